Context: an optimization exercise on an open-source flow, tuned for a short achievable clock period and few clock cycles. The choices shown serve that exercise and are no tape-out recipe.
Where RTL was checked, it was by simulation tests only, not by an equivalence proof against the original.
Runs are listed by start time; runs that overlapped did not see each other's results, and the first one shown may already differ from the original design.
Not every run is shown, and edits may drop behaviour that the tests do not exercise.
The RTL of run 1 was laid out without a check of its function.
Power is estimated from default activity; no workload was simulated.

$ cat config.mk
export PLATFORM = sky130hd
export DESIGN_NAME = cpuCore
export DESIGN_NICKNAME = cpuCore
export VERILOG_FILES = /design/flow/design.v
export SDC_FILE = /design/flow/constraint.sdc
export NUM_CORES = 4
export LEC_CHECK = 0
export CAP_MARGIN = 20
export CORE_MARGIN = 2
export CORE_UTILIZATION = 40
export SLEW_MARGIN = 20
$ cat constraint.sdc
create_clock -name core_clock -period 10.5 [get_ports {Clk}]
set_input_delay 2.1000 -clock core_clock [delete_from_list [all_inputs] [get_ports {Clk}]]
set_output_delay 2.1000 -clock core_clock [all_outputs]
set_load 0.01 [all_outputs]
$ cat design.v
package cpuPkg;
    typedef logic [31:0] wordT;       
    typedef logic [4:0]  regIdxT;     
    typedef logic [5:0]  opcodeT;     
    typedef logic [5:0]  functT;      
    localparam opcodeT OpRType = 6'b000000;   
    localparam opcodeT OpAddi  = 6'b001000;   
    localparam opcodeT OpLw    = 6'b100011;   
    localparam opcodeT OpSw    = 6'b101011;   
    localparam opcodeT OpBeq   = 6'b000100;   
    localparam opcodeT OpBne   = 6'b000101;   
    localparam opcodeT OpJ     = 6'b000010;   
    typedef enum logic [2:0] {
        AluAnd = 3'b000,       
        AluOr  = 3'b001,       
        AluAdd = 3'b010,       
        AluSub = 3'b110,       
        AluSlt = 3'b111        
    } aluOpE;
    typedef struct packed {
        logic  aluSrc;         
        logic  regDst;         
        logic  memWrite;       
        logic  memRead;        
        logic  beq;            
        logic  bne;            
        logic  jump;           
        logic  memToReg;       
        logic  regWrite;       
        aluOpE aluOp;          
    } ctrlS;
    typedef struct packed {
        logic write;           
        wordT addr;            
        wordT wdata;           
    } memReqS;
endpackage
`timescale 1ns/1ps
module cpuCore #(
    parameter cpuPkg::wordT ResetPc = 32'h0000_0000
) (
    input  logic   Clk,
    input  logic   reset,
    output cpuPkg::wordT   imemAddr,
    input  cpuPkg::wordT   imemData,
    output logic   memReqWrite,    
    output cpuPkg::wordT   memReqAddr,     
    output cpuPkg::wordT   memReqWdata,    
    output logic   memReqValid,
    input  logic   memReqReady,
    input  cpuPkg::wordT   memRdata
);
    localparam logic [5:0] FnAdd = 6'b100000;
    localparam logic [5:0] FnSub = 6'b100010;
    localparam logic [5:0] FnAnd = 6'b100100;
    localparam logic [5:0] FnOr  = 6'b100101;
    localparam logic [5:0] FnSlt = 6'b101010;
    logic [29:0] pcF;            
    logic        validD;
    logic [31:0] irD;
    logic [29:0] pc1D;           
    logic        predD;          
    logic        validE;
    logic [31:0] aE;             
    logic [31:0] bE;             
    logic [31:0] cE;             
    logic [4:0]  destE;
    logic        wrE;            
    logic        loadE;
    logic        storeE;
    logic        beqE;
    logic        bneE;
    logic        predE;
    logic [29:0] altE;           
    logic        opAddE;
    logic        opSubE;
    logic        opAndE;
    logic        opOrE;
    logic        opSltE;
    logic        memValidM;      
    logic        writeM;
    logic [31:0] addrM;          
    logic [31:0] wdataM;
    logic [4:0]  destM;
    logic        wrM;
    logic        loadM;
    logic [31:0] regs [1:31];
    logic freeze;                
    logic mispredict;
    logic loadUse;
    assign freeze = memValidM & ~memReqReady;
    logic [29:0] pc1F;
    logic [5:0]  opF;
    logic        jF;
    logic        beqF;
    logic        bneF;
    logic        sameF;
    logic        predF;
    logic [29:0] jTgtF;
    logic [29:0] bTgtF;
    logic [16:0] bLoF;
    logic [13:0] hiF;
    logic [13:0] hiP1F;
    logic [13:0] hiM1F;
    logic [29:0] nextF;
    assign imemAddr = {pcF, 2'b00};
    assign pc1F     = pcF + 30'd1;
    assign opF      = imemData[31:26];
    assign jF       = (opF == cpuPkg::OpJ);
    assign beqF     = (opF == cpuPkg::OpBeq);
    assign bneF     = (opF == cpuPkg::OpBne);
    assign sameF    = (imemData[25:21] == imemData[20:16]);
    assign predF    = (beqF & (imemData[15] | sameF)) | (bneF & imemData[15] & ~sameF);
    assign jTgtF    = {pc1F[29:26], imemData[25:0]};
    assign hiF   = pc1F[29:16];
    assign hiP1F = hiF + 14'd1;
    assign hiM1F = hiF - 14'd1;
    assign bLoF  = {1'b0, pc1F[15:0]} + {1'b0, imemData[15:0]};
    always_comb begin
        case ({bLoF[16], imemData[15]})
            2'b10:   bTgtF = {hiP1F, bLoF[15:0]};
            2'b01:   bTgtF = {hiM1F, bLoF[15:0]};
            default: bTgtF = {hiF, bLoF[15:0]};
        endcase
    end
    always_comb begin
        if (jF) begin
            nextF = jTgtF;
        end else if (predF) begin
            nextF = bTgtF;
        end else begin
            nextF = pc1F;
        end
    end
    always_ff @(posedge Clk) begin
        if (reset) begin
            pcF <= ResetPc[31:2];
        end else if (!freeze) begin
            if (mispredict) begin
                pcF <= altE;
            end else if (!loadUse) begin
                pcF <= nextF;
            end
        end
    end
    always_ff @(posedge Clk) begin
        if (reset) begin
            validD <= 1'b0;
        end else if (!freeze) begin
            if (mispredict) begin
                validD <= 1'b0;
            end else if (!loadUse) begin
                validD <= 1'b1;
            end
        end
    end
    always_ff @(posedge Clk) begin
        if (!freeze && !loadUse) begin
            irD   <= imemData;
            pc1D  <= pc1F;
            predD <= predF | jF;
        end
    end
    logic [5:0]  opD;
    logic [5:0]  fnD;
    logic [4:0]  rsD;
    logic [4:0]  rtD;
    logic [4:0]  rdD;
    logic [31:0] immD;
    logic        rTypeD;
    logic        addiD;
    logic        lwD;
    logic        swD;
    logic        beqD;
    logic        bneD;
    logic        fnAddD;
    logic        fnSubD;
    logic        fnAndD;
    logic        fnOrD;
    logic        fnSltD;
    logic        rKnownD;
    logic        useRsD;
    logic        useRtD;
    logic        useImmD;
    logic [4:0]  destD;
    logic        wrD;
    logic [29:0] bTgtD;
    logic [31:0] exRes;          
    logic [31:0] memRes;         
    logic        hitAE;
    logic        hitAM;
    logic        hitBE;
    logic        hitBM;
    logic [31:0] rfA;
    logic [31:0] rfB;
    logic [31:0] valA;
    logic [31:0] valB;
    assign opD   = irD[31:26];
    assign fnD   = irD[5:0];
    assign rsD   = irD[25:21];
    assign rtD   = irD[20:16];
    assign rdD   = irD[15:11];
    assign immD  = {{16{irD[15]}}, irD[15:0]};
    assign rTypeD  = (opD == cpuPkg::OpRType);
    assign addiD   = (opD == cpuPkg::OpAddi);
    assign lwD     = (opD == cpuPkg::OpLw);
    assign swD     = (opD == cpuPkg::OpSw);
    assign beqD    = (opD == cpuPkg::OpBeq);
    assign bneD    = (opD == cpuPkg::OpBne);
    assign fnAddD  = rTypeD & (fnD == FnAdd);
    assign fnSubD  = rTypeD & (fnD == FnSub);
    assign fnAndD  = rTypeD & (fnD == FnAnd);
    assign fnOrD   = rTypeD & (fnD == FnOr);
    assign fnSltD  = rTypeD & (fnD == FnSlt);
    assign rKnownD = fnAddD | fnSubD | fnAndD | fnOrD | fnSltD;
    assign useRsD  = rKnownD | addiD | lwD | swD | beqD | bneD;
    assign useRtD  = rKnownD | swD | beqD | bneD;
    assign useImmD = addiD | lwD | swD;
    assign destD   = rTypeD ? rdD : rtD;
    assign wrD     = (rKnownD | addiD | lwD) & (destD != 5'd0);
    assign bTgtD = pc1D + immD[29:0];
    assign memRes = loadM ? memRdata : addrM;
    assign hitAE = validE & wrE & (destE == rsD);
    assign hitAM = wrM & (destM == rsD);
    assign hitBE = validE & wrE & (destE == rtD);
    assign hitBM = wrM & (destM == rtD);
    assign rfA = (rsD == 5'd0) ? 32'd0 : regs[rsD];
    assign rfB = (rtD == 5'd0) ? 32'd0 : regs[rtD];
    always_comb begin
        if (hitAE) begin
            valA = exRes;
        end else if (hitAM) begin
            valA = memRes;
        end else begin
            valA = rfA;
        end
        if (hitBE) begin
            valB = exRes;
        end else if (hitBM) begin
            valB = memRes;
        end else begin
            valB = rfB;
        end
    end
    assign loadUse = validD & validE & loadE &
                     ((useRsD & (destE == rsD)) | (useRtD & (destE == rtD)));
    always_ff @(posedge Clk) begin
        if (reset) begin
            validE <= 1'b0;
        end else if (!freeze) begin
            validE <= validD & ~mispredict & ~loadUse;
        end
    end
    always_ff @(posedge Clk) begin
        if (!freeze) begin
            aE     <= valA;
            bE     <= useImmD ? immD : valB;
            cE     <= valB;
            destE  <= destD;
            wrE    <= wrD;
            loadE  <= lwD;
            storeE <= swD;
            beqE   <= beqD;
            bneE   <= bneD;
            predE  <= predD;
            altE   <= predD ? pc1D : bTgtD;
            opAddE <= fnAddD | addiD | lwD | swD;
            opSubE <= fnSubD;
            opAndE <= fnAndD;
            opOrE  <= fnOrD;
            opSltE <= fnSltD;
        end
    end
    logic [31:0] sumE;
    logic [31:0] diffE;
    logic        lessE;
    logic        takenE;
    assign sumE  = aE + bE;
    assign diffE = aE - bE;
    assign lessE = (aE[31] ^ bE[31]) ? aE[31] : diffE[31];
    assign exRes = ({32{opAddE}} & sumE) |
                   ({32{opSubE}} & diffE) |
                   ({32{opAndE}} & (aE & bE)) |
                   ({32{opOrE}}  & (aE | bE)) |
                   {31'd0, opSltE & lessE};
    assign takenE     = beqE ? (aE == bE) : (aE != bE);
    assign mispredict = validE & (beqE | bneE) & (takenE ^ predE);
    always_ff @(posedge Clk) begin
        if (reset) begin
            memValidM <= 1'b0;
            wrM       <= 1'b0;
        end else if (!freeze) begin
            memValidM <= validE & (loadE | storeE);
            wrM       <= validE & wrE;
        end
    end
    always_ff @(posedge Clk) begin
        if (!freeze) begin
            writeM <= storeE;
            addrM  <= exRes;
            wdataM <= cE;
            destM  <= destE;
            loadM  <= loadE;
        end
    end
    assign memReqValid = memValidM;
    assign memReqWrite = writeM;
    assign memReqAddr  = addrM;
    assign memReqWdata = wdataM;
    always_ff @(posedge Clk) begin
        if (reset) begin
            for (int i = 1; i < 32; i++) begin
                regs[i] <= '0;
            end
        end else if (wrM && !freeze) begin
            regs[destM] <= memRes;
        end
    end
endmodule
$ cat run.sh
#!/bin/bash
# synth_recipe.tcl (not shown) runs the flow's synth.tcl, then flattens the netlist and writes it again
# the make line also repeats each setting of config.mk as NAME=value (left out here)
make -C /OpenROAD-flow-scripts/flow DESIGN_CONFIG=/design/flow/config.mk WORK_HOME=/design/flow/orfs CLKGATE_MAP_FILE= SYNTH_SCRIPT=/design/flow/synth_recipe.tcl finish
==> results of run 1 <==
power by group through the flow:
stage | registers (mW) | clock network [mW] | logic [mW]
2_1_floorplan | 6.44 | 0 | 1.62
3_3_place_gp | 6.52 | 0 | 2.57
3_5_place_dp | 6.53 | 0 | 2.60
4_1_cts | 6.42 | 5.53 | 2.61
5_1_grt | 6.46 | 5.72 | 2.78
6_report | 6.42 | 5.47 | 2.63
final timing paths:
kind | startpoint | endpoint | slack (ns) | cells past startpoint
setup / recovery | imemData[0] | pcF[28] | 2.76 | 28
setup reg to reg | pcF[0] | pcF[28] | 3.57 | 27
hold / removal | cE[18] | wdataM[18] | 0.41 | 0
hold reg to reg | cE[18] | wdataM[18] | 0.41 | 0
cells in the mapped netlist, drive strengths merged (8+ instances only):
| cell type | count | area, um2 |
|---|---|---|
| edfxtp | 1300 | 39000 |
| nor2 | 1167 | 4390 |
| mux4 | 640 | 14400 |
| clkbuf | 352 | 1320 |
| nand2 | 221 | 835 |
| inv | 215 | 807 |
| a21oi | 203 | 1020 |
| ha | 148 | 1850 |
| o21ai | 136 | 688 |
| buf | 113 | 492 |
| mux2 | 69 | 777 |
| mux2i | 67 | 671 |
| xnor2 | 67 | 602 |
| a221oi | 54 | 510 |
| nand2b | 52 | 325 |
| nand3 | 47 | 235 |
| dfxtp | 44 | 881 |
| nor3 | 43 | 236 |
| xor2 | 39 | 349 |
| a21o | 36 | 270 |
| and3 | 29 | 188 |
| o22ai | 28 | 181 |
| o211ai | 27 | 208 |
| a31oi | 23 | 144 |
| a211oi | 22 | 180 |
| nand4 | 19 | 149 |
| nor4 | 19 | 138 |
| and2 | 18 | 114 |
| o21bai | 18 | 135 |
| or3 | 16 | 105 |
| o221ai | 15 | 138 |
| nor2b | 14 | 87.6 |
| o31ai | 13 | 116 |
| a221o | 11 | 110 |
| o21a | 11 | 82.6 |
| a311oi | 9 | 85.1 |
| nor3b | 9 | 72.6 |
| a21boi | 8 | 71.3 |
| a22oi | 8 | 60.1 |
| o221a | 8 | 90.1 |
| o31a | 8 | 70.1 |
| or4 | 8 | 60.1 |
per-stage QoR:
step / area, um2 / hold slack, ns
2_1_floorplan: 73200 / 0.400
4_1_cts: 82900 / 0.407
5_1_grt: 82900 / 0.418
6_report: 82900 / 0.407
3_3_place_gp: 77800 / 0.401
3_5_place_dp: 77800 / 0.405
cell usage in the layout (no fill, tap or decap), types with 33 or more instances in the layout:
| master | n |
|---|---|
| nor2_1 | 1165 |
| a21oi_1 | 201 |
| nor3_1 | 40 |
| nand3_1 | 46 |
| clkbuf_16 | 154 |
| ha_1 | 148 |
| mux2_2 | 68 |
| clkinv_1 | 33 |
| buf_4 | 133 |
| mux4_2 | 640 |
| a21o_1 | 36 |
| edfxtp_1 | 1300 |
| a221oi_1 | 48 |
| o21ai_0 | 124 |
| nand2_1 | 188 |
| xor2_1 | 38 |
| mux2i_1 | 35 |
| xnor2_1 | 65 |
| clkdlybuf4s50_1 | 161 |
| inv_1 | 209 |
| dfxtp_1 | 34 |
flip-flops by register name, summed over array words and instances, names as in the netlist, 5 cells and up, named ones only:
signal / count
regs: 1024
aE: 32
addrM: 32
bE: 32
cE: 32
irD: 32
wdataM: 32
altE: 30
pc1D: 30
pcF: 30
destE: 5
destM: 5
area by class of cell:
type / count / area [um2]
Fill cell: 16100 / 99600
Sequential cell: 1344 / 40000
Multi-Input combinational cell: 3423 / 31300
Clock buffer: 189 / 4020
Tap cell: 2385 / 2980
Timing Repair Buffer: 304 / 2810
Clock inverter: 88 / 1060
Inverter: 216 / 818
layer usage:
layer / wire, um / vias up / track usage, %
li1: - / 20700 / -
met1: 94200 / 25500 / 34.8
met2: 110000 / 2786 / 39.4
met3: 21700 / 438 / 4.26
met4: 11800 / 4 / 11.7
met5: 26 / - / 0
kinds of logic after synthesis:
group / count (synthesis) / share of synthesized area [%]
compound gates: 699 / 6.50
xor+xnor: 106 / 1.30
fa+ha+maj: 154 / 2.69
buf+inv: 681 / 3.58
flops: 1344 / 54.5
mux: 776 / 21.7
other cells: 1 / 0.00512
simple gates: 1686 / 9.74
worst reg2reg max path, delay by kind of cell, from the launching register on:
| family | cells | cell delay (ns) |
|---|---|---|
| AO/OA/AOI/OAI | 13 | 3.38 |
| XOR/XNOR | 1 | 0.32 |
| adder cells (fa/ha/maj) | 4 | 1.18 |
| buffers and inverters | 1 | 0.27 |
| flip-flops | 1 | 0.45 |
| multiplexers | 1 | 0.25 |
| AND/OR/NAND/NOR | 7 | 0.94 |
==> results.ini, run 1 <==
[sta]
hold_violations = 0
relSlewSlack_pct = 18.9
final.period_utilization_pct = 73.7
rsz0062_at_grt = no
fmaxAchievable_ghz = 0.129
min_period_ns = 7.74
worst_clock_skew_ns = 0.0513
slew_viol_final = 0
fin_tns_setup_ns = 0
fin_ws_ns = 2.76
worst_pin_slew_ns = 1.21
setup_violations = 0

[clocking]
cts_setup_buffers = 0
cts_max_level = 4
clockBufferDepth = 3
cts.sinks = 1344
clkTransAtPathRegs_ns = 0.06
cts_buffers = 150
clock-root-buffer = clkbuf_16
hold_buffers = 0
ctsResizeCount = 0
cts_tree = done
clk_latency_ns = 0.82

[drt]
drc = 0
post_drt_wl_per_cell_um = 29.9
first_iter_violations = 6461
dr.pass1.iters = 8
via_count = 49500
drt-total-wl_mm = 238
viasPerCell = 6.23
detail-route-antenna-nets = 0

[layout]
fin_util_pct = 45.4
nets = 5660
antenna-diode-count = 0
drive_above_1_share_pct = 22.4
areaGrowthSynthToFinish_pct = 13.3
stdcell_count = 7949

[critical_path]
worstSetupPathType = input port to flop
cp_slowest_cell = a221oi_1
end_kind = flop
cpPeakStageDelay_ns = 0.48
cp_top_family = compound AO/OA/AOI/OAI gates
start_kind = input port
path_max_fanout = 20
cp_data_arrival_time_ns = 8.41
worstPathRequired_ns = 11.16
crit_buf_inv = 3
critPathMostFrequentCell = o21ai_0

[yosys]
ys_seq_area_share_pct = 54.5
ys.flop_type = edfxtp_1
ys_seq_elements = 1344
synth_area_per_cell_um2 = 13.4
syn-instance-count = 5447
yosysWarnings = 1
synthArstFlopShare_pct = 0
ys_types = 110
synth_edf_count = 1300
synth_area_um2 = 73200

[die]
die_height_um = 432
die_w_um = 432
core_um2 = 182000
io_pins = 165
core.rowCount = 157
start_util_pct = 40.1
die-area_um2 = 186000

[power]
internal_power_mw = 10.3
power_switching_mw = 4.19
clkPwrFrac_pct = 37.7
pwr_density_cell_nw_per_um2 = 175
peakVddDrop_mv = 0.155
pwr-share-comb_pct = 18.1
leakage_nw = 29.2
seq_power_share_pct = 44.2
p_sw_share_pct = 28.8
power_mw = 14.5

[job]
maxCapViolCount = 0

[place]
dp_cells = 7670
dp_hpwl_mm = 147
preCtsSetupSlack_ns = 2.12
io_buffers = 162
gpl.final_weighted_congestion = 0.930

[global_routing]
antenna_found_initial = 11
grt_usage_pct = 25.3
grt_pass1_wl_mm = 342
overflow = 0
grt_pass1_vias = 49100
grt_start_max_net_pins = 92

[outcome]
outcome = complete, no violations

[hold_path]
hp-class = flop to flop

==> run 2: changes to the inputs <==
--- a/design.v
+++ b/design.v
@@ -58,6 +58,2 @@
     logic [29:0] pcF;            
-    logic        validD;
-    logic [31:0] irD;
-    logic [29:0] pc1D;           
-    logic        predD;          
     logic        validE;
@@ -145,20 +141,6 @@
     end
-    always_ff @(posedge Clk) begin
-        if (reset) begin
-            validD <= 1'b0;
-        end else if (!freeze) begin
-            if (mispredict) begin
-                validD <= 1'b0;
-            end else if (!loadUse) begin
-                validD <= 1'b1;
-            end
-        end
-    end
-    always_ff @(posedge Clk) begin
-        if (!freeze && !loadUse) begin
-            irD   <= imemData;
-            pc1D  <= pc1F;
-            predD <= predF | jF;
-        end
-    end
+    logic [31:0] irD;
+    logic [29:0] pc1D;
+    logic        predD;
+    logic        validD;
     logic [5:0]  opD;
@@ -186,3 +168,2 @@
     logic        wrD;
-    logic [29:0] bTgtD;
     logic [31:0] exRes;          
@@ -197,2 +178,6 @@
     logic [31:0] valB;
+    assign irD    = imemData;
+    assign pc1D   = pc1F;
+    assign predD  = predF | jF;
+    assign validD = 1'b1;
     assign opD   = irD[31:26];
@@ -220,3 +205,2 @@
     assign wrD     = (rKnownD | addiD | lwD) & (destD != 5'd0);
-    assign bTgtD = pc1D + immD[29:0];
     assign memRes = loadM ? memRdata : addrM;
@@ -265,3 +249,3 @@
             predE  <= predD;
-            altE   <= predD ? pc1D : bTgtD;
+            altE   <= predD ? pc1D : bTgtF;
             opAddE <= fnAddD | addiD | lwD | swD;
--- a/config.mk
+++ b/config.mk
@@ -7,2 +7,3 @@
 export LEC_CHECK = 0
+export ABC_CLOCK_PERIOD_IN_PS = 3000
 export CAP_MARGIN = 20
@@ -10,2 +11,3 @@
 export CORE_UTILIZATION = 40
+export SETUP_SLACK_MARGIN = 5
 export SLEW_MARGIN = 20
==> run 2 against run 1 <==
Critical path depth increased by 1. Clock-buffer cell count down 3. Combinational power barely moved. Synthesized cell count increased by 0.79%. Via count increased by 2.1%. Die area down 4.6%. Core utilization grew 0.41 points. Flip-flop and latch count decreased by 74. Non-clock buffer count up 45. Power decreased by 6.2%.
==> results.ini, run 2 <==
[outcome]
outcome = complete, no violations

[critical_path]
path_max_fanout = 5  ; -75%
end_kind = flop
critPathLaunch = imemData[0]
critPathMostFrequentCell = ha_4
worstSetupPathType = input port to flop
cp_data_arrival_time_ns = 6.56  ; -1.85 ns
reg2reg_to = pcF[23]
worstPathRequired_ns = 11.17  ; about the same
cp_slowest_cell = fa_2
cpPeakStageDelay_ns = 0.36  ; -0.12 ns
start_kind = input port
r2r_cells = 28  ; +3.7%
r2r_start = pcF[0]
crit_end = pcF[28]
r2r_slack_ns = 4.77  ; +1.20 ns

[clocking]
cts_max_level = 4  ; unchanged
hold_buffers = 0  ; unchanged
clkTransAtPathRegs_ns = 0.06  ; about the same
cts_tree = done
clk_latency_ns = 0.79  ; -0.03 ns
clockBufferDepth = 3  ; unchanged
cts_buffers = 144  ; -4.0%
cts.sinks = 1270  ; -5.5%
clock-root-buffer = clkbuf_16

[yosys]
synth_commonest_cells = edfxtp_1 (1237), nor2_1 (1182), mux4_2 (482)
synth_edf_count = 1237  ; -4.8%
synthTopCellsByArea = edfxtp_1 (53%), mux4_2 (16%), nor2_1 (6.4%)
ys_seq_area_share_pct = 54.2  ; -0.35 points
syn-instance-count = 5490  ; +0.79%
synth_compound_area_share_pct = 8.56  ; +2.1 points
ys_seq_elements = 1270  ; -5.5%
synthAdderAreaFrac_pct = 2.27  ; -0.43 points
synth-simple-area-share_pct = 10.1  ; +0.40 points
synth.mux.area_fraction_pct = 20.0  ; -1.7 points
ys_types = 94  ; -15%
yosys.cell_count.top_type = edfxtp_1
synth.largest_area_cell = edfxtp_1
synth_area_per_cell_um2 = 12.7  ; -5.4%
synth_comb_area_leader = multiplexers
synthArstFlopShare_pct = 0  ; unchanged
yosysWarnings = 1  ; unchanged
synthXorXnorAreaFrac_pct = 1.13  ; -0.17 points
synth_top_area_share_pct = 53.2  ; -0.093 points
synth_area_um2 = 69800  ; -4.7%
ys.flop_type = edfxtp_1

[die]
core.rowCount = 153  ; -2.5%
die-area_um2 = 178000  ; -4.6%
die_height_um = 422  ; -2.3%
start_util_pct = 40.2  ; +0.074 points
die_w_um = 422  ; -2.3%
core_um2 = 174000  ; -4.9%
io_pins = 165  ; unchanged

[sta]
slew_viol_final = 0  ; unchanged
fin_ws_ns = 4.61  ; +1.85 ns
setup_violations = 0  ; unchanged
worst_clock_skew_ns = 0.0438  ; -0.00758 ns
min_period_ns = 5.89  ; -1.85 ns
hold_violations = 0  ; unchanged
final.period_utilization_pct = 56.1  ; -18 points
fin_tns_setup_ns = 0  ; unchanged
rsz0062_at_grt = yes
relSlewSlack_pct = 26.0  ; +7.1 points
fmaxAchievable_ghz = 0.170  ; +31%
worst_pin_slew_ns = 1.11  ; -0.107 ns

[job]
maxCapViolCount = 0  ; unchanged

[layout]
areaGrowthSynthToFinish_pct = 14.1
nets = 5668  ; +0.14%
drive_above_1_share_pct = 21.0  ; -1.4 points
layout_commonest_cell = edfxtp_1
mostFrequentLayoutCells = edfxtp_1 (1237), nor2_1 (1176), mux4_2 (482)
multi_input_area_um2 = 30500  ; -2.4%
top_register = regs
nFillCells = 15500  ; -3.8%
largest_register_ff_count = 1024  ; unchanged
seqCellArea_um2 = 37800  ; -5.4%

[power]
peakVddDrop_mv = 0.175  ; +13%
power_mw = 13.6  ; -6.2%
pwr_density_cell_nw_per_um2 = 171  ; -2.3%
leakage_nw = 28.3  ; -3.2%

[global_routing]
grt_start_max_net_pins = 147  ; +60%
grt_usage_pct = 27.3  ; +2.0 points
overflow = 0  ; unchanged
grt_pass1_vias = 49400  ; +0.72%
antenna_found_initial = 6  ; -5
grt_pass1_wl_mm = 355  ; +3.6%

[drt]
via_count = 50600  ; +2.1%
post_drt_wl_per_cell_um = 31.4  ; +5.0%
drc = 0  ; unchanged
first_iter_violations = 7305  ; +13%
detail-route-antenna-nets = 0  ; unchanged
dr.pass1.iters = 9  ; +1
viasPerCell = 6.38  ; +2.5%
drt-total-wl_mm = 249  ; +4.6%

[place]
io_buffers = 162  ; unchanged
preCtsSetupSlack_ns = 2.62  ; +0.496 ns
gpl.final_weighted_congestion = 0.941  ; +1.2%
dp_hpwl_mm = 151  ; +2.7%

[hold_path]
hp-class = flop to flop

run 2: layout make-up:
cell class,instances,share of cell area [%]
Antenna cell,2,0.00629
Timing Repair inverter,1,0.00629
Sequential cell,1270,47.5
Multi-Input combinational cell,3543,38.4
Tap cell,2325,3.65
Clock buffer,186,4.83
Clock inverter,75,0.778
Inverter,168,0.830
Timing Repair Buffer,349,4.05
run 2: through the flow:
step / util, % / std cells / hold WS [ns] / cell area (um2)
after global routing: 45.9 / 7918 / 0.421 / 79600
after floorplan: - / 5491 / 0.400 / 70200
final: 45.9 / 7919 / 0.416 / 79600
after global placement: 42.8 / 7612 / 0.401 / 74400
after CTS: 45.7 / 7905 / 0.411 / 79300
after detailed placement: 42.8 / 7612 / 0.405 / 74400
run 2: critical path, delay by kind of cell:
family,cells,cell delay [ns]
AOI/OAI and AO/OA,12,2.01
and+or+nand+nor,5,0.65
xor gates and xnor gates,1,0.15
muxes,1,0.14
buffers and inverters,6,0.68
adders and majority gates,4,0.83
run 2: what timing repair did:
action                     4_1_cts  5_1_grt
pin swaps                       35       29
gates resized for setup         65       40
setup buffers                   30        9
setup endpoints to repair       70       76
cloned                           2        1
run 2: worst min-delay path by stage:
stage / endpoint / cells after the start / start
3_3_place_gp: wdataM[19] / 0 / cE[19]
5_1_grt: wdataM[12] / 0 / cE[12]
2_1_floorplan: wdataM[0] / 0 / cE[0]
4_1_cts: wdataM[12] / 0 / cE[12]
6_report: wdataM[8] / 0 / cE[8]
3_5_place_dp: wdataM[19] / 0 / cE[19]
run 2: routing by layer:
layer | part of all wire (%) | global-route usage [%]
met1 | 38 | 36.4
met2 | 47 | 43.3
met3 | 11 | 6.35
met4 | 4.2 | 10.7
met5 | 0.021 | 0
run 2: kinds of logic (layout without fill, tap and decap cells):
| group | Yosys count | count (layout) |
|---|---|---|
| other | 1 | 4 |
| buffers and inverters | 679 | 779 |
| multiplexers | 780 | 780 |
| AND/OR/NAND/NOR | 1692 | 1693 |
| XOR/XNOR | 90 | 90 |
| flip-flops | 1270 | 1270 |
| AO/OA/AOI/OAI | 854 | 854 |
| adder cells (fa/ha/maj) | 124 | 124 |
run 2: power by group:
part	switching [mW]	leakage (nW)	total [mW]	internal (mW)
Sequential	0.196	13.2	6.06	5.86
Clock	2.16	2.18	4.92	2.77
Combinational	1.72	12.9	2.64	0.923
Testbench counts for the RTL of run 2, summed over its fixed seeds: cycles 68,236.
==> run 3: changes to the inputs <==
==> design.v (replaced) <==
package cpuPkg;
    typedef logic [31:0] wordT;       
    typedef logic [4:0]  regIdxT;     
    typedef logic [5:0]  opcodeT;     
    typedef logic [5:0]  functT;      
    localparam opcodeT OpRType = 6'b000000;   
    localparam opcodeT OpAddi  = 6'b001000;   
    localparam opcodeT OpLw    = 6'b100011;   
    localparam opcodeT OpSw    = 6'b101011;   
    localparam opcodeT OpBeq   = 6'b000100;   
    localparam opcodeT OpBne   = 6'b000101;   
    localparam opcodeT OpJ     = 6'b000010;   
    typedef enum logic [2:0] {
        AluAnd = 3'b000,       
        AluOr  = 3'b001,       
        AluAdd = 3'b010,       
        AluSub = 3'b110,       
        AluSlt = 3'b111        
    } aluOpE;
    typedef struct packed {
        logic  aluSrc;         
        logic  regDst;         
        logic  memWrite;       
        logic  memRead;        
        logic  beq;            
        logic  bne;            
        logic  jump;           
        logic  memToReg;       
        logic  regWrite;       
        aluOpE aluOp;          
    } ctrlS;
    typedef struct packed {
        logic write;           
        wordT addr;            
        wordT wdata;           
    } memReqS;
endpackage
`timescale 1ns/1ps
module claBlock (
    input  logic [15:0] a,
    input  logic [15:0] b,
    output logic [15:0] sum,
    output logic        cout
);
    logic [15:0] g [5];
    logic [15:0] p [5];
    assign g[0] = a & b;
    assign p[0] = a ^ b;
    for (genvar l = 0; l < 4; l++) begin : genLevel
        for (genvar i = 0; i < 16; i++) begin : genBit
            if (i >= (1 << l)) begin : genMerge
                assign g[l+1][i] = g[l][i] | (p[l][i] & g[l][i - (1 << l)]);
                assign p[l+1][i] = p[l][i] & p[l][i - (1 << l)];
            end else begin : genPass
                assign g[l+1][i] = g[l][i];
                assign p[l+1][i] = p[l][i];
            end
        end
    end
    assign sum  = p[0] ^ {g[4][14:0], 1'b0};
    assign cout = g[4][15];
endmodule
`timescale 1ns/1ps
module aluCla (
    input  logic [31:0] a,
    input  logic [31:0] b,
    input  logic        opAdd,
    input  logic        opSub,
    input  logic        opAnd,
    input  logic        opOr,
    input  logic        opSlt,
    output logic [31:0] result
);
    logic [31:0] sum;
    logic [31:0] diff;
    logic        less;
    assign sum  = a + b;
    assign diff = a - b;
    assign less = (a[31] ^ b[31]) ? a[31] : diff[31];
    assign result = ({32{opAdd}} & sum) |
                    ({32{opSub}} & diff) |
                    ({32{opAnd}} & (a & b)) |
                    ({32{opOr}}  & (a | b)) |
                    {31'd0, opSlt & less};
endmodule
`timescale 1ns/1ps
module fetchUnit (
    input  logic [29:0] pc,
    input  logic [31:0] instr,
    output logic [29:0] pc1,
    output logic [29:0] brTgt,
    output logic [29:0] jTgt
);
    logic [13:0] hiM1;
    logic [13:0] hi0;
    logic [13:0] hiP1;
    logic [15:0] lo;
    logic        carry;
    fetchHigh fetchHigh_inst (
        .pc   (pc),
        .pc1  (pc1),
        .hiM1 (hiM1),
        .hi0  (hi0),
        .hiP1 (hiP1)
    );
    claBlock claBlock_inst (
        .a    (pc1[15:0]),
        .b    (instr[15:0]),
        .sum  (lo),
        .cout (carry)
    );
    fetchSelect fetchSelect_inst (
        .carry (carry),
        .sign  (instr[15]),
        .hiM1  (hiM1),
        .hi0   (hi0),
        .hiP1  (hiP1),
        .hi    (brTgt[29:16])
    );
    assign brTgt[15:0] = lo;
    assign jTgt        = {pc1[29:26], instr[25:0]};
endmodule
module fetchHigh (
    input  logic [29:0] pc,
    output logic [29:0] pc1,
    output logic [13:0] hiM1,
    output logic [13:0] hi0,
    output logic [13:0] hiP1
);
    assign pc1  = pc + 30'd1;
    assign hi0  = pc1[29:16];
    assign hiP1 = pc1[29:16] + 14'd1;
    assign hiM1 = pc1[29:16] - 14'd1;
endmodule
module fetchSelect (
    input  logic        carry,
    input  logic        sign,
    input  logic [13:0] hiM1,
    input  logic [13:0] hi0,
    input  logic [13:0] hiP1,
    output logic [13:0] hi
);
    always_comb begin
        if (carry & ~sign) begin
            hi = hiP1;
        end else if (~carry & sign) begin
            hi = hiM1;
        end else begin
            hi = hi0;
        end
    end
endmodule
module pcSelect (
    input  logic [29:0] pc,
    input  logic [29:0] pc1,
    input  logic [29:0] jTgt,
    input  logic [29:0] brTgt,
    input  logic [29:0] alt,
    input  logic        mispredict,
    input  logic        hold,
    input  logic        jump,
    input  logic        pred,
    output logic [29:0] nextPc
);
    logic [29:0] early;
    logic        takeBr;
    always_comb begin
        if (mispredict) begin
            early = alt;
        end else if (hold) begin
            early = pc;
        end else if (jump) begin
            early = jTgt;
        end else begin
            early = pc1;
        end
    end
    assign takeBr = pred & ~jump & ~hold & ~mispredict;
    assign nextPc = takeBr ? brTgt : early;
endmodule
`timescale 1ns/1ps
module registerFile (
    input  logic [1023:0] regs,      
    input  logic [31:1]   sel,       
    output logic [31:0]   data
);
    always_comb begin
        data = '0;
        for (int i = 1; i < 32; i++) begin
            data = data | (regs[32*i +: 32] & {32{sel[i]}});
        end
    end
endmodule
module regSelect (
    input  logic [4:0]  idx,
    output logic [31:1] sel
);
    for (genvar i = 1; i < 32; i++) begin : genSel
        assign sel[i] = (idx == i);
    end
endmodule
module bypassMux (
    input  logic [31:0] rf,
    input  logic [31:0] exRes,
    input  logic [31:0] memRes,
    input  logic        hitE,
    input  logic        hitM,
    output logic [31:0] data
);
    logic [31:0] early;
    assign early = hitM ? memRes : rf;
    assign data  = hitE ? exRes : early;
endmodule
`timescale 1ns/1ps
module cpuCore #(
    parameter cpuPkg::wordT ResetPc = 32'h0000_0000
) (
    input  logic   Clk,
    input  logic   reset,
    output cpuPkg::wordT   imemAddr,
    input  cpuPkg::wordT   imemData,
    output logic   memReqWrite,    
    output cpuPkg::wordT   memReqAddr,     
    output cpuPkg::wordT   memReqWdata,    
    output logic   memReqValid,
    input  logic   memReqReady,
    input  cpuPkg::wordT   memRdata
);
    localparam logic [5:0] FnAdd = 6'b100000;
    localparam logic [5:0] FnSub = 6'b100010;
    localparam logic [5:0] FnAnd = 6'b100100;
    localparam logic [5:0] FnOr  = 6'b100101;
    localparam logic [5:0] FnSlt = 6'b101010;
    logic [29:0] pcF;            
    logic        validE;
    logic [31:0] aE;             
    logic [31:0] bE;             
    logic [31:0] cE;             
    logic [4:0]  destE;
    logic        wrE;            
    logic        loadE;
    logic        storeE;
    logic        beqE;
    logic        bneE;
    logic        predE;
    logic        staticE;        
    logic [5:0]  bhtIdxE;
    logic [29:0] altE;           
    logic        opAddE;
    logic        opSubE;
    logic        opAndE;
    logic        opOrE;
    logic        opSltE;
    logic        memValidM;      
    logic        writeM;
    logic [31:0] addrM;          
    logic [31:0] wdataM;
    logic [4:0]  destM;
    logic        wrM;
    logic        loadM;
    logic [31:0] regs [1:31];
    logic [1:0]  bht [64];       
    logic freeze;                
    logic mispredict;
    logic loadUse;
    assign freeze = memValidM & ~memReqReady;
    logic [31:0] ir;
    logic [5:0]  op;
    logic        jF;
    logic        beqF;
    logic        bneF;
    logic        sameF;
    logic        brF;
    logic        staticF;
    logic        predF;
    logic [29:0] pc1F;
    logic [29:0] jTgtF;
    logic [29:0] bTgtF;
    logic [29:0] nextF;
    assign ir       = imemData;
    assign imemAddr = {pcF, 2'b00};
    assign op       = ir[31:26];
    assign jF       = (op == cpuPkg::OpJ);
    assign beqF     = (op == cpuPkg::OpBeq);
    assign bneF     = (op == cpuPkg::OpBne);
    assign sameF    = (ir[25:21] == ir[20:16]);
    assign brF      = (beqF | bneF) & ~sameF;
    assign staticF  = ir[15];
    assign predF    = (beqF & sameF) | (brF & (staticF ^ bht[pcF[5:0]][1]));
    fetchUnit fetchUnit_inst (
        .pc    (pcF),
        .instr (ir),
        .pc1   (pc1F),
        .brTgt (bTgtF),
        .jTgt  (jTgtF)
    );
    pcSelect pcSelect_inst (
        .pc         (pcF),
        .pc1        (pc1F),
        .jTgt       (jTgtF),
        .brTgt      (bTgtF),
        .alt        (altE),
        .mispredict (mispredict),
        .hold       (loadUse),
        .jump       (jF),
        .pred       (predF),
        .nextPc     (nextF)
    );
    always_ff @(posedge Clk) begin
        if (reset) begin
            pcF <= ResetPc[31:2];
        end else if (!freeze) begin
            pcF <= nextF;
        end
    end
    logic [5:0]  fn;
    logic [4:0]  rs;
    logic [4:0]  rt;
    logic [4:0]  rd;
    logic [31:0] imm;
    logic        rType;
    logic        addi;
    logic        lw;
    logic        sw;
    logic        fnAdd;
    logic        fnSub;
    logic        fnAnd;
    logic        fnOr;
    logic        fnSlt;
    logic        rKnown;
    logic        useRs;
    logic        useRt;
    logic        useImm;
    logic [4:0]  dest;
    logic        wr;
    logic [31:0] exRes;          
    logic [31:0] memRes;         
    logic        hitAE;
    logic        hitAM;
    logic        hitBE;
    logic        hitBM;
    logic [1023:0] regsFlat;
    logic [31:1] selA;
    logic [31:1] selB;
    logic [31:0] rfA;
    logic [31:0] rfB;
    logic [31:0] valA;
    logic [31:0] valB;
    assign fn    = ir[5:0];
    assign rs    = ir[25:21];
    assign rt    = ir[20:16];
    assign rd    = ir[15:11];
    assign imm   = {{16{ir[15]}}, ir[15:0]};
    assign rType  = (op == cpuPkg::OpRType);
    assign addi   = (op == cpuPkg::OpAddi);
    assign lw     = (op == cpuPkg::OpLw);
    assign sw     = (op == cpuPkg::OpSw);
    assign fnAdd  = rType & (fn == FnAdd);
    assign fnSub  = rType & (fn == FnSub);
    assign fnAnd  = rType & (fn == FnAnd);
    assign fnOr   = rType & (fn == FnOr);
    assign fnSlt  = rType & (fn == FnSlt);
    assign rKnown = fnAdd | fnSub | fnAnd | fnOr | fnSlt;
    assign useRs  = rKnown | addi | lw | sw | beqF | bneF;
    assign useRt  = rKnown | sw | beqF | bneF;
    assign useImm = addi | lw | sw;
    assign dest   = rType ? rd : rt;
    assign wr     = (rKnown | addi | lw) & (dest != 5'd0);
    assign memRes = loadM ? memRdata : addrM;
    assign hitAE = validE & wrE & (destE == rs);
    assign hitAM = wrM & (destM == rs);
    assign hitBE = validE & wrE & (destE == rt);
    assign hitBM = wrM & (destM == rt);
    assign regsFlat[31:0] = 32'd0;
    for (genvar i = 1; i < 32; i++) begin : genFlat
        assign regsFlat[32*i +: 32] = regs[i];
    end
    regSelect selectA (
        .idx (rs),
        .sel (selA)
    );
    regSelect selectB (
        .idx (rt),
        .sel (selB)
    );
    registerFile readA (
        .regs (regsFlat),
        .sel  (selA),
        .data (rfA)
    );
    registerFile readB (
        .regs (regsFlat),
        .sel  (selB),
        .data (rfB)
    );
    bypassMux bypassA (
        .rf     (rfA),
        .exRes  (exRes),
        .memRes (memRes),
        .hitE   (hitAE),
        .hitM   (hitAM),
        .data   (valA)
    );
    bypassMux bypassB (
        .rf     (rfB),
        .exRes  (exRes),
        .memRes (memRes),
        .hitE   (hitBE),
        .hitM   (hitBM),
        .data   (valB)
    );
    assign loadUse = validE & loadE &
                     ((useRs & (destE == rs)) | (useRt & (destE == rt)));
    always_ff @(posedge Clk) begin
        if (reset) begin
            validE <= 1'b0;
        end else if (!freeze) begin
            validE <= ~mispredict & ~loadUse;
        end
    end
    always_ff @(posedge Clk) begin
        if (!freeze) begin
            aE      <= valA;
            bE      <= useImm ? imm : valB;
            cE      <= valB;
            destE   <= dest;
            wrE     <= wr;
            loadE   <= lw;
            storeE  <= sw;
            beqE    <= beqF;
            bneE    <= bneF;
            predE   <= predF | jF;
            staticE <= staticF;
            bhtIdxE <= pcF[5:0];
            altE    <= (predF | jF) ? pc1F : bTgtF;
            opAddE  <= fnAdd | addi | lw | sw;
            opSubE  <= fnSub;
            opAndE  <= fnAnd;
            opOrE   <= fnOr;
            opSltE  <= fnSlt;
        end
    end
    logic takenE;
    aluCla aluCla_inst (
        .a      (aE),
        .b      (bE),
        .opAdd  (opAddE),
        .opSub  (opSubE),
        .opAnd  (opAndE),
        .opOr   (opOrE),
        .opSlt  (opSltE),
        .result (exRes)
    );
    assign takenE     = beqE ? (aE == bE) : (aE != bE);
    assign mispredict = validE & (beqE | bneE) & (takenE ^ predE);
    always_ff @(posedge Clk) begin
        if (reset) begin
            for (int i = 0; i < 64; i++) begin
                bht[i] <= 2'd1;
            end
        end else if (!freeze && validE && (beqE || bneE)) begin
            if (takenE == staticE) begin
                if (bht[bhtIdxE] != 2'd0) bht[bhtIdxE] <= bht[bhtIdxE] - 2'd1;
            end else begin
                if (bht[bhtIdxE] != 2'd3) bht[bhtIdxE] <= bht[bhtIdxE] + 2'd1;
            end
        end
    end
    always_ff @(posedge Clk) begin
        if (reset) begin
            memValidM <= 1'b0;
            wrM       <= 1'b0;
        end else if (!freeze) begin
            memValidM <= validE & (loadE | storeE);
            wrM       <= validE & wrE;
        end
    end
    always_ff @(posedge Clk) begin
        if (!freeze) begin
            writeM <= storeE;
            addrM  <= exRes;
            wdataM <= cE;
            destM  <= destE;
            loadM  <= loadE;
        end
    end
    assign memReqValid = memValidM;
    assign memReqWrite = writeM;
    assign memReqAddr  = addrM;
    assign memReqWdata = wdataM;
    always_ff @(posedge Clk) begin
        if (reset) begin
            for (int i = 1; i < 32; i++) begin
                regs[i] <= '0;
            end
        end else if (wrM) begin
            regs[destM] <= memRes;
        end
    end
endmodule
==> flow/run.sh (new file) <==
#!/bin/bash
set -euo pipefail
export SETUP_SLACK_MARGIN=7
bash standard.sh > standard.log 2>&1
==> standard.sh (new file) <==
#!/bin/bash
# synth_recipe.tcl (not shown) runs the flow's synth.tcl, then flattens the netlist and writes it again
# the make line also repeats each setting of config.mk as NAME=value (left out here)
make -C /OpenROAD-flow-scripts/flow DESIGN_CONFIG=/design/flow/config.mk WORK_HOME=/design/flow/orfs CLKGATE_MAP_FILE= SYNTH_SCRIPT=/design/flow/synth_recipe.tcl "${@:-finish}"
--- a/config.mk
+++ b/config.mk
@@ -7,3 +7,2 @@
 export LEC_CHECK = 0
-export ABC_CLOCK_PERIOD_IN_PS = 3000
 export CAP_MARGIN = 20
@@ -11,3 +10,3 @@
 export CORE_UTILIZATION = 40
-export SETUP_SLACK_MARGIN = 5
 export SLEW_MARGIN = 20
+export SYNTH_HIERARCHICAL = 1
removed: run.sh
==> run 3 against run 2 <==
Final cell count is 20% higher. Sequential power grew 9.2%. Register-to-register slack better by 1.5 ns. Clock power increased by 11%. Area after synthesis is 5.1% higher. Clock-buffer cell count is 2 lower. Via count is 30% higher. Clock skew increased by 0.013 ns. Non-clock buffer count grew 548. Critical path depth shrank 16. Critical endpoint is now bE[31]. Highest routed layer unchanged.
==> results.ini, run 3 <==
[outcome]
outcome = complete, no violations

[clocking]
clkTransAtPathRegs_ns = 0.06  ; about the same
hold_buffers = 0  ; unchanged
clock-root-buffer = clkbuf_16
cts_tree = done
clk_latency_ns = 0.88  ; +0.09 ns
cts_buffers = 153  ; +6.3%
cts_max_level = 4  ; unchanged
clockBufferDepth = 3  ; unchanged
cts.sinks = 1385  ; +9.1%

[power]
power_switching_mw = 4.72  ; +16%
peakVddDrop_mv = 0.180  ; +3.0%
pwr-share-comb_pct = 20.9  ; +1.5 points
pwr_density_cell_nw_per_um2 = 161  ; -5.6%
leakage_nw = 33.5  ; +18%
p_sw_share_pct = 30.9  ; +1.0 points
internal_power_mw = 10.6  ; +10%
seq_power_share_pct = 43.3  ; -1.2 points
clkPwrFrac_pct = 35.7  ; -0.4 points

[critical_path]
critPathLaunch = imemData[17]
cp_data_arrival_time_ns = 5.08  ; -1.48 ns
worstSetupPathType = input port to flop
path_max_fanout = 7  ; +2
end_kind = flop
r2r_start = bE[0]
start_kind = input port
r2r_cells = 20  ; -29%
worstPathRequired_ns = 11.11  ; -0.06 ns

[yosys]
synth_top_area_share_pct = 54.8  ; +1.6 points
synth.largest_area_cell = edfxtp_1
ys.flop_type = edfxtp_1
yosys.cell_count.top_type = edfxtp_1
synth_area_per_cell_um2 = 11.2  ; -12%
synth_edf_count = 1340  ; +8.3%
synthTopCellsByArea = edfxtp_1 (55%), a22oi_1 (7.9%), nor2_1 (6.0%)
ys_seq_elements = 1385  ; +9.1%
synthArstFlopShare_pct = 0  ; unchanged
ys_types = 111  ; +18%
synth_commonest_cells = edfxtp_1 (1340), nor2_1 (1180), a22oi_1 (776)
syn-instance-count = 6532  ; +19%
ys_seq_area_share_pct = 56.1  ; +1.9 points
yosysWarnings = 13  ; +12
synth_area_um2 = 73400  ; +5.1%

[die]
core_um2 = 183000  ; +5.2%
io_pins = 165  ; unchanged
die_w_um = 432  ; +2.5%
start_util_pct = 40.2  ; about the same
die-area_um2 = 187000  ; +5.1%
core.rowCount = 157  ; +2.6%
die_height_um = 432  ; +2.5%

[hold_path]
hold_depth = 0  ; unchanged
min_from = cE[9]
hp-class = flop to flop

[layout]
areaGrowthSynthToFinish_pct = 28.9
top_register = regs
layout_commonest_cell = edfxtp_1
largest_register_ff_count = 992  ; -3.1%
nets = 7173  ; +27%
fin_util_pct = 51.8  ; +5.9 points
reg_top3 = regs x992, bht x128
drive_above_1_share_pct = 29.8  ; +8.8 points
stdcell_count = 9519  ; +20%
mostFrequentLayoutCells = edfxtp_1 (1340), nor2_1 (1106), a22oi_1 (625)

[drt]
viasPerCell = 6.92  ; +8.4%
via_count = 65900  ; +30%
detail-route-antenna-nets = 0  ; unchanged
drc = 0  ; unchanged
drt-total-wl_mm = 349  ; +40%
dr.pass1.iters = 12  ; +3
first_iter_violations = 12900  ; +76%
post_drt_wl_per_cell_um = 36.7  ; +17%

[global_routing]
grt_pass1_vias = 60700  ; +23%
grt_usage_pct = 35.5  ; +8.1 points
antenna_found_initial = 34  ; +28
grt_start_max_net_pins = 150  ; +2.0%
overflow = 0  ; unchanged
grt_pass1_wl_mm = 469  ; +32%

[sta]
final.period_utilization_pct = 42.6  ; -14 points
min_period_ns = 4.47  ; -1.42 ns
slew_viol_final = 0  ; unchanged
fin_tns_setup_ns = 0  ; unchanged
setup_violations = 0  ; unchanged
holdWs_ns = 0.410  ; -0.00603 ns
rsz0062_at_grt = yes
relSlewSlack_pct = 23.1  ; -2.9 points
fmaxAchievable_ghz = 0.224  ; +32%
worst_pin_slew_ns = 1.15  ; +0.0471 ns
worst_clock_skew_ns = 0.0568  ; +0.0130 ns
hold_violations = 0  ; unchanged
fin_ws_ns = 6.03  ; +1.42 ns

[place]
gpl.final_weighted_congestion = 0.970  ; +3.1%
dp_hpwl_mm = 184  ; +22%
dp_cells = 8636  ; +13%
preCtsSetupSlack_ns = 4.31  ; +1.69 ns
io_buffers = 162  ; unchanged

[job]
maxCapViolCount = 0  ; unchanged

==> run 3: cell types whose count changed after synthesis, moves of 93 or more <==
cell,before,now
nand3_1,35,176
nand2_1,208,349
mux4_2,482,50
edfxtp_1,1237,1340
nand4_1,14,172
a22oi_1,17,776
a222oi_1,1,94
==> run 3: path summary, 6_finish.rpt <==
kind | end | slack [ns]
max | bE[31] | 6.03
min | wdataM[9] | 0.41
max reg2reg | bE[31] | 6.22
min reg2reg | wdataM[9] | 0.41
==> run 3: stage by stage <==
stage | cell area, um2 | total power, mW
2_1_floorplan | 75600 | 8.07
3_3_place_gp | 78800 | 9.13
3_5_place_dp | 78900 | 9.17
4_1_cts | 91600 | 14.9
5_1_grt | 94600 | 15.5
6_report | 94600 | 15.3
==> run 3: power by group through the flow <==
stage               clock (mW)  sequential (mW)  combinational (mW)
finish                    5.46             6.62                3.20
global route              5.65             6.64                3.25
floorplan                    0             6.64                1.43
global placement             0             6.76                2.37
detailed placement           0             6.77                2.40
CTS                       5.44             6.61                2.88
==> run 3: logic make-up after synthesis <==
logic type | count (synthesis) | synth area share (%)
mux | 290 | 5.07
fa+ha+maj | 118 | 2.05
buf+inv | 790 | 4.88
compound gates | 1556 | 16.3
other cells | 1 | 0.00511
simple gates | 2258 | 14.0
flops | 1385 | 56.1
xor+xnor | 134 | 1.61
==> run 3: routing by layer <==
metal / wire length, um / vias up / GRT usage [%]
li1: - / 25900 / -
met1: 116000 / 32100 / 42.1
met2: 141000 / 6040 / 49.3
met3: 56700 / 1823 / 16.5
met4: 34900 / 36 / 27.5
met5: 561 / - / 0.989
==> run 3: timing repair <==
action	CTS	global route
setup buffers	336	144
gates resized for setup	1338	262
setup endpoints to repair	1424	1434
pin swaps	185	176
gates cloned	84	18
==> run 3: modules after synthesis (local to each module, per instance) <==
module        cell area, um2  times used
fetchHigh               1560           1
fetchUnit                225           1
fetchSelect              484           1
bypassMux                714           2
claBlock                 777           1
aluCla                  4730           1
pcSelect                1030           1
cpuCore                52100           1
regSelect                218           2
registerFile            5330           2
==> run 3: final cells by class <==
cell class / instances / area (um2)
clock inverters: 93 / 970
repair buffers: 897 / 10700
well taps: 2385 / 2980
flip-flops and latches: 1385 / 41300
multi-input cells: 4386 / 34000
diodes: 24 / 60.1
fillers: 15300 / 88100
inverters: 165 / 634
clock buffers: 184 / 3990
==> run 3: critical path, cell delays in order <==
cell and delay [ns]:
buf_12 0.11, nand3b_1 0.12, buf_6 0.13, nor2_4 0.08, buf_6 0.14, bufbuf_16 0.29, a22oi_1 0.17, nand4_1 0.60
or4_1 0.77, mux2i_2 0.25, o21ai_4 0.12, nand2_1 0.10, nand2_1 0.06
Testbench counts for the RTL of run 3, summed over its fixed seeds: cycles 67,490.
==> run 4: changes to the inputs <==
--- a/design.v
+++ b/design.v
@@ -44,19 +44,99 @@
 );
-    logic [15:0] g [5];
-    logic [15:0] p [5];
-    assign g[0] = a & b;
-    assign p[0] = a ^ b;
-    for (genvar l = 0; l < 4; l++) begin : genLevel
-        for (genvar i = 0; i < 16; i++) begin : genBit
-            if (i >= (1 << l)) begin : genMerge
-                assign g[l+1][i] = g[l][i] | (p[l][i] & g[l][i - (1 << l)]);
-                assign p[l+1][i] = p[l][i] & p[l][i - (1 << l)];
-            end else begin : genPass
-                assign g[l+1][i] = g[l][i];
-                assign p[l+1][i] = p[l][i];
-            end
+    ksAdder #(.W(16), .L(4), .CIN(1'b0)) adder_inst (
+        .a    (a),
+        .b    (b),
+        .sum  (sum),
+        .cout (cout)
+    );
+endmodule
+module ksFirst #(
+    parameter int W   = 32,
+    parameter bit CIN = 1'b0
+) (
+    input  logic [W-1:0] a,
+    input  logic [W-1:0] b,
+    output logic [W-1:0] p,
+    output logic [W-1:0] g,
+    output logic [W-1:0] q
+);
+    logic [W-1:0] t;
+    assign p = a ^ b;
+    assign t = a | b;
+    if (CIN) begin : genCin1
+        assign g[0] = a[0] | b[0];
+        assign g[1] = (a[1] & b[1]) | (t[1] & a[0]) | (t[1] & b[0]);
+    end else begin : genCin0
+        assign g[0] = a[0] & b[0];
+        assign g[1] = (a[1] & b[1]) | (t[1] & a[0] & b[0]);
+    end
+    assign q[0] = t[0];
+    assign q[1] = t[1] & t[0];
+    for (genvar i = 2; i < W; i++) begin : genBit
+        assign g[i] = (a[i] & b[i]) | (t[i] & a[i-1] & b[i-1]);
+        assign q[i] = t[i] & t[i-1];
+    end
+endmodule
+module ksLevel #(
+    parameter int W = 32,
+    parameter int D = 2
+) (
+    input  logic [W-1:0] gIn,
+    input  logic [W-1:0] qIn,
+    output logic [W-1:0] gOut,
+    output logic [W-1:0] qOut
+);
+    for (genvar i = 0; i < W; i++) begin : genBit
+        if (i >= D) begin : genMerge
+            assign gOut[i] = gIn[i] | (qIn[i] & gIn[i-D]);
+            assign qOut[i] = qIn[i] & qIn[i-D];
+        end else begin : genPass
+            assign gOut[i] = gIn[i];
+            assign qOut[i] = qIn[i];
         end
     end
-    assign sum  = p[0] ^ {g[4][14:0], 1'b0};
-    assign cout = g[4][15];
+endmodule
+module ksSum #(
+    parameter int W   = 32,
+    parameter bit CIN = 1'b0
+) (
+    input  logic [W-1:0] p,          
+    input  logic [W-1:0] carry,      
+    output logic [W-1:0] sum
+);
+    assign sum = p ^ {carry[W-2:0], CIN};
+endmodule
+module ksAdder #(
+    parameter int W   = 32,
+    parameter int L   = 5,           
+    parameter bit CIN = 1'b0
+) (
+    input  logic [W-1:0] a,
+    input  logic [W-1:0] b,
+    output logic [W-1:0] sum,
+    output logic         cout
+);
+    logic [W-1:0] p;
+    logic [W-1:0] g [L+1];
+    logic [W-1:0] q [L+1];
+    ksFirst #(.W(W), .CIN(CIN)) first_inst (
+        .a (a),
+        .b (b),
+        .p (p),
+        .g (g[1]),
+        .q (q[1])
+    );
+    for (genvar l = 1; l < L; l++) begin : genLevel
+        ksLevel #(.W(W), .D(1 << l)) level_inst (
+            .gIn  (g[l]),
+            .qIn  (q[l]),
+            .gOut (g[l+1]),
+            .qOut (q[l+1])
+        );
+    end
+    ksSum #(.W(W), .CIN(CIN)) sum_inst (
+        .p     (p),
+        .carry (g[L]),
+        .sum   (sum)
+    );
+    assign cout = g[L][W-1];
 endmodule
@@ -76,4 +156,16 @@
     logic        less;
-    assign sum  = a + b;
-    assign diff = a - b;
+    logic unusedAdd;
+    logic unusedSub;
+    ksAdder #(.W(32), .L(5), .CIN(1'b0)) addInst (
+        .a    (a),
+        .b    (b),
+        .sum  (sum),
+        .cout (unusedAdd)
+    );
+    ksAdder #(.W(32), .L(5), .CIN(1'b1)) subInst (
+        .a    (a),
+        .b    (~b),
+        .sum  (diff),
+        .cout (unusedSub)
+    );
     assign less = (a[31] ^ b[31]) ? a[31] : diff[31];
@@ -165,7 +257,6 @@
     logic [29:0] early;
+    logic [29:0] guess;
     logic        takeBr;
     always_comb begin
-        if (mispredict) begin
-            early = alt;
-        end else if (hold) begin
+        if (hold) begin
             early = pc;
@@ -177,4 +268,5 @@
     end
-    assign takeBr = pred & ~jump & ~hold & ~mispredict;
-    assign nextPc = takeBr ? brTgt : early;
+    assign takeBr = pred & ~jump & ~hold;
+    assign guess  = takeBr ? brTgt : early;
+    assign nextPc = mispredict ? alt : guess;
 endmodule
@@ -183,8 +275,39 @@
     input  logic [1023:0] regs,      
-    input  logic [31:1]   sel,       
+    input  logic [31:1]   sel,
     output logic [31:0]   data
 );
+    logic [31:0] grp [4];
+    logic [31:0] lo;
+    logic [31:0] hi;
+    for (genvar k = 0; k < 4; k++) begin : genGroup
+        regGroup regGroup_inst (
+            .regs (regs[256*k +: 256]),
+            .sel  ((k == 0) ? {sel[7:1], 1'b0} : sel[8*k +: 8]),
+            .data (grp[k])
+        );
+    end
+    regNor2 norLo (
+        .a (grp[0]),
+        .b (grp[1]),
+        .y (lo)
+    );
+    regNor2 norHi (
+        .a (grp[2]),
+        .b (grp[3]),
+        .y (hi)
+    );
+    regNand2 nandOut (
+        .a (lo),
+        .b (hi),
+        .y (data)
+    );
+endmodule
+module regGroup (
+    input  logic [255:0] regs,
+    input  logic [7:0]   sel,
+    output logic [31:0]  data
+);
     always_comb begin
         data = '0;
-        for (int i = 1; i < 32; i++) begin
+        for (int i = 0; i < 8; i++) begin
             data = data | (regs[32*i +: 32] & {32{sel[i]}});
@@ -193,2 +316,16 @@
 endmodule
+module regNor2 (
+    input  logic [31:0] a,
+    input  logic [31:0] b,
+    output logic [31:0] y
+);
+    assign y = ~(a | b);
+endmodule
+module regNand2 (
+    input  logic [31:0] a,
+    input  logic [31:0] b,
+    output logic [31:0] y
+);
+    assign y = ~(a & b);
+endmodule
 module regSelect (
@@ -245,2 +382,4 @@
     logic        predE;
+    logic        brE;            
+    logic        flipE;          
     logic        staticE;        
@@ -332,2 +471,3 @@
     logic        useRt;
+    logic        useRtAny;
     logic        useImm;
@@ -411,4 +551,4 @@
     );
-    assign loadUse = validE & loadE &
-                     ((useRs & (destE == rs)) | (useRt & (destE == rt)));
+    assign useRtAny = (~op[1] & ~op[3]) | (op[5] & op[3]);
+    assign loadUse  = validE & loadE & ((destE == rs) | (useRtAny & (destE == rt)));
     always_ff @(posedge Clk) begin
@@ -432,2 +572,4 @@
             predE   <= predF | jF;
+            brE     <= beqF | bneF;
+            flipE   <= bneF ^ (predF | jF);
             staticE <= staticF;
@@ -454,3 +596,3 @@
     assign takenE     = beqE ? (aE == bE) : (aE != bE);
-    assign mispredict = validE & (beqE | bneE) & (takenE ^ predE);
+    assign mispredict = validE & brE & ((aE == bE) ^ flipE);
     always_ff @(posedge Clk) begin
==> run 4 against run 3 <==
First-iteration DRC count decreased by 7.4%. Area after synthesis increased by 6.5%. Wire length decreased by 3.4%. Core utilization decreased by 2.5 points. Worst hold slack improved by 0.0095 ns.
==> results.ini, run 4 <==
[global_routing]
overflow = 0  ; unchanged
grt_start_max_net_pins = 75  ; -50%
grt_pass1_vias = 62700  ; +3.3%
grt_usage_pct = 32.1  ; -3.4 points
grt_pass1_wl_mm = 459  ; -2.1%
antenna_found_initial = 11  ; -68%

[sta]
slew_viol_final = 0  ; unchanged
worst_clock_skew_ns = 0.0544  ; -0.00235 ns
worst_pin_slew_ns = 1.01  ; -0.148 ns
final.period_utilization_pct = 40.3  ; -2.3 points
min_period_ns = 4.23  ; -0.245 ns
setup_violations = 0  ; unchanged
rsz0062_at_grt = yes
fmaxAchievable_ghz = 0.237  ; +5.8%
relSlewSlack_pct = 33.0  ; +9.9 points
hold_violations = 0  ; unchanged
fin_tns_setup_ns = 0  ; unchanged

[hold_path]
hp-class = flop to flop
hold_depth = 0  ; unchanged

[drt]
dr.pass1.iters = 12  ; unchanged
drt-total-wl_mm = 337  ; -3.4%
drc = 0  ; unchanged
post_drt_wl_per_cell_um = 33.1  ; -9.7%
detail-route-antenna-nets = 0  ; unchanged
first_iter_violations = 11900  ; -7.4%
via_count = 66800  ; +1.4%
viasPerCell = 6.56  ; -5.2%

[layout]
layout_commonest_cell = edfxtp_1
nets = 7746  ; +8.0%
nFillCells = 16900  ; +10%
reg_top3 = regs x992, bht x128
areaGrowthSynthToFinish_pct = 22.8
largest_register_ff_count = 992  ; unchanged
mostFrequentLayoutCells = edfxtp_1 (1341), nor2_1 (1173), a22oi_1 (788)
top_register = regs
fin_area_um2 = 95900  ; +1.4%
drive_above_1_share_pct = 27.1  ; -2.7 points

[clocking]
cts_max_level = 4  ; unchanged
clkTransAtPathRegs_ns = 0.06  ; about the same
cts_buffers = 147  ; -3.9%
hold_buffers = 0  ; unchanged
cts.sinks = 1386  ; +0.072%
clock-root-buffer = clkbuf_16
clockBufferDepth = 3  ; unchanged
cts_tree = done
clk_latency_ns = 0.83  ; -0.05 ns

[die]
io_pins = 165  ; unchanged
start_util_pct = 40.1  ; about the same
core.rowCount = 162  ; +3.2%
die_w_um = 446  ; +3.1%
core_um2 = 195000  ; +6.5%
die-area_um2 = 199000  ; +6.4%
die_height_um = 446  ; +3.1%

[outcome]
outcome = complete, no violations

[power]
p_sw_share_pct = 30.4  ; -0.48 points
leakage_nw = 34.4  ; +2.8%
pwr-share-comb_pct = 19.8  ; -1.1 points
seq_power_share_pct = 44.9  ; +1.6 points
power_mw = 14.8  ; -3.4%
power_switching_mw = 4.49  ; -4.9%
pwr_density_cell_nw_per_um2 = 154  ; -4.8%
peakVddDrop_mv = 0.145  ; -19%
clkPwrFrac_pct = 35.3  ; -0.4 points
internal_power_mw = 10.3  ; -2.7%

[place]
placed_cell_area_um2 = 82200  ; +4.2%
io_buffers = 162  ; unchanged
gpl.final_weighted_congestion = 0.999  ; +3.0%
dp_hpwl_mm = 189  ; +2.8%

[job]
maxCapViolCount = 0  ; unchanged

[critical_path]
cpPeakStageDelay_ns = 0.50  ; -0.27 ns
crit_chain = buf_6 -> buf_12 -> buf_6 -> nand2b_4 -> buf_12 -> nor2_4 -> buf_16 -> a22oi_2 -> nand4_1 -> nor2_4 -> nand2_2 -> mux2i_1 -> o21ai_1 -> nand2_1 -> nand2_1
cp_data_arrival_time_ns = 4.75  ; -0.33 ns
r2r_cells = 14  ; -30%
worstSetupPathType = input port to flop
path_max_fanout = 8  ; +1
start_kind = input port
end_kind = flop
worstPathRequired_ns = 11.03  ; -0.08 ns
cp_slowest_cell = nand4_1

[yosys]
synth_area_um2 = 78100  ; +6.5%
syn-instance-count = 7188  ; +10%
yosysWarnings = 21  ; +8
synth_area_per_cell_um2 = 10.9  ; -3.3%

==> run 4: power groups by stage <==
stage	combinational (mW)	clock (mW)	sequential, mW
global route	3.03	5.40	6.64
CTS	2.69	5.19	6.62
detailed placement	2.43	0	6.74
finish	2.93	5.20	6.62
global placement	2.41	0	6.74
floorplan	1.65	0	6.61
==> run 4: cell type report <==
class                   instances  area (um2)  share of cell area [%]
repair buffers                742        8590                    8.95
clock inverters                74         689                   0.719
repair inverters                1        8.76                 0.00913
multi-input cells            4915       37000                    38.6
flip-flops and latches       1386       41300                    43.0
clock buffers                 188        3930                    4.09
diodes                         10        25.0                  0.0261
well taps                    2542        3180                    3.32
inverters                     324        1230                    1.29
==> run 4: critical path: cells and delay by family <==
kind	cells	cell delay, ns
buf+inv	5	0.66
simple gates	7	1.50
compound gates	2	0.28
mux	1	0.18
==> run 4: final timing paths <==
path         slack [ns]    startpoint         end
min reg2reg        0.42        cE[30]  wdataM[30]
max reg2reg        6.76         bE[2]       bE[0]
min                0.42        cE[30]  wdataM[30]
max                6.27  imemData[19]      bE[20]
==> run 4: metrics by stage <==
step           setup WS (ns)  cells  util, %  hold slack (ns)
3_3_place_gp            4.40   9432     42.1            0.407
5_1_grt                 6.37  10200     49.3            0.428
6_report                6.27  10200     49.3            0.420
4_1_cts                 6.66  10100     48.1            0.422
2_1_floorplan           6.55   7261        -            0.400
3_5_place_dp            4.46   9446     42.2            0.408
==> run 4: routing by layer <==
metal | wire, um | share of wire (%) | up-vias | GRT usage, %
li1 | - | - | 27200 | -
met1 | 123000 | 36 | 32900 | 41.7
met2 | 140000 | 41 | 5449 | 46.3
met3 | 50300 | 15 | 1203 | 11.0
met4 | 24500 | 7.3 | 8 | 18.3
met5 | 215 | 0.064 | - | 0.635
==> run 4: repair_timing <==
| item | in CTS | in global routing |
|---|---|---|
| cloned | 81 | 26 |
| setup endpoints to repair | 1555 | 919 |
| pin swaps | 259 | 249 |
| resized for setup | 1257 | 289 |
| setup buffers | 279 | 78 |
Testbench counts for the RTL of run 4, summed over its fixed seeds: cycles 67,502.
==> run 5: changes to the inputs <==
==> flow/run.sh (replaced) <==
#!/bin/bash
set -euo pipefail
export SETUP_SLACK_MARGIN=7.5
bash standard.sh > standard.log 2>&1
--- a/config.mk
+++ b/config.mk
@@ -9,3 +9,3 @@
 export CORE_MARGIN = 2
-export CORE_UTILIZATION = 40
+export CORE_UTILIZATION = 35
 export SLEW_MARGIN = 20
==> run 5 against run 4 <==
Area after synthesis did not move. Clock-buffer cell count is 15 higher. Via count grew 10%. Final cell count grew 10%. Setup slack worse by 0.16 ns. Register-to-register slack worse by 0.09 ns. First-iteration DRC count is 17% higher. Largest cell class unchanged.
==> results.ini, run 5 <==
[outcome]
outcome = complete, no violations

[global_routing]
grt_pass1_vias = 66700  ; +6.3%
antenna_found_initial = 26  ; +15
grt_start_max_net_pins = 75  ; unchanged
grt_pass1_wl_mm = 502  ; +9.4%
grt_usage_pct = 30.6  ; -1.4 points
overflow = 0  ; unchanged

[die]
die_w_um = 476  ; +6.8%
core.rowCount = 173  ; +6.8%
start_util_pct = 35.2  ; -5.0 points
die-area_um2 = 227000  ; +14%
die_height_um = 476  ; +6.8%
core_um2 = 222000  ; +14%
io_pins = 165  ; unchanged

[place]
gpl.final_weighted_congestion = 0.940  ; -6.0%
dp_hpwl_mm = 196  ; +3.4%
preCtsSetupSlack_ns = 4.50  ; +0.0454 ns
io_buffers = 162  ; unchanged
placed_cell_area_um2 = 83500  ; +1.6%

[sta]
fin_ws_ns = 6.12  ; -0.157 ns
slew_viol_final = 0  ; unchanged
worst_clock_skew_ns = 0.0549  ; +0.000463 ns
hold_violations = 0  ; unchanged
setup_violations = 0  ; unchanged
worst_pin_slew_ns = 1.40  ; +0.394 ns
fin_tns_setup_ns = 0  ; unchanged
relSlewSlack_pct = 6.36  ; -27 points
min_period_ns = 4.38  ; +0.157 ns
fmaxAchievable_ghz = 0.228  ; -3.6%
final.period_utilization_pct = 41.7  ; +1.5 points
rsz0062_at_grt = yes

[power]
power_switching_mw = 4.90  ; +9.1%
p_sw_share_pct = 31.3  ; +0.88 points
peakVddDrop_mv = 0.151  ; +4.4%
leakage_nw = 39.4  ; +15%
internal_power_mw = 10.7  ; +4.7%
clkPwrFrac_pct = 34.5  ; -0.8 points
pwr-share-comb_pct = 23.2  ; +3.4 points
seq_power_share_pct = 42.3  ; -2.6 points
pwr_density_cell_nw_per_um2 = 146  ; -5.0%
power_mw = 15.6  ; +6.0%

[layout]
largest_register_ff_count = 992  ; unchanged
fin_area_um2 = 107000  ; +12%
nets = 8320  ; +7.4%
mostFrequentLayoutCells = edfxtp_1 (1341), nor2_1 (1139), a22oi_1 (731)
reg_top3 = regs x992, bht x128
drive_above_1_share_pct = 35.7  ; +8.6 points
top_register = regs
layout_commonest_cell = edfxtp_1
fin_util_pct = 48.2  ; -1.1 points
nFillCells = 19000  ; +13%
areaGrowthSynthToFinish_pct = 37.0

[drt]
drc = 0  ; unchanged
viasPerCell = 6.56  ; about the same
detail-route-antenna-nets = 0  ; unchanged
drt-total-wl_mm = 388  ; +15%
dr.pass1.iters = 17  ; +5
via_count = 73500  ; +10%
first_iter_violations = 14000  ; +17%
post_drt_wl_per_cell_um = 34.6  ; +4.6%

[critical_path]
r2r_cells = 14  ; unchanged
worstSetupPathType = input port to flop
start_kind = input port
path_max_fanout = 6  ; -2
cp_data_arrival_time_ns = 4.94  ; +0.19 ns
worstPathRequired_ns = 11.06  ; +0.03 ns
end_kind = flop

[clocking]
cts.sinks = 1386  ; unchanged
clock-root-buffer = clkbuf_16
clk_latency_ns = 0.83  ; about the same
cts_tree = done
cts_buffers = 152  ; +3.4%
clkTransAtPathRegs_ns = 0.06  ; about the same
clockBufferDepth = 3  ; unchanged
cts_max_level = 4  ; unchanged
hold_buffers = 0  ; unchanged

[hold_path]
hold_depth = 0  ; unchanged
hp-class = flop to flop

[yosys]
synth_area_per_cell_um2 = 10.9  ; unchanged
yosysWarnings = 21  ; unchanged
synth_area_um2 = 78100  ; unchanged
syn-instance-count = 7188  ; unchanged

[job]
maxCapViolCount = 0  ; unchanged

==> run 5: through the flow <==
stage	instances	hold WS [ns]
6_report	11200	0.417
5_1_grt	11200	0.429
4_1_cts	10900	0.421
3_5_place_dp	9866	0.406
3_3_place_gp	9850	0.406
2_1_floorplan	7261	0.400
==> run 5: cell type report <==
| class | instances | area (um2) | area share [%] |
|---|---|---|---|
| timing repair buffer | 1290 | 16200 | 15.1 |
| clock inverter | 73 | 699 | 0.653 |
| clock buffer | 203 | 4120 | 3.85 |
| inverter | 324 | 1240 | 1.16 |
| sequential | 1386 | 41300 | 38.6 |
| multi-input combinational | 4937 | 39700 | 37.1 |
| tap | 2975 | 3720 | 3.48 |
| antenna | 24 | 60.1 | 0.0561 |
==> run 5: power by group through the flow <==
stage	sequential (mW)	combinational, mW	clock, mW
floorplan	6.62	1.67	0
global placement	6.76	2.41	0
detailed placement	6.77	2.43	0
CTS	6.59	3.22	5.35
global route	6.62	3.70	5.58
finish	6.61	3.63	5.40
==> run 5: worst max-delay path: stages <==
cell     delay [ns]
buf_12         0.12
buf_12         0.15
or3b_4         0.29
buf_12         0.12
buf_12         0.13
nor2_4         0.08
buf_12         0.17
a22oi_1        0.22
nand4_1        0.53
nor2_1         0.24
nand2_1        0.13
mux2i_4        0.21
o21ai_2        0.10
mux2_2         0.30
==> run 5: final timing paths <==
kind                 from          to  slack [ns]
max reg2reg          flop      pcF[4]        6.67
max          imemData[18]       bE[7]        6.12
min                cE[28]  wdataM[28]        0.42
min reg2reg        cE[28]  wdataM[28]        0.42
==> run 5: per-layer routing <==
metal,vias up,global-route usage (%),wire length (um)
met5,-,1.45,1540
met4,38,18.8,34400
met3,2073,12.6,64500
met2,7084,44.3,156000
met1,35900,37.8,132000
li1,28400,-,-
==> run 5: repair_timing <==
action | 4_1_cts | 5_1_grt
resized for setup | 1723 | 406
gates cloned | 116 | 36
setup endpoints to repair | 2764 | 1393
setup buffers | 658 | 236
pin swaps | 433 | 286

-- what the ideal ports hide --
No port has a modelled driver above. Below, the same layouts with a new extraction and two added sets of constraints. Step 1: set_driving_cell puts a clkbuf_16 on Clk and a buf_2 on each other input, an assumption about the parent block. Step 2 adds t to the input delays and takes it off the output delays; t is the mean of the earliest and latest rising clock arrival at the registers after step 1. Input paths then give back, and output paths get back, about the clock's delay inside the block. a / b / c = ideal / step 1 / step 2; a / b = the first two.
| run | t (ns) | slack for setup (ns) | worst setup path at the end | clock arrival spread, ns | worst slew at a driven data input, ns |
|---|---|---|---|---|---|
| run 1 | 0.880 | 2.756 / 2.810 / 1.930 | input to register | 0.054 / 0.054 | 0.12 |
| run 2 | 0.859 | 4.611 / 4.633 / 3.774 | input to register | 0.057 / 0.057 | 0.09 |
| run 3 | 0.947 | 6.029 / 5.915 / 4.968 | input to register | 0.060 / 0.061 | 0.28 |
| run 4 | 0.901 | 6.274 / 6.331 / 5.431 | input to register | 0.055 / 0.055 | 0.09 |
| run 5 | 0.901 | 6.117 / 6.161 / 5.261 | input to register | 0.064 / 0.063 | 0.48 |
After both steps every run listed still meets setup and hold. For run 3, which loses most, drivers alone change the setup slack by -0.114 ns; drivers and shift together by -1.061 ns.
